Source: an optimization exercise on an open RTL-to-GDS flow (aim: small area and a short achievable clock period). Production flows keep margins and buffers that such runs may drop.
At most, simulation tests tie the RTL to the original design; equivalence was not proved.
Order is by start time. A run may have started before the one above it ended, and the first run may already hold edits.
Some runs may be left out. An edit can pass the tests and still lose a function that they never use.
Only the layout flow was run in runs 5 to 9 and 18; the RTL was not checked for function there.

[design/flow/config.mk]
export PLATFORM = sky130hd
export DESIGN_NAME = mul_div_unit
export DESIGN_NICKNAME = mul_div_unit
export VERILOG_FILES = /design/flow/design.v
export SDC_FILE = /design/flow/constraint.sdc
export NUM_CORES = 4
export LEC_CHECK = 0
export CAP_MARGIN = 20
export CORE_MARGIN = 2
export CORE_UTILIZATION = 25
export PLACE_DENSITY = 0.35
export SLEW_MARGIN = 20
[design/flow/constraint.sdc]
create_clock -name core_clock -period 260.0 [get_ports {clk}]
set_input_delay 52.0000 -clock core_clock [delete_from_list [all_inputs] [get_ports {clk}]]
set_output_delay 52.0000 -clock core_clock [all_outputs]
set_load 0.01 [all_outputs]
[design/flow/design.v]
module mul_div_unit #(
   parameter int MULT_CYCLES = 5,
   parameter int DIV_CYCLES  = 10
) (
   input  logic        clk,
   input  logic        reset,
   input  logic [2:0]  op,
   input  logic        start,
   input  logic [31:0] rs_data,
   input  logic [31:0] rt_data,
   output logic        busy,
   output logic        done,
   output logic [31:0] hi,
   output logic [31:0] lo
);
   localparam logic [2:0] OP_MULT  = 3'd1;
   localparam logic [2:0] OP_MULTU = 3'd2;
   localparam logic [2:0] OP_DIV   = 3'd3;
   localparam logic [2:0] OP_DIVU  = 3'd4;
   localparam logic [2:0] OP_MTHI  = 3'd5;
   localparam logic [2:0] OP_MTLO  = 3'd6;
   logic [3:0]  count;
   logic        is_div;
   logic        sgn;       
   logic        neg_q;     
   logic        neg_r;     
   logic        dz;        
   logic [31:0] x;         
   logic [31:0] b;         
   logic [32:0] a;         
   logic        is_muldiv;
   assign is_muldiv = start && (op >= OP_MULT) && (op <= OP_DIVU);
   assign busy      = is_muldiv || (count != 4'd0);
   wire launch = (count == 4'd0) && is_muldiv;
   wire op_div = op[2] | (op[1] & op[0]);
   wire op_sd  = (op == OP_DIV);
   logic [32:0] ma;
   logic [31:0] mb;
   logic [32:0] ma4;
   logic [31:0] mb4;
   logic [32:0] xs;
   logic [33:0] t;
   logic        last;
   assign last = (count == 4'd1);
   always_comb begin
      xs = {sgn & x[31], x};
      ma = a;
      mb = b;
      ma4 = '0;
      mb4 = '0;
      for (int r = 0; r < 7; r++) begin
         if (last && r == 3 && sgn)
            t = {ma[32], ma} - (mb[0] ? {xs[32], xs} : 34'd0);
         else
            t = {ma[32], ma} + (mb[0] ? {xs[32], xs} : 34'd0);
         mb = {t[0], mb[31:1]};
         ma = t[33:1];
         if (r == 3) begin
            ma4 = ma;
            mb4 = mb;
         end
      end
   end
   logic [31:0] dr;
   logic [31:0] dq;
   logic [32:0] d2;
   logic [33:0] dt;
   always_comb begin
      dr = a[31:0];
      dq = b;
      for (int r = 0; r < 4; r++) begin
         d2 = {dr, dq[31]};
         dt = {1'b0, d2} - {2'b0, x};
         dq = {dq[30:0], ~dt[33]};
         dr = dt[33] ? d2[31:0] : dt[31:0];
      end
   end
   wire [31:0] q_out = neg_q ? -b : b;
   wire [31:0] r_out = neg_r ? -a[31:0] : a[31:0];
   wire [31:0] abs_rs = (op_sd & rs_data[31]) ? -rs_data : rs_data;
   wire [31:0] abs_rt = (op_sd & rt_data[31]) ? -rt_data : rt_data;
   always_ff @(posedge clk) begin
      if (reset) begin
         count <= 4'd0;
         done  <= 1'b0;
         hi    <= 32'd0;
         lo    <= 32'd0;
      end else begin
         done <= 1'b0;
         if (count != 4'd0) begin
            count <= count - 4'd1;
            if (last) begin
               done <= 1'b1;
               if (!is_div) begin
                  hi <= ma4[31:0];
                  lo <= mb4;
               end else if (!dz) begin
                  hi <= r_out;
                  lo <= q_out;
               end
            end
         end else if (start) begin
            case (op)
               OP_MULT, OP_MULTU: count <= 4'(MULT_CYCLES);
               OP_DIV, OP_DIVU:   count <= 4'(DIV_CYCLES);
               OP_MTHI: hi <= rs_data;
               OP_MTLO: lo <= rs_data;
               default: ;
            endcase
         end
      end
   end
   always_ff @(posedge clk) begin
      if (launch) begin
         is_div <= op_div;
         sgn    <= (op == OP_MULT);
         neg_q  <= op_sd & (rs_data[31] ^ rt_data[31]);
         neg_r  <= op_sd & rs_data[31];
         dz     <= (rt_data == 32'd0);
         x      <= op_div ? abs_rt : rt_data;
         b      <= op_div ? abs_rs : rs_data;
         a      <= 33'd0;
      end else if (!is_div) begin
         a <= ma;
         b <= mb;
      end else if (count > 4'd2) begin
         a <= {1'b0, dr};
         b <= dq;
      end
   end
endmodule
[design/flow/run.sh]
#!/bin/bash
# synth_recipe.tcl (not shown) runs the flow's synth.tcl, then flattens the netlist and writes it again
# the make line also repeats each setting of config.mk as NAME=value (left out here)
make -C /OpenROAD-flow-scripts/flow DESIGN_CONFIG=/design/flow/config.mk WORK_HOME=/design/flow/orfs CLKGATE_MAP_FILE= SYNTH_SCRIPT=/design/flow/synth_recipe.tcl finish
==> impl_metrics.ini, run 1 <==
[run_status]
status = no timing/DRC/antenna violations

[clocking]
path_clk_slew_ns = 0.08
hold_buffers = 0
cts.sinks = 171
clock_path_buffers = 2
clock-root-buffer = clkbuf_16
ctsResizeCount = 0
clock_latency_ns = 0.53
tritoncts = done
cts_setup_buffers = 0
numCtsBuffers = 17
cts.htree.levels = 4

[critical_path]
required_ns = 208.00
cp_max_fo = 6
end_kind = output port
cp.arrival_ns = 53.56
critPathLaunchType = input pin
crit_path_top_delay_cell = clkdlybuf4s50_1
crit_path_cell_trace = clkdlybuf4s50_1, nor2_1, xnor2_1, nand2_1, nand2_1, clkdlybuf4s50_1
critPathKind = input pin to output port
max_stage_delay_ns = 0.53

[cells_and_area]
mostFrequentLayoutCell = nor2_1
layout-drive-gt1-share_pct = 4.21
finalNetCount = 4568
layout_common_cells = nor2_1, a21oi_1, ha_1, nand2_1, xnor2_1
area_growth_pct = 12.5

[die]
dieArea_um2 = 123000
die_w_um = 350
rows = 127
placeableCoreArea_um2 = 119000
design.portCount = 136
die_h_um = 350
initial_utilization_pct = 25.1

[timing]
setup_violations = 0
worst_clock_skew_ns = 0.0267
min_period_ns = 105.56
tightest_slew_ns = 1.08
finalHoldViolCount = 0
rsz0062_at_grt = false
setup_tns_ns = 0
slew_headroom_pct = 27.2
fmax_mhz = 9.47
final_max_slew_viol_count = 0
setup_slack_ns = 154.44
finalCritPeriodShare_pct = 40.6

[global_route]
grt_max_degree = 142
grt_usage_pct = 20.4
grt_pass1_vias = 29500
antenna_found_initial = 8
overflow = 0
grt_pass1_wl_mm = 188

[route]
via_count = 29600
wl_mm = 128
first_pass_iters = 5
drt-wirelength-per-cell_um = 22.2
drc_errors = 0
first_iter_violations = 1593
detail_route.vias_per_cell = 5.16
ant_nets = 0

[job]
maxCapViolations = 0

[placed_design]
pre_cts_slack_ns = 154.44
dp_hpwl_mm = 105
place.gp.congestion = 0.837
port_buffers = 135

[logic_synthesis]
synth-async-reset-ratio_pct = 0
mappedNetlistArea_um2 = 30000
synthCells = 4079
synthDistinctLibCells = 77
syn-num-nets = 4528
synth_warnings = 1
synth-seq-cells = 171
synth_ff_type = dfxtp_1
synth_edf_count = 69
syn_area_per_cell_um2 = 7.36
synth-seq-area-share_pct = 13.7

[worst_hold_path]
hold_path.class = flop to flop
==> synth_stat cells (all sizes together) (74+ instances only) <==
cell type	count	area, um2
nor2	397	1490
inv	163	612
dfxtp	102	2040
xor2	174	1520
nand2	336	1260
xnor2	260	2280
clkbuf	144	542
nand3	88	440
a21oi	390	1950
a21o	143	1070
a211oi	101	763
nor3	74	370
o21ai	252	1260
and2	149	932
ha	368	4600
==> worst paths after layout <==
path	start	to	slack (ns)	cells after the start
max	op[1]	busy	154.44	6
min	hi[23]$_SDFFE_PP0P_	hi[23]$_SDFFE_PP0P_	0.46	2
max reg2reg	x[6]$_DFFE_PP_	a[1]$_SDFFE_PP0P_	244.79	54
min reg2reg	hi[23]$_SDFFE_PP0P_	hi[23]$_SDFFE_PP0P_	0.46	2
==> worst max-delay path: cells and delay by family <==
family / cells / cell delay [ns]
and+or+nand+nor: 3 / 0.38
xor gates and xnor gates: 1 / 0.15
buffers and inverters: 2 / 1.02
==> layer usage <==
metal	track usage [%]	wire length, um	up-vias
met1	28.0	62800	14200
li1	-	-	15000
met5	0	18	-
met4	2.97	1150	2
met2	35.1	60000	422
met3	1.82	3800	58
==> logic make-up after synthesis <==
logic type	count (synthesis)	share of synthesized area, %
AO/OA/AOI/OAI	1333	28.6
XOR/XNOR	434	12.7
adder cells (fa/ha/maj)	379	16.1
buffers and inverters	327	4.14
flip-flops	171	13.7
multiplexers	93	3.32
AND/OR/NAND/NOR	1342	21.5
==> per-stage QoR <==
step / hold WS, ns / cells / util [%] / instance area, um2
floorplan: 0.476 / 4079 / - / 30000
global placement: 0.449 / 5712 / 27.8 / 33200
detailed placement: 0.449 / 5712 / 27.8 / 33200
CTS: 0.460 / 5744 / 28.3 / 33800
global route: 0.503 / 5744 / 28.3 / 33800
finish: 0.459 / 5745 / 28.3 / 33800
==> state kept, by name, summed over array words and instances (netlist names) <==
name    count
x          32
done        1
sgn         1
neg_r       1
lo         32
dz          1
a          33
is_div      1
hi         32
neg_q       1
b          32
count       4
==> final cells by class <==
type,instances,area (um2)
Antenna cell,1,2.50
Clock inverter,13,138
Timing Repair Buffer,183,1720
Multi-Input combinational cell,3581,24700
Fill cell,13200,85700
Tap cell,1612,2020
Inverter,165,622
Sequential cell,171,4110
Clock buffer,19,464
Power of run 1 is not shown: default switching activity piles up to over one toggle a cycle in this logic, so the estimate is an artifact.
==> run 2, diff against run 1 <==
--- a/design/flow/config.mk
+++ b/design/flow/config.mk
@@ -5,8 +5,9 @@
 export SDC_FILE = /design/flow/constraint.sdc
 export NUM_CORES = 4
 export LEC_CHECK = 0
+export ABC_AREA = 1
 export CAP_MARGIN = 20
 export CORE_MARGIN = 2
-export CORE_UTILIZATION = 25
-export PLACE_DENSITY = 0.35
+export CORE_UTILIZATION = 50
+export PLACE_DENSITY = 0.6
 export SLEW_MARGIN = 20
==> run 2 against run 1 <==
Against the previous run:
- global-route usage rose by 19 points
- critical path depth rose by 1
- area after synthesis rose by 11%
- die area fell by 44%
- fmax barely moved
- via count rose by 28%
- hold slack got worse by 0.0011 ns
- clock skew rose by 0.0034 ns
- sequential cell count did not move
- count of clock-buffer cells in the layout fell by 1
- non-clock buffer count rose by 11
- register-to-register slack improved by 1.7 ns
==> impl_metrics.ini, run 2 <==
[timing]
worst_clock_skew_ns = 0.0301
final_max_slew_viol_count = 0
fmax_mhz = 9.47
slew_headroom_pct = 32.8
finalCritPeriodShare_pct = 40.6
setup_violations = 0
min_period_ns = 105.61
finalHoldViolCount = 0
setup_tns_ns = 0
tightest_slew_ns = 1.00
rsz0062_at_grt = false

[route]
drc_errors = 0
via_count = 37900
ant_nets = 0
detail_route.vias_per_cell = 5.79
first_iter_violations = 4296
first_pass_iters = 6
wl_mm = 138
drt-wirelength-per-cell_um = 21.1

[placed_design]
dp_hpwl_mm = 114
port_buffers = 135
place.gp.congestion = 1.02

[die]
dieArea_um2 = 68800
die_h_um = 262
placeableCoreArea_um2 = 65900
initial_utilization_pct = 50.6
rows = 94
design.portCount = 136
die_w_um = 262

[logic_synthesis]
synth-async-reset-ratio_pct = 0
synthTopCellsByCount = nand2_1, inv_1, a21oi_1
synth-seq-cells = 171
synth_area_leaders = nand2_1, ha_1, inv_1
mappedNetlistArea_um2 = 33300
yosys.area.top_type = nand2_1
synthDistinctLibCells = 72
syn-num-nets = 6069
synth_warnings = 1
synthCells = 5620
yosysTopAreaCellShare_pct = 16.3
synth_ff_type = dfxtp_1
synth-seq-area-share_pct = 12.3
yosys.cell_count.top_type = nand2_1
synth_edf_count = 69
syn_area_per_cell_um2 = 5.93

[clocking]
path_clk_slew_ns = 0.08
tritoncts = done
clock_latency_ns = 0.51
clock_path_buffers = 2
numCtsBuffers = 17
cts.sinks = 171
cts_setup_buffers = 0
cts.htree.levels = 4
clock-root-buffer = clkbuf_16
ctsResizeCount = 0
hold_buffers = 0

[critical_path]
critPathKind = input pin to output port
cp.arrival_ns = 53.61
end_kind = output port
critPathLaunchType = input pin
cp_max_fo = 5
required_ns = 208.00

[cells_and_area]
layout-drive-gt1-share_pct = 2.76
regMostFlops = a
largest_register_ffs = 33
mostFrequentLayoutCell = nand2_1
layout_common_cells = nand2_1, inv_1, a21oi_1, nor2_1, o21ai_0
area_growth_pct = 8.42
finalNetCount = 6118

[run_status]
status = no timing/DRC/antenna violations

[global_route]
grt_max_degree = 182
grt_pass1_wl_mm = 206
grt_pass1_vias = 34000
grt_usage_pct = 39.0
overflow = 0
antenna_found_initial = 18

[worst_hold_path]
hold_path.class = flop to flop

[job]
maxCapViolations = 0
[run 2: path summary, 6_finish.rpt]
kind                            from            endpoint  slack [ns]  depth (start not counted)
setup / recovery               op[1]                busy      154.39                          7
hold / removal    a[30]$_SDFFE_PP0P_  a[30]$_SDFFE_PP0P_        0.46                          2
setup reg to reg      x[4]$_DFFE_PP_  a[31]$_SDFFE_PP0P_      246.53                         59
hold reg to reg   a[30]$_SDFFE_PP0P_  a[30]$_SDFFE_PP0P_        0.46                          2
[run 2: critical path, stage by stage]
cell and delay (ns):
clkdlybuf4s50_1 0.45, inv_1 0.15, nand3_1 0.11, nand2_1 0.09
nand2_1 0.09, nand2_1 0.14, clkdlybuf4s50_1 0.57
[run 2: per-layer routing]
metal | vias to the layer above | global-route usage, % | part of all wire [%]
li1 | 18600 | - | -
met1 | 17400 | 53.9 | 43
met2 | 1672 | 59.4 | 42
met3 | 266 | 7.96 | 10
met4 | 6 | 14.6 | 4.2
met5 | - | 0 | 0.030
[run 2: cell type report]
type	instances	area (um2)
fill	7091	29700
multi-input combinational	4432	25300
sequential	171	4110
inverter	853	3210
timing repair buffer	194	1810
tap	864	1080
clock buffer	18	429
clock inverter	14	174
antenna	5	12.5
[run 2: cells by family after synthesis]
logic type | count (synthesis) | synth area share, %
simple gates | 2354 | 29.0
compound gates | 1283 | 21.4
buf+inv | 1017 | 11.8
xor+xnor | 414 | 10.9
fa+ha+maj | 379 | 14.5
flops | 171 | 12.3
mux | 2 | 0.0600
[run 2: per-stage QoR]
stage	cells	hold slack, ns	cell area (um2)	utilization [%]	worst slack, ns
after global routing	6548	0.518	36100	54.9	154.26
after CTS	6545	0.458	36100	54.8	154.42
after detailed placement	6513	0.442	35500	53.9	154.43
after floorplan	5620	0.435	33300	-	155.55
final	6551	0.457	36200	54.9	154.39
after global placement	6513	0.439	35500	53.9	154.42
Power of run 2 is left out for the same reason.
==> run 3, diff against run 2 <==
==> design/flow/design.v (replaced) <==
module mul_div_unit #(
   parameter int MULT_CYCLES = 5,
   parameter int DIV_CYCLES  = 10
) (
   input  logic        clk,
   input  logic        reset,
   input  logic [2:0]  op,
   input  logic        start,
   input  logic [31:0] rs_data,
   input  logic [31:0] rt_data,
   output logic        busy,
   output logic        done,
   output logic [31:0] hi,
   output logic [31:0] lo
);
   localparam logic [2:0] OP_MULT  = 3'd1;
   localparam logic [2:0] OP_MULTU = 3'd2;
   localparam logic [2:0] OP_DIV   = 3'd3;
   localparam logic [2:0] OP_DIVU  = 3'd4;
   localparam logic [2:0] OP_MTHI  = 3'd5;
   localparam logic [2:0] OP_MTLO  = 3'd6;
   localparam int ROWS = 4;
   localparam int W    = 35;
   logic [3:0]  count;
   logic        isdiv;     
   logic        sg;        
   logic        sa;        
   logic        yp;        
   logic [31:0] x;         
   logic [31:0] b;         
   logic [32:0] a;         
   logic is_muldiv;
   assign is_muldiv = start && (op >= OP_MULT) && (op <= OP_DIVU);
   assign busy      = is_muldiv || (count != 4'd0);
   wire launch = (count == 4'd0) && is_muldiv;
   wire last   = (count == 4'd1);
   wire x32    = sg & x[31];
   wire [W:0] xe = {{(W-31){x32}}, x, 1'b0};    
   logic [W-1:0] bin [ROWS];
   logic [W-1:0] pp  [ROWS];
   logic [W-1:0] s   [ROWS];
   logic [W:0]   c   [ROWS];
   logic         one [ROWS];
   logic         two [ROWS];
   logic         neg [ROWS];
   logic         rsg [ROWS];    
   genvar r, i;
   generate
      for (r = 0; r < ROWS; r++) begin : g_row
         logic mw;     
         logic b1, b0, bm;
         if (r == 0) begin : g_r0
            assign mw  = ~isdiv | last;
            assign b1  = last ? (sg & yp) : b[1];
            assign b0  = last ? (sg & yp) : b[0];
            assign bm  = yp;
            assign rsg[0] = a[32];
            for (i = 0; i < W; i++) begin : g_bit
               if (i == 0)
                  assign bin[0][i] = mw ? a[0] : b[31];
               else if (i < 33)
                  assign bin[0][i] = mw ? a[i] : a[i-1];
               else
                  assign bin[0][i] = a[32];
            end
         end else begin : g_rn
            assign mw  = ~isdiv;
            assign b1  = b[2*r+1];
            assign b0  = b[2*r];
            assign bm  = b[2*r-1];
            assign rsg[r] = s[r-1][32];
            for (i = 0; i < W; i++) begin : g_bit
               if (i == 0)
                  assign bin[r][i] = mw ? s[r-1][2] : b[31-r];
               else if (i < 33)
                  assign bin[r][i] = mw ? s[r-1][i+2] : s[r-1][i-1];
               else
                  assign bin[r][i] = s[r-1][W-1];
            end
         end
         wire sub = ~(rsg[r] ^ x32);
         wire bth = mw & ~(isdiv & last);
         assign one[r] = bth ? (b0 ^ bm) : 1'b1;
         assign two[r] = bth & ((b1 & ~b0 & ~bm) | (~b1 & b0 & bm));
         assign neg[r] = bth ? b1 : sub;
         for (i = 0; i < W; i++) begin : g_fa
            assign pp[r][i] = ((xe[i+1] & one[r]) | (xe[i] & two[r])) ^ neg[r];
            assign s[r][i]  = bin[r][i] ^ pp[r][i] ^ c[r][i];
            assign c[r][i+1] = (bin[r][i] & pp[r][i]) | (bin[r][i] & c[r][i]) |
                               (pp[r][i] & c[r][i]);
         end
         assign c[r][0] = neg[r];
      end
   endgenerate
   logic [ROWS-1:0] qb;
   always_comb for (int k = 0; k < ROWS; k++) qb[ROWS-1-k] = ~(rsg[k] ^ x32);
   wire        sub0  = ~(a[32] ^ x32);
   wire [32:0] t     = s[0][32:0];
   wire        use_t = (t == 33'd0) || ((a != 33'd0) && (a[32] != sa));
   wire        dz    = (x == 32'd0);
   wire [30:0] binc  = b[30:0] + 31'd1;
   wire [31:0] q_out = (use_t & sub0) ? {binc, 1'b0} : {b[30:0], ~use_t};
   wire [31:0] r_out = use_t ? t[31:0] : a[31:0];
   always_ff @(posedge clk) begin
      if (reset) begin
         count <= 4'd0;
         done  <= 1'b0;
         hi    <= 32'd0;
         lo    <= 32'd0;
      end else begin
         done <= 1'b0;
         if (count != 4'd0) begin
            count <= count - 4'd1;
            if (last) begin
               done <= 1'b1;
               if (!isdiv) begin
                  hi <= s[0][31:0];
                  lo <= b;
               end else if (!dz) begin
                  hi <= r_out;
                  lo <= q_out;
               end
            end
         end else if (start) begin
            case (op)
               OP_MULT, OP_MULTU: count <= 4'(MULT_CYCLES);
               OP_DIV, OP_DIVU:   count <= 4'(DIV_CYCLES);
               OP_MTHI: hi <= rs_data;
               OP_MTLO: lo <= rs_data;
               default: ;
            endcase
         end
      end
   end
   always_ff @(posedge clk) begin
      if (launch) begin
         isdiv <= op[2] | (op[1] & op[0]);
         sg    <= (op == OP_MULT) | (op == OP_DIV);
         sa    <= (op == OP_DIV) & rs_data[31];
         x     <= rt_data;
         b     <= rs_data;
         a     <= {33{(op == OP_DIV) & rs_data[31]}};
         yp    <= 1'b0;
      end else if (!isdiv) begin
         a  <= s[3][W-1:2];
         b  <= {s[3][1:0], s[2][1:0], s[1][1:0], s[0][1:0], b[31:8]};
         yp <= b[7];
      end else if (count != 4'd2) begin
         a <= s[3][32:0];
         b <= {b[27:0], qb};
      end
   end
endmodule
==> design/flow/config.mk (replaced) <==
export PLATFORM = sky130hd
export DESIGN_NAME = mul_div_unit
export DESIGN_NICKNAME = mul_div_unit
export VERILOG_FILES = /design/flow/design.v
export SDC_FILE = /design/flow/constraint.sdc
export NUM_CORES = 4
export LEC_CHECK = 0
export CAP_MARGIN = 20
export CORE_MARGIN = 2
export CORE_UTILIZATION = 25
export PLACE_DENSITY = 0.35
export SLEW_MARGIN = 20
==> run 3 against run 2 <==
Against the previous run:
- critical path type unchanged
- highest routed layer is now met4
- cell count shrank 61%
- clock skew down 0.0096 ns
- critical path depth stayed put
- worst setup slack lost 0.19 ns
- design area shrank 48%
- die area shrank 3.5%
- hold slack improved by 0.0019 ns
- non-clock buffer count down 24
==> impl_metrics.ini, run 3 <==
[run_status]
status = no timing/DRC/antenna violations

[logic_synthesis]
synth-seq-area-share_pct = 27.4
synth_mux_area_share_pct = 11.4
synth-async-reset-ratio_pct = 0
synth_simple_gate_area_share_pct = 11.0
mappedNetlistArea_um2 = 16100
synth_fa_ha_area_share_pct = 17.1
synth_warnings = 9
synthDistinctLibCells = 77
yosys.area.top_type = edfxtp_1
synth-seq-cells = 170
yosys.cell_count.top_type = nand2_1
synth_edf_count = 100
synth-xor-area-share_pct = 8.50
syn-num-nets = 1886
synthTopCellsByCount = nand2_1, clkbuf_1, fa_1
synth_area_leaders = edfxtp_1, fa_1, dfxtp_1
yosysTopAreaCellShare_pct = 18.7
syn_area_per_cell_um2 = 9.60
synth_ff_type = edfxtp_1
synth_comb_area_leader = compound AO/OA/AOI/OAI gates
synth_compound_area_share_pct = 19.8
synthCells = 1676

[cells_and_area]
largest_register_ffs = 33
area_growth_pct = 16.2
seq_area_um2 = 4400
mostFrequentLayoutCell = clkdlybuf4s50_1
finalNetCount = 1898
layout_common_cells = clkdlybuf4s50_1, fa_1, nand2_1, a22oi_1, mux2i_1
regMostFlops = a
layout-drive-gt1-share_pct = 9.64
fillers = 6689
multiInputGateArea_um2 = 10900

[global_route]
overflow = 0
antenna_found_initial = 1
grt_max_degree = 75
grt_usage_pct = 20.2
grt_pass1_vias = 13600
grt_pass1_wl_mm = 98.7

[clocking]
clock_latency_ns = 0.50
tritoncts = done
cts_setup_buffers = 0
cts.htree.levels = 4
path_clk_slew_ns = 0.08
ctsResizeCount = 0
numCtsBuffers = 17
clock-root-buffer = clkbuf_16
cts.sinks = 170
clock_path_buffers = 2
hold_buffers = 0

[critical_path]
cp.depth = 7
required_ns = 208.00
critPathKind = input pin to output port
cp.arrival_ns = 53.80
worstSetupStartpoint = op[1]
reg2reg_to = a[31]$_DFFE_PP_
r2r-start = count[1]$_SDFFE_PP0P_
critPathLaunchType = input pin
r2r_setup_slack_ns = 197.01
end_kind = output port
cp_max_fo = 6
crit_path_top_delay_cell = clkdlybuf4s50_1
cp.buffers_inverters = 3
cp_top_family = buffers and inverters
crit_path_cell_trace = clkdlybuf4s50_1, nor2_1, xnor2_1, and2_1, nor2_1, inv_1, clkdlybuf4s50_1
reg2reg_depth = 154
cp-endpoint = busy
max_stage_delay_ns = 0.56

[route]
wl_mm = 66.5
drc_errors = 0
drt-wirelength-per-cell_um = 26.1
first_pass_iters = 5
detail_route.vias_per_cell = 5.21
first_iter_violations = 979
ant_nets = 0
via_count = 13300

[die]
die_h_um = 258
design.portCount = 136
die_w_um = 258
placeableCoreArea_um2 = 63300
rows = 92
initial_utilization_pct = 25.4
dieArea_um2 = 66400

[placed_design]
place.gp.congestion = 0.862
dp_hpwl_mm = 50.0
port_buffers = 135

[timing]
worst_clock_skew_ns = 0.0205
finalHoldViolCount = 0
fmax_mhz = 9.45
slew_headroom_pct = 29.5
setup_violations = 0
tightest_slew_ns = 1.06
rsz0062_at_grt = false
final_max_slew_viol_count = 0
setup_tns_ns = 0
min_period_ns = 105.80
finalCritPeriodShare_pct = 40.7

[job]
maxCapViolations = 0

[worst_hold_path]
hold_path.class = flop to flop
run 3: routing by layer:
metal | global-route usage (%) | vias to the layer above | wire length [um]
li1 | - | 6162 | -
met1 | 28.2 | 6718 | 31300
met2 | 32.4 | 354 | 30900
met3 | 3.02 | 35 | 2910
met4 | 5.41 | 0 | 1370
met5 | 0 | - | 0
run 3: cell families after synthesis:
| family | Yosys count |
|---|---|
| AND/OR/NAND/NOR | 370 |
| multiplexers | 175 |
| XOR/XNOR | 156 |
| buffers and inverters | 197 |
| adder cells (fa/ha/maj) | 140 |
| AO/OA/AOI/OAI | 468 |
| flip-flops | 170 |
run 3: worst min-delay path by stage:
stage / end / slack [ns] / cells past startpoint / startpoint
after detailed placement: hi[28]$_SDFFE_PP0P_ / 0.44 / 2 / hi[28]$_SDFFE_PP0P_
after CTS: hi[28]$_SDFFE_PP0P_ / 0.46 / 2 / hi[28]$_SDFFE_PP0P_
after global placement: hi[28]$_SDFFE_PP0P_ / 0.44 / 2 / hi[28]$_SDFFE_PP0P_
final: hi[15]$_SDFFE_PP0P_ / 0.46 / 2 / hi[15]$_SDFFE_PP0P_
after floorplan: lo[0]$_SDFFE_PP0P_ / 0.48 / 2 / lo[0]$_SDFFE_PP0P_
after global routing: hi[28]$_SDFFE_PP0P_ / 0.48 / 2 / hi[28]$_SDFFE_PP0P_
run 3: final cells by class:
| type | instances | share of cell area (%) |
|---|---|---|
| multi-input cells | 1309 | 58.6 |
| repair buffers | 170 | 8.63 |
| flip-flops and latches | 170 | 23.6 |
| clock buffers | 21 | 2.58 |
| clock inverters | 11 | 0.576 |
| well taps | 846 | 5.66 |
| inverters | 20 | 0.408 |
| diodes | 1 | 0.0134 |
run 3: worst min-delay path: stages (launching register included):
cell and delay (ns):
dfxtp_1 0.33, nand2_1 0.04, o21ai_0 0.06
run 3: per-stage QoR:
| step | cells | utilization [%] | hold slack, ns | setup slack, ns | cell area [um2] |
|---|---|---|---|---|---|
| detailed placement | 2515 | 28.6 | 0.443 | 154.20 | 18100 |
| floorplan | 1676 | - | 0.481 | 155.24 | 16100 |
| global route | 2547 | 29.5 | 0.480 | 154.07 | 18700 |
| global placement | 2515 | 28.6 | 0.444 | 154.22 | 18100 |
| CTS | 2547 | 29.5 | 0.463 | 154.20 | 18700 |
| finish | 2548 | 29.5 | 0.459 | 154.20 | 18700 |
Power of run 3 is left out for the same reason.
==> run 4, diff against run 3 <==
==> design/flow/design.v (replaced) <==
module mul_div_unit #(
   parameter int MULT_CYCLES = 5,
   parameter int DIV_CYCLES  = 10
) (
   input  logic        clk,
   input  logic        reset,
   input  logic [2:0]  op,
   input  logic        start,
   input  logic [31:0] rs_data,
   input  logic [31:0] rt_data,
   output logic        busy,
   output logic        done,
   output logic [31:0] hi,
   output logic [31:0] lo
);
   localparam logic [2:0] OP_MULT  = 3'd1;
   localparam logic [2:0] OP_MULTU = 3'd2;
   localparam logic [2:0] OP_DIV   = 3'd3;
   localparam logic [2:0] OP_DIVU  = 3'd4;
   localparam logic [2:0] OP_MTHI  = 3'd5;
   localparam logic [2:0] OP_MTLO  = 3'd6;
   localparam int ROWS = 3;
   localparam int W    = 35;
   logic [3:0]  count;
   logic        isdiv;     
   logic        sg;        
   logic        sa;        
   logic        yp;        
   logic [31:0] x;         
   logic [31:0] b;         
   logic [32:0] a;         
   logic is_muldiv;
   assign is_muldiv = start && (op >= OP_MULT) && (op <= OP_DIVU);
   assign busy      = is_muldiv || (count != 4'd0);
   wire launch = (count == 4'd0) && is_muldiv;
   wire last   = (count == 4'd1);
   wire        op_div = op[2] | (op[1] & op[0]);
   wire        op_sg  = (op == OP_MULT) | (op == OP_DIV);
   wire        dv     = launch ? op_div : isdiv;
   wire        sge    = launch ? op_sg : sg;
   wire [31:0] xv     = launch ? rt_data : x;
   wire [31:0] bv     = launch ? rs_data : b;
   wire        ype    = ~launch & yp;
   wire [32:0] av     = launch ? {33{op_div & op_sg & rs_data[31]}} : a;
   wire        x32    = sge & xv[31];
   wire [W:0]  xe     = {{(W-31){x32}}, xv, 1'b0};    
   wire        dlast  = isdiv & last;                  
   logic [W-1:0] bin [ROWS];
   logic [W-1:0] pp  [ROWS];
   logic [W-1:0] s   [ROWS];
   logic [W:0]   c   [ROWS];
   logic         one [ROWS];
   logic         two [ROWS];
   logic         neg [ROWS];
   logic         rsg [ROWS];    
   genvar r, i;
   generate
      for (r = 0; r < ROWS; r++) begin : g_row
         logic b1, b0, bm;
         if (r == 0) begin : g_r0
            assign b1  = bv[1];
            assign b0  = bv[0];
            assign bm  = ype;
            assign rsg[0] = av[32];
            for (i = 0; i < W; i++) begin : g_bit
               if (i == 0)
                  assign bin[0][i] = dv ? bv[31] : av[0];
               else if (i < 33)
                  assign bin[0][i] = dv ? av[i-1] : av[i];
               else
                  assign bin[0][i] = av[32];
            end
         end else begin : g_rn
            if (r == 1) begin : g_ext
               assign b1 = last ? (sg & bv[1]) : bv[3];
               assign b0 = last ? (sg & bv[1]) : bv[2];
            end else begin : g_noext
               assign b1 = bv[2*r+1];
               assign b0 = bv[2*r];
            end
            assign bm  = bv[2*r-1];
            assign rsg[r] = s[r-1][32];
            for (i = 0; i < W; i++) begin : g_bit
               if (r == ROWS-1) begin : g_fix
                  if (i == 0)
                     assign bin[r][i] = dlast ? s[r-1][0] : dv ? bv[31-r] : s[r-1][2];
                  else if (i < 33)
                     assign bin[r][i] = dlast ? s[r-1][i] : dv ? s[r-1][i-1] : s[r-1][i+2];
                  else
                     assign bin[r][i] = s[r-1][W-1];
               end else begin : g_nofix
                  if (i == 0)
                     assign bin[r][i] = dv ? bv[31-r] : s[r-1][2];
                  else if (i < 33)
                     assign bin[r][i] = dv ? s[r-1][i-1] : s[r-1][i+2];
                  else
                     assign bin[r][i] = s[r-1][W-1];
               end
            end
         end
         wire sub = ~(rsg[r] ^ x32);
         assign one[r] = dv | (b0 ^ bm);
         assign two[r] = ~dv & ((b1 & ~b0 & ~bm) | (~b1 & b0 & bm));
         assign neg[r] = dv ? sub : b1;
         for (i = 0; i < W; i++) begin : g_fa
            assign pp[r][i] = ((xe[i+1] & one[r]) | (xe[i] & two[r])) ^ neg[r];
            assign s[r][i]  = bin[r][i] ^ pp[r][i] ^ c[r][i];
            assign c[r][i+1] = (bin[r][i] & pp[r][i]) | (bin[r][i] & c[r][i]) |
                               (pp[r][i] & c[r][i]);
         end
         assign c[r][0] = neg[r];
      end
   endgenerate
   logic [ROWS-1:0] qb;
   always_comb for (int k = 0; k < ROWS; k++) qb[ROWS-1-k] = ~(rsg[k] ^ x32);
   wire [32:0] rm    = s[1][32:0];      
   wire [32:0] t     = s[2][32:0];      
   wire        sub2  = qb[0];
   wire        use_t = (t == 33'd0) || ((rm != 33'd0) && (rm[32] != sa));
   wire        dz    = (x == 32'd0);
   wire [31:0] qp    = {b[29:0], qb[2], qb[1]};
   wire [30:0] qinc  = qp[30:0] + 31'd1;
   wire [31:0] q_out = (use_t & sub2) ? {qinc, 1'b0} : {qp[30:0], ~use_t};
   wire [31:0] r_out = use_t ? t[31:0] : rm[31:0];
   always_ff @(posedge clk) begin
      if (reset) begin
         count <= 4'd0;
         done  <= 1'b0;
         hi    <= 32'd0;
         lo    <= 32'd0;
      end else begin
         done <= 1'b0;
         if (count != 4'd0) begin
            count <= count - 4'd1;
            if (last) begin
               done <= 1'b1;
               if (!isdiv) begin
                  hi <= s[1][31:0];
                  lo <= {s[0][1:0], b[31:2]};
               end else if (!dz) begin
                  hi <= r_out;
                  lo <= q_out;
               end
            end
         end else if (start) begin
            case (op)
               OP_MULT, OP_MULTU: count <= 4'(MULT_CYCLES);
               OP_DIV, OP_DIVU:   count <= 4'(DIV_CYCLES);
               OP_MTHI: hi <= rs_data;
               OP_MTLO: lo <= rs_data;
               default: ;
            endcase
         end
      end
   end
   always_ff @(posedge clk) begin
      x  <= xv;
      yp <= bv[5];
      if (dv) begin
         a <= s[2][32:0];
         b <= {bv[28:0], qb};
      end else begin
         a <= s[2][W-1:2];
         b <= {s[2][1:0], s[1][1:0], s[0][1:0], bv[31:6]};
      end
      if (launch) begin
         isdiv <= op_div;
         sg    <= op_sg;
         sa    <= (op == OP_DIV) & rs_data[31];
      end
   end
endmodule
==> run 4 against run 3 <==
Against the previous run:
- still clean on timing, DRC and antenna
- clock skew fell by 0.0046 ns
- via count rose by 6.1%
- routed wire length fell by 3.6%
- cell count rose by 5.7%
- count of clock-buffer cells in the layout fell by 3
- fmax barely moved
- worst setup slack improved by 0.039 ns
- core utilization rose by 0.53 points
- critical path depth fell by 1
- register-to-register slack improved by 12 ns
- hold slack improved by 0.0015 ns
- critical path type unchanged
==> impl_metrics.ini, run 4 <==
[cells_and_area]
final_cells = 2692
mostFrequentLayoutCell = nand2_1
finalNetCount = 2087
layout_common_cells = nand2_1, dfxtp_1, clkdlybuf4s50_1, o22ai_1, nor2_1
layout-drive-gt1-share_pct = 7.47
largest_register_ffs = 33
fillers = 6212
regMostFlops = a
diodes = 0
area_growth_pct = 19.6

[global_route]
grt_pass1_vias = 13900
grt_max_degree = 91
antenna_found_initial = 1
grt_usage_pct = 21.5
overflow = 0
grt_pass1_wl_mm = 95.2

[clocking]
clock-root-buffer = clkbuf_16
hold_buffers = 0
tritoncts = done
path_clk_slew_ns = 0.08
clock_path_buffers = 2
cts.htree.levels = 4
cts.sinks = 170
clock_latency_ns = 0.51
cts_setup_buffers = 0
numCtsBuffers = 17
ctsResizeCount = 0

[worst_hold_path]
hold_path.class = flop to flop
hp-start = hi[11]$_SDFFE_PP0P_

[placed_design]
pre_cts_slack_ns = 154.26
dp_cells = 2661
dp_hpwl_mm = 46.5
port_buffers = 135
place.gp.congestion = 0.814

[die]
dieArea_um2 = 59600
rows = 88
design.portCount = 136
initial_utilization_pct = 25.1
die_h_um = 244
placeableCoreArea_um2 = 57400
die_w_um = 244

[critical_path]
critPathKind = input pin to output port
end_kind = output port
worstSetupStartpoint = op[1]
required_ns = 208.00
reg2reg_depth = 138
r2r_setup_slack_ns = 208.52
reg2reg_to = hi[19]$_SDFFE_PP0P_
r2r-start = count[0]$_SDFFE_PP0P_
critPathLaunchType = input pin
cp.arrival_ns = 53.76
cp-endpoint = busy
cp_max_fo = 11

[logic_synthesis]
synth-seq-area-share_pct = 23.7
synth-async-reset-ratio_pct = 0
synthDistinctLibCells = 71
syn_area_per_cell_um2 = 7.76
yosysTopAreaCellShare_pct = 23.5
synth_area_leaders = dfxtp_1, fa_1, nand2_1
yosys.cell_count.top_type = nand2_1
synthTopCellsByCount = nand2_1, dfxtp_1, clkbuf_1
yosys.area.top_type = dfxtp_1
syn-num-nets = 2031
synth_ff_type = dfxtp_1
synthCells = 1859
synth_edf_count = 1
mappedNetlistArea_um2 = 14400
synth-seq-cells = 170
synth_warnings = 9

[timing]
finalHoldViolCount = 0
fmax_mhz = 9.46
whs_ns = 0.461
min_period_ns = 105.76
rsz0062_at_grt = false
final_max_slew_viol_count = 0
tightest_slew_ns = 1.10
finalCritPeriodShare_pct = 40.7
slew_headroom_pct = 26.6
setup_slack_ns = 154.24
setup_violations = 0
setup_tns_ns = 0
worst_clock_skew_ns = 0.0159

[job]
maxCapViolations = 0

[route]
drc_errors = 0
drt-wirelength-per-cell_um = 23.8
wl_mm = 64.1
first_pass_iters = 5
first_iter_violations = 847
via_count = 14100
ant_nets = 0
detail_route.vias_per_cell = 5.23

[run_status]
status = no timing/DRC/antenna violations
run 4: metal layers:
metal / global-route usage (%) / up-vias / wire (um)
li1: - / 6661 / -
met1: 28.1 / 7041 / 29700
met2: 35.8 / 314 / 30700
met3: 4.01 / 69 / 2450
met4: 6.26 / 0 / 1240
met5: 0 / - / 0
run 4: layout make-up:
cell class | instances | area, um2 | share of cell area (%)
multi-input combinational | 1460 | 10200 | 59.2
sequential | 170 | 3410 | 19.8
timing repair buffer | 193 | 1780 | 10.3
tap | 765 | 957 | 5.55
clock buffer | 18 | 439 | 2.55
inverter | 73 | 279 | 1.62
clock inverter | 13 | 158 | 0.914
run 4: per-stage QoR:
| stage | utilization, % | area, um2 |
|---|---|---|
| 5_1_grt | 30.1 | 17200 |
| 4_1_cts | 30.1 | 17200 |
| 3_5_place_dp | 29.0 | 16600 |
| 6_report | 30.1 | 17200 |
| 3_3_place_gp | 29.0 | 16600 |
| 2_1_floorplan | - | 14400 |
run 4: cell families (layout without fill, tap and decap cells):
family / after synthesis / in the layout / share of synthesized area [%]
AND/OR/NAND/NOR: 659 / 659 / 20.4
AO/OA/AOI/OAI: 467 / 467 / 20.6
buffers and inverters: 229 / 297 / 6.17
flip-flops: 170 / 170 / 23.7
XOR/XNOR: 125 / 125 / 7.59
multiplexers: 107 / 107 / 7.49
adder cells (fa/ha/maj): 102 / 102 / 14.0
run 4: critical path, stage by stage:
cell and delay (ns):
clkdlybuf4s50_1 0.57, o21a_1 0.26, nor2_1 0.16, nand2_1 0.12, nand2_1 0.11, clkdlybuf4s50_1 0.53
run 4: how the worst min path moves through the flow:
| stage | endpoint | slack, ns | cells past startpoint |
|---|---|---|---|
| finish | hi[11]$_SDFFE_PP0P_ | 0.46 | 1 |
| global route | hi[30]$_SDFFE_PP0P_ | 0.48 | 1 |
| CTS | hi[11]$_SDFFE_PP0P_ | 0.46 | 1 |
| detailed placement | hi[11]$_SDFFE_PP0P_ | 0.44 | 1 |
| global placement | hi[4]$_SDFFE_PP0P_ | 0.44 | 1 |
| floorplan | sg$_DFF_P_ | 0.47 | 2 |
Power of run 4 is left out for the same reason.
==> run 5, diff against run 4 <==
--- a/design/flow/design.v
+++ b/design/flow/design.v
@@ -119,50 +119,54 @@
    wire        use_t = (t == 33'd0) || ((rm != 33'd0) && (rm[32] != sa));
    wire        dz    = (x == 32'd0);
    wire [31:0] qp    = {b[29:0], qb[2], qb[1]};
-   wire [30:0] qinc  = qp[30:0] + 31'd1;
-   wire [31:0] q_out = (use_t & sub2) ? {qinc, 1'b0} : {qp[30:0], ~use_t};
-   wire [31:0] r_out = use_t ? t[31:0] : rm[31:0];
+   logic [31:0] q_out;
+   logic        cy;
+   always_comb begin
+      cy = use_t & sub2;
+      q_out[0] = ~use_t;
+      for (int k = 1; k < 32; k++) begin
+         q_out[k] = qp[k-1] ^ cy;
+         cy = cy & qp[k-1];
+      end
+   end
+   wire idle   = (count == 4'd0);
+   wire ld_hi  = ~reset & idle & start & (op == OP_MTHI);
+   wire ld_lo  = ~reset & idle & start & (op == OP_MTLO);
+   wire fin    = ~reset & last;
+   wire fin_m  = fin & ~isdiv;
+   wire fin_d  = fin & isdiv & ~dz;
+   wire hi_s2  = fin_d & use_t;
+   wire hi_s1  = fin_m | (fin_d & ~use_t);
+   wire hold_h = ~reset & ~ld_hi & ~fin_m & ~fin_d;
+   wire hold_l = ~reset & ~ld_lo & ~fin_m & ~fin_d;
+   wire [31:0] lo_m = {s[0][1:0], b[31:2]};
    always_ff @(posedge clk) begin
+      hi <= ({32{ld_hi}} & rs_data) | ({32{hi_s1}} & s[1][31:0]) |
+            ({32{hi_s2}} & t[31:0]) | ({32{hold_h}} & hi);
+      lo <= ({32{ld_lo}} & rs_data) | ({32{fin_m}} & lo_m) |
+            ({32{fin_d}} & q_out) | ({32{hold_l}} & lo);
       if (reset) begin
          count <= 4'd0;
          done  <= 1'b0;
-         hi    <= 32'd0;
-         lo    <= 32'd0;
       end else begin
-         done <= 1'b0;
-         if (count != 4'd0) begin
+         done <= last;
+         if (!idle)
             count <= count - 4'd1;
-            if (last) begin
-               done <= 1'b1;
-               if (!isdiv) begin
-                  hi <= s[1][31:0];
-                  lo <= {s[0][1:0], b[31:2]};
-               end else if (!dz) begin
-                  hi <= r_out;
-                  lo <= q_out;
-               end
-            end
-         end else if (start) begin
-            case (op)
-               OP_MULT, OP_MULTU: count <= 4'(MULT_CYCLES);
-               OP_DIV, OP_DIVU:   count <= 4'(DIV_CYCLES);
-               OP_MTHI: hi <= rs_data;
-               OP_MTLO: lo <= rs_data;
-               default: ;
-            endcase
-         end
+         else if (is_muldiv)
+            count <= op_div ? 4'(DIV_CYCLES) : 4'(MULT_CYCLES);
       end
    end
    always_ff @(posedge clk) begin
       x  <= xv;
       yp <= bv[5];
-      if (dv) begin
+      if (dv)
          a <= s[2][32:0];
-         b <= {bv[28:0], qb};
-      end else begin
+      else
          a <= s[2][W-1:2];
-         b <= {s[2][1:0], s[1][1:0], s[0][1:0], bv[31:6]};
-      end
+      b <= ({32{launch & op_div}}   & {rs_data[28:0], qb}) |
+           ({32{~launch & isdiv}}   & {b[28:0], qb}) |
+           ({32{launch & ~op_div}}  & {s[2][1:0], s[1][1:0], s[0][1:0], rs_data[31:6]}) |
+           ({32{~launch & ~isdiv}}  & {s[2][1:0], s[1][1:0], s[0][1:0], b[31:6]});
       if (launch) begin
          isdiv <= op_div;
          sg    <= op_sg;
==> design/flow/flow/run.sh (new file) <==
#!/bin/bash
set -o pipefail
export BUFFER_PORTS_ARGS="-buffer_cell sky130_fd_sc_hd__buf_1"
bash standard.sh > standard.log 2>&1
==> design/flow/standard.sh (new file) <==
#!/bin/bash
# synth_recipe.tcl (not shown) runs the flow's synth.tcl, then flattens the netlist and writes it again
# the make line also repeats each setting of config.mk as NAME=value (left out here)
make -C /OpenROAD-flow-scripts/flow DESIGN_CONFIG=/design/flow/config.mk WORK_HOME=/design/flow/orfs CLKGATE_MAP_FILE= SYNTH_SCRIPT=/design/flow/synth_recipe.tcl "${@:-finish}"
==> design/flow/config.mk (replaced) <==
export PLATFORM = sky130hd
export DESIGN_NAME = mul_div_unit
export DESIGN_NICKNAME = mul_div_unit
export VERILOG_FILES = /design/flow/design.v
export SDC_FILE = /design/flow/constraint.sdc
export NUM_CORES = 4
export LEC_CHECK = 0
export CAP_MARGIN = 0
export CORE_MARGIN = 2
export CORE_UTILIZATION = 45
export PLACE_DENSITY = 0.6
export SLEW_MARGIN = 0
removed: design/flow/run.sh
==> run 5 against run 4 <==
Against the previous run:
- core utilization increased by 20 points
- still clean on timing, DRC and antenna
- global-route usage rose by 9.5 points
- register-to-register slack got worse by 6.0 ns
- routed wire length decreased by 23%
- sequential cell count did not move
- synthesized cell count down 13%
- hold slack worse by 0.021 ns
- count of clock-buffer cells in the layout grew 1
- worst setup slack got worse by 2.8 ns
- clock skew decreased by 0.0015 ns
- sequential share of layout area up 2.6 points
==> impl_metrics.ini, run 5 <==
[die]
dieArea_um2 = 32100
placeableCoreArea_um2 = 30300
die_w_um = 179
die_h_um = 179
initial_utilization_pct = 45.5
design.portCount = 136
rows = 64

[route]
via_count = 13200
first_pass_iters = 10
ant_nets = 0
wl_mm = 49.2
drc_errors = 0
drt-wirelength-per-cell_um = 23.6
detail_route.vias_per_cell = 6.34
first_iter_violations = 1825

[worst_hold_path]
hold_depth = 2
worstHoldEndpoint = lo[14]$_DFF_P_
hold_path.class = flop to flop
hp-start = lo[14]$_DFF_P_

[run_status]
status = no timing/DRC/antenna violations

[timing]
slew_headroom_pct = 34.6
tightest_slew_ns = 0.982
finalCritPeriodShare_pct = 41.8
finalHoldViolCount = 0
setup_violations = 0
final_max_slew_viol_count = 0
min_period_ns = 108.57
worst_clock_skew_ns = 0.0143
fmax_mhz = 9.21
rsz0062_at_grt = false
setup_tns_ns = 0

[logic_synthesis]
syn_area_per_cell_um2 = 8.57
synthDistinctLibCells = 78
yosys.cell_count.top_type = nand2_1
synth_edf_count = 1
synth-seq-cells = 170
syn-num-nets = 1812
synth-async-reset-ratio_pct = 0
synthCells = 1610
synth_ff_type = dfxtp_1
synth_area_leaders = dfxtp_1, fa_1, nand2_1
mappedNetlistArea_um2 = 13800
synth-seq-area-share_pct = 24.7
yosysTopAreaCellShare_pct = 24.5
synth_warnings = 9
synthTopCellsByCount = nand2_1, dfxtp_1, fa_1
yosys.area.top_type = dfxtp_1

[cells_and_area]
area_growth_pct = 10.6
largest_register_ffs = 33
diodes = 0
mostFrequentLayoutCell = nand2_1
regMostFlops = a
final_cells = 2082
layout_common_cells = nand2_1, dfxtp_1, buf_1, fa_1, o22ai_1
fillers = 2945
seq_area_um2 = 3420
layout-drive-gt1-share_pct = 8.30
finalNetCount = 1876
multiInputGateArea_um2 = 9650

[global_route]
grt_use_met1_pct = 40.4
overflow = 0
grt_max_degree = 92
grt_pass1_vias = 12800
antenna_found_initial = 0
grtUsageMet2_pct = 49.2
grt_pass1_wl_mm = 75.7
grt_usage_pct = 30.9
met3_usage_pct = 5.92
top_usage_layer = met2

[clocking]
clock_path_buffers = 2
cts.sinks = 170
clock_latency_ns = 0.45
hold_buffers = 0
cts.htree.levels = 4
tritoncts = done
ctsResizeCount = 0
path_clk_slew_ns = 0.08
numCtsBuffers = 17
clock-root-buffer = clkbuf_16
cts_setup_buffers = 0

[critical_path]
reg2reg_depth = 160
critPathLaunchType = input pin
cp_max_fo = 34
r2r_setup_slack_ns = 202.49
max_stage_delay_ns = 0.59
critPathKind = input pin to flop
required_ns = 260.34
end_kind = flop
reg2reg_to = lo[31]$_DFF_P_
path_common_cell = fa_1
r2r-start = count[0]$_SDFFE_PP0P_
crit_path_top_delay_cell = fa_1
cp.arrival_ns = 108.91

[placed_design]
dp_cells = 2051
place.gp.congestion = 0.960
dp_hpwl_mm = 35.4
port_buffers = 135

[job]
maxCapViolations = 0
[run 5: through the flow]
| stage | setup WS (ns) | cell area, um2 | util (%) | hold WS (ns) |
|---|---|---|---|---|
| floorplan | 154.41 | 13800 | - | 0.454 |
| finish | 151.43 | 15300 | 50.3 | 0.440 |
| detailed placement | 151.17 | 14600 | 48.1 | 0.432 |
| global route | 149.39 | 15300 | 50.3 | 0.454 |
| global placement | 151.69 | 14600 | 48.1 | 0.429 |
| CTS | 151.30 | 15300 | 50.3 | 0.444 |
[run 5: cell type report]
class                   count  share of cell area [%]
clock buffers              19                    3.04
clock inverters            12                    1.30
inverters                  52                    1.28
multi-input cells        1254                    63.3
flip-flops and latches    170                    22.4
well taps                 396                    3.25
repair buffers            179                    5.48
[run 5: logic make-up (layout without fill, tap and decap cells)]
group	Yosys count	in the layout	synth area share (%)
and+or+nand+nor	482	482	15.4
AOI/OAI and AO/OA	429	429	22.0
buffers and inverters	186	262	5.87
DFF	170	170	24.7
adders and majority gates	132	132	17.4
xor gates and xnor gates	109	109	6.92
muxes	102	102	7.70
[run 5: worst max path at each step]
| stage | from | endpoint | cells after the start |
|---|---|---|---|
| floorplan | op[2] | lo[31]$_DFF_P_ | 159 |
| global placement | op[2] | lo[31]$_DFF_P_ | 157 |
| detailed placement | op[0] | lo[31]$_DFF_P_ | 159 |
| CTS | op[0] | lo[31]$_DFF_P_ | 159 |
| global route | op[0] | lo[31]$_DFF_P_ | 159 |
| finish | op[1] | lo[31]$_DFF_P_ | 159 |
[run 5: metal layers]
layer / up-vias / share of wire, %
met5: - / 0
li1: 5966 / -
met2: 669 / 45
met4: 0 / 4.7
met1: 6431 / 41
met3: 134 / 8.7
[run 5: critical path, delay by kind of cell]
family | cells | cell delay [ns]
buffers and inverters | 10 | 2.27
multiplexers | 2 | 0.33
XOR/XNOR | 4 | 1.20
adder cells (fa/ha/maj) | 126 | 49.80
AND/OR/NAND/NOR | 7 | 1.24
AO/OA/AOI/OAI | 10 | 1.92
Power of run 5 is left out for the same reason.
==> run 6, diff against run 5 <==
--- a/design/flow/config.mk
+++ b/design/flow/config.mk
@@ -8,5 +8,6 @@
 export CAP_MARGIN = 0
 export CORE_MARGIN = 2
 export CORE_UTILIZATION = 45
+export CTS_BUF_LIST = sky130_fd_sc_hd__clkbuf_8
 export PLACE_DENSITY = 0.6
 export SLEW_MARGIN = 0
==> run 6 against run 5 <==
Against the previous run:
- still clean
- cell count did not move
- sequential cell count did not move
- first-iteration DRC count rose by 0.11%
==> impl_metrics.ini, run 6 <==
[timing]
fmax_mhz = 9.22
worst_clock_skew_ns = 0.0195
tightest_slew_ns = 0.997
final_max_slew_viol_count = 0
rsz0062_at_grt = false
setup_violations = 0
finalCritPeriodShare_pct = 41.7
min_period_ns = 108.50
slew_headroom_pct = 33.6
setup_tns_ns = 0
finalHoldViolCount = 0

[clocking]
clock-root-buffer = clkbuf_8
clock_path_buffers = 2
hold_buffers = 0
cts_setup_buffers = 0
cts.htree.levels = 4
tritoncts = done
clock_latency_ns = 0.50
path_clk_slew_ns = 0.11
cts.sinks = 170
numCtsBuffers = 17
ctsResizeCount = 0

[critical_path]
end_kind = flop
max_stage_delay_ns = 0.59
cp_max_fo = 34
critPathLaunchType = input pin
cp.arrival_ns = 108.89
r2r-start = count[0]$_SDFFE_PP0P_
crit_path_top_delay_cell = fa_1
path_common_cell = fa_1
critPathKind = input pin to flop
r2r_setup_slack_ns = 202.51
required_ns = 260.39
reg2reg_to = lo[31]$_DFF_P_
reg2reg_depth = 160

[job]
maxCapViolations = 0

[die]
initial_utilization_pct = 45.5
die_h_um = 179
die_w_um = 179
placeableCoreArea_um2 = 30300
rows = 64
dieArea_um2 = 32100
design.portCount = 136

[global_route]
antenna_found_initial = 0
grt_pass1_vias = 12800
grt_max_degree = 92
grt_pass1_wl_mm = 75.2
grt_usage_pct = 30.9
overflow = 0

[logic_synthesis]
synth-async-reset-ratio_pct = 0
yosys.cell_count.top_type = nand2_1
synth_area_leaders = dfxtp_1, fa_1, nand2_1
synth_warnings = 9
synthCells = 1610
syn_area_per_cell_um2 = 8.57
synthDistinctLibCells = 78
synthTopCellsByCount = nand2_1, dfxtp_1, fa_1
synth-seq-area-share_pct = 24.7
mappedNetlistArea_um2 = 13800
yosysTopAreaCellShare_pct = 24.5
synth_ff_type = dfxtp_1
synth_edf_count = 1
yosys.area.top_type = dfxtp_1
synth-seq-cells = 170
syn-num-nets = 1812

[route]
first_pass_iters = 10
via_count = 13200
first_iter_violations = 1827
drc_errors = 0
wl_mm = 49.3
ant_nets = 0
drt-wirelength-per-cell_um = 23.7
detail_route.vias_per_cell = 6.36

[cells_and_area]
largest_register_ffs = 33
area_growth_pct = 9.27
final_cells = 2082
mostFrequentLayoutCell = nand2_1
diodes = 0
layout_common_cells = nand2_1, dfxtp_1, buf_1, fa_1, o22ai_1
finalNetCount = 1876
regMostFlops = a
layout-drive-gt1-share_pct = 8.30

[placed_design]
port_buffers = 135
place.gp.congestion = 0.960
dp_hpwl_mm = 35.4
dp_cells = 2051

[worst_hold_path]
hold_depth = 2
worstHoldEndpoint = lo[14]$_DFF_P_
hp-start = lo[14]$_DFF_P_
hold_path.class = flop to flop

[run_status]
status = no timing/DRC/antenna violations
## run 6: cell counts after synthesis
Identical to the previous run, type by type.
## run 6: cell type report
type                            instances  area [um2]
Fill cell                            2964       15300
Multi-Input combinational cell       1254        9650
Sequential cell                       170        3420
Timing Repair Buffer                  179         837
Tap cell                              396         495
Clock buffer                           18         248
Clock inverter                         13         228
Inverter                               52         195
## run 6: cells by family after synthesis
family / after synthesis / synth area share (%)
and+or+nand+nor: 482 / 15.4
AOI/OAI and AO/OA: 429 / 22.0
buffers and inverters: 186 / 5.87
DFF: 170 / 24.7
adders and majority gates: 132 / 17.4
xor gates and xnor gates: 109 / 6.92
muxes: 102 / 7.70
## run 6: how the worst max path moves through the flow
stage           from        endpoint  slack, ns  depth (start not counted)
4_1_cts        op[0]  lo[31]$_DFF_P_     151.38                        159
2_1_floorplan  op[2]  lo[31]$_DFF_P_     154.41                        159
6_report       op[0]  lo[31]$_DFF_P_     151.50                        159
3_5_place_dp   op[0]  lo[31]$_DFF_P_     151.17                        159
5_1_grt        op[0]  lo[31]$_DFF_P_     149.50                        159
3_3_place_gp   op[2]  lo[31]$_DFF_P_     151.69                        157
## run 6: metal layers
metal | GRT usage [%] | vias to the layer above | wire length (um)
met5 | 0 | - | 0
met3 | 5.34 | 130 | 4310
met2 | 49.5 | 768 | 22600
met4 | 14.5 | 0 | 2150
met1 | 40.5 | 6383 | 20200
li1 | - | 5955 | -
## run 6: worst max-delay path: cells and delay by family
kind	cells	cell delay (ns)
AOI/OAI and AO/OA	10	1.92
adders and majority gates	126	49.77
buffers and inverters	10	2.28
muxes	2	0.33
xor gates and xnor gates	4	1.21
and+or+nand+nor	7	1.24
## run 6: through the flow
| stage | utilization, % | hold slack, ns | setup WS (ns) | cell area, um2 |
|---|---|---|---|---|
| global route | 49.7 | 0.459 | 149.50 | 15100 |
| finish | 49.7 | 0.444 | 151.50 | 15100 |
| global placement | 48.1 | 0.429 | 151.69 | 14600 |
| floorplan | - | 0.454 | 154.41 | 13800 |
| detailed placement | 48.1 | 0.432 | 151.17 | 14600 |
| CTS | 49.7 | 0.448 | 151.38 | 15100 |
Power of run 6 is left out for the same reason.
==> run 7, diff against run 6 <==
--- a/design/flow/design.v
+++ b/design/flow/design.v
@@ -119,16 +119,14 @@
    wire        use_t = (t == 33'd0) || ((rm != 33'd0) && (rm[32] != sa));
    wire        dz    = (x == 32'd0);
    wire [31:0] qp    = {b[29:0], qb[2], qb[1]};
-   logic [31:0] q_out;
-   logic        cy;
+   logic [31:0] ones;      
    always_comb begin
-      cy = use_t & sub2;
-      q_out[0] = ~use_t;
-      for (int k = 1; k < 32; k++) begin
-         q_out[k] = qp[k-1] ^ cy;
-         cy = cy & qp[k-1];
-      end
+      ones[0] = 1'b0;
+      ones[1] = 1'b1;
+      for (int k = 2; k < 32; k++) ones[k] = ones[k-1] & qp[k-2];
    end
+   wire         inc   = use_t & sub2;
+   wire  [31:0] q_out = {qp[30:0] ^ ({31{inc}} & ones[31:1]), ~use_t};
    wire idle   = (count == 4'd0);
    wire ld_hi  = ~reset & idle & start & (op == OP_MTHI);
    wire ld_lo  = ~reset & idle & start & (op == OP_MTLO);
==> run 7 against run 6 <==
Against the previous run:
- still clean on timing, DRC and antenna
- global-route usage shrank 0.98 points
- non-clock buffer count fell by 2
- design area down 0.42%
- sequential share of layout area grew 0.095 points
- hold slack better by 0.052 ns
- critical path type unchanged
- critical path depth is 29 lower
- sequential cell count is the same
- die area grew 0.42%
- clock skew up 0.0097 ns
==> impl_metrics.ini, run 7 <==
[logic_synthesis]
synth-seq-area-share_pct = 24.6
synth_warnings = 9
synth_compound_area_share_pct = 21.8
synthDistinctLibCells = 74
synthCells = 1617
synthTopCellsByCount = nand2_1, dfxtp_1, clkbuf_1
yosys.cell_count.top_type = nand2_1
syn_area_per_cell_um2 = 8.57
synth_fa_ha_area_share_pct = 14.7
syn-num-nets = 1790
synth_comb_area_leader = compound AO/OA/AOI/OAI gates
synth-seq-cells = 170
synth_area_leaders = dfxtp_1, fa_1, mux2i_1
synth-async-reset-ratio_pct = 0
synth_ff_type = dfxtp_1
synth-xor-area-share_pct = 7.84
synth_simple_gate_area_share_pct = 15.2
mappedNetlistArea_um2 = 13900
synth_mux_area_share_pct = 9.82
yosysTopAreaCellShare_pct = 24.4
synth_edf_count = 1
yosys.area.top_type = dfxtp_1

[route]
wl_mm = 49.1
via_count = 13400
drt-wirelength-per-cell_um = 23.6
first_iter_violations = 1971
detail_route.vias_per_cell = 6.46
first_pass_iters = 9
drc_errors = 0
ant_nets = 0

[die]
design.portCount = 136
placeableCoreArea_um2 = 30400
initial_utilization_pct = 45.5
dieArea_um2 = 32200
die_w_um = 179
die_h_um = 179
rows = 64

[critical_path]
end_kind = flop
crit_path_top_delay_cell = nand2_2
r2r_setup_slack_ns = 205.55
required_ns = 260.39
cp_max_fo = 68
cp.arrival_ns = 105.87
r2r-start = count[0]$_SDFFE_PP0P_
reg2reg_depth = 131
critPathLaunchType = input pin
max_stage_delay_ns = 1.03
critPathKind = input pin to flop
path_common_cell = fa_1
reg2reg_to = lo[1]$_DFF_P_

[timing]
finalCritPeriodShare_pct = 40.6
fmax_mhz = 9.48
tightest_slew_ns = 1.10
min_period_ns = 105.49
rsz0062_at_grt = false
worst_clock_skew_ns = 0.0291
slew_headroom_pct = 26.4
whs_ns = 0.496
setup_tns_ns = 0
setup_slack_ns = 154.51
finalHoldViolCount = 0
final_max_slew_viol_count = 0
setup_violations = 0

[worst_hold_path]
hold_path.class = flop to flop
hp-start = hi[25]$_DFF_P_
worstHoldEndpoint = hi[25]$_DFF_P_
hold_depth = 2

[clocking]
cts.sinks = 170
numCtsBuffers = 17
hold_buffers = 0
path_clk_slew_ns = 0.10
cts_setup_buffers = 0
cts.htree.levels = 4
ctsResizeCount = 0
clock_latency_ns = 0.51
clock_path_buffers = 2
clock-root-buffer = clkbuf_8
tritoncts = done

[placed_design]
pre_cts_slack_ns = 154.13
place.gp.congestion = 0.927
dp_hpwl_mm = 34.8
port_buffers = 135

[cells_and_area]
area_growth_pct = 8.34
mostFrequentLayoutCell = nand2_1
finalNetCount = 1843
post-route-util_pct = 49.3
largest_register_ffs = 33
regMostFlops = a
layout_common_cells = nand2_1, dfxtp_1, buf_1, mux2i_1, fa_1
layout-drive-gt1-share_pct = 8.15
diodes = 0

[global_route]
grt_use_met1_pct = 40.0
grt_usage_pct = 29.9
grt_pass1_wl_mm = 76.0
overflow = 0
grt_max_degree = 87
grtUsageMet2_pct = 47.7
grt_pass1_vias = 12800
top_usage_layer = met2
met3_usage_pct = 5.35
antenna_found_initial = 0

[job]
maxCapViolations = 0

[run_status]
status = no timing/DRC/antenna violations
==> run 7: changes by cell type after synthesis, sizes merged, moves of 10 or more <==
cell / change
nand2: -48
or4: +13
o21ai: +11
xor2: +28
mux2i: +29
a21boi: -28
o211ai: +10
xnor2: -13
ha: -29
==> run 7: final cells by class <==
cell class,instances,area (um2)
well taps,396,495
flip-flops and latches,170,3420
inverters,59,223
clock buffers,17,234
fillers,3004,15400
clock inverters,14,138
multi-input cells,1245,9680
repair buffers,177,822
==> run 7: routing by layer <==
metal | part of all wire, % | up-vias
met1 | 41 | 6544
met4 | 4.2 | 0
met2 | 46 | 725
met5 | 0 | -
li1 | - | 6024
met3 | 9.3 | 124
==> run 7: cells by family (layout without fill, tap and decap cells) <==
logic type | Yosys count | in the layout
DFF | 170 | 170
xor gates and xnor gates | 124 | 124
adders and majority gates | 103 | 103
AOI/OAI and AO/OA | 430 | 430
buffers and inverters | 202 | 267
muxes | 132 | 132
and+or+nand+nor | 456 | 456
==> run 7: worst max-delay path by stage <==
| stage | from | endpoint | slack, ns | cells past startpoint |
|---|---|---|---|---|
| 4_1_cts | op[0] | lo[1]$_DFF_P_ | 154.40 | 130 |
| 3_3_place_gp | op[0] | lo[1]$_DFF_P_ | 154.64 | 130 |
| 3_5_place_dp | op[0] | lo[1]$_DFF_P_ | 154.13 | 130 |
| 6_report | op[0] | lo[1]$_DFF_P_ | 154.51 | 130 |
| 5_1_grt | op[0] | lo[1]$_DFF_P_ | 152.42 | 130 |
| 2_1_floorplan | op[2] | busy | 155.26 | 4 |
==> run 7: critical path: cells and delay by family <==
kind | cells | cell delay [ns]
AO/OA/AOI/OAI | 9 | 2.52
XOR/XNOR | 4 | 1.15
adder cells (fa/ha/maj) | 97 | 44.41
buffers and inverters | 11 | 3.24
AND/OR/NAND/NOR | 9 | 2.47
==> run 7: per-stage QoR <==
stage	instances	cell area, um2
2_1_floorplan	1617	13900
6_report	2078	15000
5_1_grt	2078	15000
3_5_place_dp	2047	14600
3_3_place_gp	2047	14600
4_1_cts	2078	15000
Power of run 7 is left out for the same reason.
==> run 8, diff against run 7 <==
==> design/flow/flow/run.sh (replaced) <==
#!/bin/bash
# The standard layout (standard.sh), with two changes:
#  * synthesis maps the logic with an area-oriented ABC script (flow/abc_area.script)
#    instead of ORFS's speed script; everything else in the synthesis is the standard flow's own
#    synth_recipe.tcl, so the registers and their names are the standard synthesis's;
#  * the port buffers are the smallest plain buffer (sky130_fd_sc_hd__buf_1).
# Output of the whole run goes to standard.log; ORFS keeps each step's log in orfs/logs.
set -eo pipefail
here=$(pwd)
export BUFFER_PORTS_ARGS="-buffer_cell sky130_fd_sc_hd__buf_1"
export MY_ABC_SCRIPT="$here/flow/abc_area.script"
{
  echo 'proc abc {args} { set i [lsearch -exact $args -script]; if {$i >= 0} { lset args [expr {$i + 1}] $::env(MY_ABC_SCRIPT) }; yosys abc {*}$args }'
  cat synth_recipe.tcl
} > flow_synth.tcl
sed "s#SYNTH_SCRIPT=[^ ]*#SYNTH_SCRIPT=$here/flow_synth.tcl#" standard.sh > flow_standard.sh
bash flow_standard.sh > standard.log 2>&1
==> design/flow/flow/abc_area.script (new file) <==
strash
dch -f
amap -F 5 -A 10
topo
==> run 8 against run 7 <==
Against the previous run:
- clock skew fell by 0.0069 ns
- global-route usage rose by 4.7 points
- register-to-register slack lost 1.7 ns
- still clean
- non-clock buffer count down 1
- sequential share of layout area up 2.7 points
- cell count down 6.5%
- critical endpoint is now lo[30]$_DFF_P_
- routed wire length fell by 4.3%
- hold slack improved by 0.0042 ns
- largest cell class unchanged
- count of clock-buffer cells in the layout is the same
- critical path type unchanged
==> impl_metrics.ini, run 8 <==
[cells_and_area]
layout-drive-gt1-share_pct = 5.52
diodes = 0
regMostFlops = a
layout_common_cells = o22ai_1, dfxtp_1, clkinv_1, o21ai_0, buf_1
area_growth_pct = 14.9
mostFrequentLayoutCell = o22ai_1
largest_register_ffs = 33
postLayoutCellArea_um2 = 13400
fillers = 2468
finalNetCount = 1773
final_cells = 1942

[timing]
worst_clock_skew_ns = 0.0223
finalHoldViolCount = 0
min_period_ns = 107.39
final_max_slew_viol_count = 0
finalCritPeriodShare_pct = 41.3
tightest_slew_ns = 1.15
fmax_mhz = 9.31
setup_slack_ns = 152.61
slew_headroom_pct = 23.1
setup_violations = 0
rsz0062_at_grt = false
setup_tns_ns = 0

[clocking]
cts.htree.levels = 4
numCtsBuffers = 17
cts_setup_buffers = 0
ctsResizeCount = 0
clock-root-buffer = clkbuf_8
cts.sinks = 170
hold_buffers = 0
clock_path_buffers = 2
path_clk_slew_ns = 0.11
clock_latency_ns = 0.49
tritoncts = done

[route]
first_pass_iters = 10
ant_nets = 0
drc_errors = 0
first_iter_violations = 2068
detail_route.vias_per_cell = 6.67
wl_mm = 47.0
drt-wirelength-per-cell_um = 24.2
via_count = 12900

[logic_synthesis]
synth_area_leaders = dfxtp_1, fa_1, o22ai_1
yosys.cell_count.top_type = o22ai_1
synthCells = 1405
syn_area_per_cell_um2 = 8.30
synth_edf_count = 1
yosys.area.top_type = dfxtp_1
synthTopCellsByCount = o22ai_1, dfxtp_1, clkinv_1
synth-seq-area-share_pct = 29.3
synthDistinctLibCells = 37
mappedNetlistArea_um2 = 11700
synth-async-reset-ratio_pct = 0
synth_ff_type = dfxtp_1
yosysTopAreaCellShare_pct = 29.0
synth-seq-cells = 170
syn-num-nets = 1578
synth_warnings = 9

[placed_design]
pre_cts_slack_ns = 152.27
port_buffers = 135
dpl-instance-area_um2 = 13000
place.gp.congestion = 0.950
dp_hpwl_mm = 33.8
dp_cells = 1911

[die]
placeableCoreArea_um2 = 25300
rows = 58
design.portCount = 136
initial_utilization_pct = 46.1
dieArea_um2 = 27200
die_w_um = 165
die_h_um = 165

[global_route]
antenna_found_initial = 0
overflow = 0
grt_pass1_vias = 12200
grt_usage_pct = 34.6
grt_pass1_wl_mm = 71.6
grt_max_degree = 139

[critical_path]
critPathLaunchType = input pin
max_stage_delay_ns = 0.59
critPathKind = input pin to flop
required_ns = 260.39
cp_max_fo = 67
end_kind = flop
crit_path_top_delay_cell = clkinv_1
path_common_cell = fa_1
cp.arrival_ns = 107.77

[run_status]
status = no timing/DRC/antenna violations

[job]
maxCapViolations = 0

[worst_hold_path]
hold_path.class = flop to flop
run 8: cell types whose count changed after synthesis, moves of 31 or more:
| cell | previous run | this run |
|---|---|---|
| clkinv_1 | 2 | 168 |
| o22ai_1 | 94 | 244 |
| nand2_1 | 243 | 101 |
| clkbuf_1 | 103 | 0 |
| mux2i_1 | 101 | 0 |
| o21ai_0 | 78 | 166 |
| xor2_1 | 71 | 0 |
| a21oi_1 | 27 | 89 |
| inv_1 | 56 | 0 |
| a31oi_1 | 56 | 1 |
| xnor2_1 | 53 | 0 |
| nor2_1 | 64 | 113 |
| o22a_1 | 1 | 33 |
| mux2_2 | 31 | 0 |
run 8: per-layer routing:
metal	vias to the layer above	GRT usage [%]	part of all wire, %
met5	-	0	0
met1	6121	45.9	41
met2	802	54.5	45
met4	0	15.3	4.4
met3	116	7.11	10
li1	5906	-	-
run 8: path summary, 6_finish.rpt:
kind / from / slack, ns / cells after the start / endpoint
min reg2reg: lo[17]$_DFF_P_ / 0.50 / 1 / lo[17]$_DFF_P_
max: op[0] / 152.61 / 141 / lo[30]$_DFF_P_
min: lo[17]$_DFF_P_ / 0.50 / 1 / lo[17]$_DFF_P_
max reg2reg: count[0]$_SDFFE_PP0P_ / 203.84 / 141 / lo[30]$_DFF_P_
run 8: final cells by class:
type,count,area (um2),share of cell area (%)
inverter,168,633,4.72
clock inverter,14,160,1.19
sequential,170,3410,25.5
multi-input combinational,1067,7720,57.6
tap,330,413,3.08
timing repair buffer,176,827,6.17
clock buffer,17,234,1.75
run 8: through the flow:
stage                     util, %  hold WS [ns]
after global routing         52.9         0.533
final                        52.9         0.500
after global placement       51.4         0.475
after floorplan                 -         0.462
after detailed placement     51.4         0.471
after CTS                    52.9         0.499
run 8: kinds of logic after synthesis:
group	Yosys count	share of synthesized area [%]
and+or+nand+nor	302	11.3
AOI/OAI and AO/OA	662	36.7
adders and majority gates	103	17.4
buffers and inverters	168	5.40
DFF	170	29.3
run 8: worst max-delay path, delay by kind of cell:
kind	cells	cell delay, ns
AOI/OAI and AO/OA	15	3.12
adders and majority gates	96	44.24
buffers and inverters	15	4.19
and+or+nand+nor	15	4.11
Power of run 8 is left out for the same reason.
==> run 9, diff against run 8 <==
--- a/design/flow/design.v
+++ b/design/flow/design.v
@@ -29,19 +29,23 @@
    logic [31:0] x;         
    logic [31:0] b;         
    logic [32:0] a;         
+   logic [1:0]  al;        
    logic is_muldiv;
    assign is_muldiv = start && (op >= OP_MULT) && (op <= OP_DIVU);
    assign busy      = is_muldiv || (count != 4'd0);
-   wire launch = (count == 4'd0) && is_muldiv;
+   wire idle   = (count == 4'd0);
+   wire launch = idle && is_muldiv;
    wire last   = (count == 4'd1);
    wire        op_div = op[2] | (op[1] & op[0]);
    wire        op_sg  = (op == OP_MULT) | (op == OP_DIV);
-   wire        dv     = launch ? op_div : isdiv;
-   wire        sge    = launch ? op_sg : sg;
-   wire [31:0] xv     = launch ? rt_data : x;
-   wire [31:0] bv     = launch ? rs_data : b;
-   wire        ype    = ~launch & yp;
-   wire [32:0] av     = launch ? {33{op_div & op_sg & rs_data[31]}} : a;
+   wire        dv     = idle ? op_div : isdiv;
+   wire        sge    = idle ? op_sg : sg;
+   wire [31:0] xv     = idle ? rt_data : x;
+   wire [31:0] bv     = idle ? rs_data : b;
+   wire        ype    = ~idle & yp;
+   wire        ainit  = op_div & op_sg & rs_data[31];
+   wire [32:0] av     = idle ? {33{ainit}} : a;
+   wire [34:0] rv     = idle ? {35{ainit}} : {a, al};    
    wire        x32    = sge & xv[31];
    wire [W:0]  xe     = {{(W-31){x32}}, xv, 1'b0};    
    wire        dlast  = isdiv & last;                  
@@ -61,12 +65,12 @@
             assign b1  = bv[1];
             assign b0  = bv[0];
             assign bm  = ype;
-            assign rsg[0] = av[32];
+            assign rsg[0] = rv[32];
             for (i = 0; i < W; i++) begin : g_bit
                if (i == 0)
                   assign bin[0][i] = dv ? bv[31] : av[0];
                else if (i < 33)
-                  assign bin[0][i] = dv ? av[i-1] : av[i];
+                  assign bin[0][i] = dv ? rv[i-1] : av[i];
                else
                   assign bin[0][i] = av[32];
             end
@@ -81,26 +85,18 @@
             assign bm  = bv[2*r-1];
             assign rsg[r] = s[r-1][32];
             for (i = 0; i < W; i++) begin : g_bit
-               if (r == ROWS-1) begin : g_fix
-                  if (i == 0)
-                     assign bin[r][i] = dlast ? s[r-1][0] : dv ? bv[31-r] : s[r-1][2];
-                  else if (i < 33)
-                     assign bin[r][i] = dlast ? s[r-1][i] : dv ? s[r-1][i-1] : s[r-1][i+2];
-                  else
-                     assign bin[r][i] = s[r-1][W-1];
-               end else begin : g_nofix
-                  if (i == 0)
-                     assign bin[r][i] = dv ? bv[31-r] : s[r-1][2];
-                  else if (i < 33)
-                     assign bin[r][i] = dv ? s[r-1][i-1] : s[r-1][i+2];
-                  else
-                     assign bin[r][i] = s[r-1][W-1];
-               end
+               if (i == 0)
+                  assign bin[r][i] = dv ? bv[31-r] : s[r-1][2];
+               else if (i < 33)
+                  assign bin[r][i] = dv ? s[r-1][i-1] : s[r-1][i+2];
+               else
+                  assign bin[r][i] = s[r-1][W-1];
             end
          end
+         wire fx  = (r == ROWS-1) ? dlast : 1'b0;
          wire sub = ~(rsg[r] ^ x32);
-         assign one[r] = dv | (b0 ^ bm);
-         assign two[r] = ~dv & ((b1 & ~b0 & ~bm) | (~b1 & b0 & bm));
+         assign one[r] = (dv & ~fx) | (~dv & (b0 ^ bm));
+         assign two[r] = fx | (~dv & ((b1 & ~b0 & ~bm) | (~b1 & b0 & bm)));
          assign neg[r] = dv ? sub : b1;
          for (i = 0; i < W; i++) begin : g_fa
             assign pp[r][i] = ((xe[i+1] & one[r]) | (xe[i] & two[r])) ^ neg[r];
@@ -114,9 +110,9 @@
    logic [ROWS-1:0] qb;
    always_comb for (int k = 0; k < ROWS; k++) qb[ROWS-1-k] = ~(rsg[k] ^ x32);
    wire [32:0] rm    = s[1][32:0];      
-   wire [32:0] t     = s[2][32:0];      
+   wire [31:0] t     = s[2][32:1];      
    wire        sub2  = qb[0];
-   wire        use_t = (t == 33'd0) || ((rm != 33'd0) && (rm[32] != sa));
+   wire        use_t = (t == 32'd0) || ((rm[31:0] != 32'd0) && (rm[32] != sa));
    wire        dz    = (x == 32'd0);
    wire [31:0] qp    = {b[29:0], qb[2], qb[1]};
    logic [31:0] ones;      
@@ -127,7 +123,6 @@
    end
    wire         inc   = use_t & sub2;
    wire  [31:0] q_out = {qp[30:0] ^ ({31{inc}} & ones[31:1]), ~use_t};
-   wire idle   = (count == 4'd0);
    wire ld_hi  = ~reset & idle & start & (op == OP_MTHI);
    wire ld_lo  = ~reset & idle & start & (op == OP_MTLO);
    wire fin    = ~reset & last;
@@ -157,18 +152,15 @@
    always_ff @(posedge clk) begin
       x  <= xv;
       yp <= bv[5];
-      if (dv)
-         a <= s[2][32:0];
-      else
-         a <= s[2][W-1:2];
-      b <= ({32{launch & op_div}}   & {rs_data[28:0], qb}) |
-           ({32{~launch & isdiv}}   & {b[28:0], qb}) |
-           ({32{launch & ~op_div}}  & {s[2][1:0], s[1][1:0], s[0][1:0], rs_data[31:6]}) |
-           ({32{~launch & ~isdiv}}  & {s[2][1:0], s[1][1:0], s[0][1:0], b[31:6]});
-      if (launch) begin
-         isdiv <= op_div;
-         sg    <= op_sg;
-         sa    <= (op == OP_DIV) & rs_data[31];
-      end
+      a  <= s[2][W-1:2];
+      al <= s[2][1:0];
+      b <= ({32{idle & op_div}}   & {rs_data[28:0], qb}) |
+           ({32{~idle & isdiv}}   & {b[28:0], qb}) |
+           ({32{idle & ~op_div}}  & {s[2][1:0], s[1][1:0], s[0][1:0], rs_data[31:6]}) |
+           ({32{~idle & ~isdiv}}  & {s[2][1:0], s[1][1:0], s[0][1:0], b[31:6]});
+      isdiv <= dv;
+      sg    <= sge;
+      if (idle)
+         sa <= (op == OP_DIV) & rs_data[31];
    end
 endmodule
--- a/design/flow/config.mk
+++ b/design/flow/config.mk
@@ -9,5 +9,6 @@
 export CORE_MARGIN = 2
 export CORE_UTILIZATION = 45
 export CTS_BUF_LIST = sky130_fd_sc_hd__clkbuf_8
+export CTS_CLUSTER_SIZE = 10
 export PLACE_DENSITY = 0.6
 export SLEW_MARGIN = 0
==> run 9 against run 8 <==
Against the previous run:
- count of clock-buffer cells in the layout unchanged
- global-route usage decreased by 0.23 points
- area after synthesis decreased by 3.5%
- routed wire length decreased by 4.2%
- via count decreased by 6.0%
- hold slack got worse by 0.040 ns
- critical endpoint is now busy
==> impl_metrics.ini, run 9 <==
[route]
drc_errors = 0
first_pass_iters = 10
via_count = 12200
wl_mm = 45.0
ant_nets = 0
first_iter_violations = 1896
detail_route.vias_per_cell = 6.55
drt-wirelength-per-cell_um = 24.2

[die]
die_h_um = 162
rows = 57
dieArea_um2 = 26300
die_w_um = 162
initial_utilization_pct = 46.0
placeableCoreArea_um2 = 24500
design.portCount = 136

[global_route]
grt_usage_pct = 34.4
grt_use_met1_pct = 46.8
overflow = 0
antenna_found_initial = 0
grtUsageMet2_pct = 54.8
grt_pass1_vias = 11600
top_usage_layer = met2
grt_max_degree = 68
met3_usage_pct = 4.95
grt_pass1_wl_mm = 69.2

[clocking]
clock-root-buffer = clkbuf_8
cts_setup_buffers = 0
cts.htree.levels = 4
hold_buffers = 0
path_clk_slew_ns = 0.11
ctsResizeCount = 0
numCtsBuffers = 17
cts.sinks = 172
tritoncts = done
clock_latency_ns = 0.50
clock_path_buffers = 2

[cells_and_area]
layout-drive-gt1-share_pct = 5.02
diodes = 0
mostFrequentLayoutCell = o22ai_1
fillers = 2386
area_growth_pct = 14.3
layout_common_cells = o22ai_1, dfxtp_1, clkinv_1, o21ai_0, buf_1
finalNetCount = 1695
regMostFlops = a
largest_register_ffs = 33

[logic_synthesis]
synthCells = 1338
yosysTopAreaCellShare_pct = 30.4
synth_mux_area_share_pct = 0
synth_warnings = 9
synth_fa_ha_area_share_pct = 18.0
synth_area_leaders = dfxtp_1, fa_1, o22ai_1
synth_comb_area_leader = compound AO/OA/AOI/OAI gates
yosys.cell_count.top_type = o22ai_1
synth-xor-area-share_pct = 0.0778
synth-seq-cells = 172
synthDistinctLibCells = 39
synth_compound_area_share_pct = 34.5
syn_area_per_cell_um2 = 8.42
synth_simple_gate_area_share_pct = 11.0
synth_ff_type = dfxtp_1
synth_edf_count = 1
syn-num-nets = 1511
synth-async-reset-ratio_pct = 0
synthTopCellsByCount = o22ai_1, dfxtp_1, clkinv_1
mappedNetlistArea_um2 = 11300
synth-seq-area-share_pct = 30.7
yosys.area.top_type = dfxtp_1

[timing]
slew_headroom_pct = 38.9
setup_violations = 0
fmax_mhz = 9.53
final_max_slew_viol_count = 0
finalHoldViolCount = 0
finalCritPeriodShare_pct = 40.4
setup_tns_ns = 0
worst_clock_skew_ns = 0.0208
setup_slack_ns = 155.07
tightest_slew_ns = 0.915
min_period_ns = 104.93
rsz0062_at_grt = false

[critical_path]
cp.arrival_ns = 52.93
reg2reg_to = lo[29]$_DFF_P_
critPathKind = input pin to output port
required_ns = 208.00
reg2reg_depth = 138
r2r_setup_slack_ns = 205.65
r2r-start = count[0]$_SDFFE_PP0P_
cp_max_fo = 4
critPathLaunchType = input pin
end_kind = output port

[run_status]
status = no timing/DRC/antenna violations

[placed_design]
dp_hpwl_mm = 33.0
place.gp.congestion = 0.934
pre_cts_slack_ns = 154.76
port_buffers = 135

[worst_hold_path]
worstHoldEndpoint = lo[16]$_DFF_P_
hp-start = lo[16]$_DFF_P_
hold_path.class = flop to flop
hold_depth = 2

[job]
maxCapViolations = 0
run 9: cell count changes in the layout (fill, tap and decap cells not counted), moves of 9 or more:
cell	change
nor2_1	+16
or4_1	+11
o211ai_1	-9
o22ai_1	-18
nand3_1	-15
o22a_1	-32
nor4_1	-9
nand2_1	-20
buf_4	-10
run 9: worst max path at each step:
stage	to	start	cells past startpoint
2_1_floorplan	lo[28]$_DFF_P_	op[2]	134
3_3_place_gp	lo[28]$_DFF_P_	op[0]	136
3_5_place_dp	lo[29]$_DFF_P_	op[0]	137
4_1_cts	busy	op[2]	6
5_1_grt	lo[11]$_DFF_P_	op[0]	140
6_report	busy	op[2]	6
run 9: kinds of logic (layout without fill, tap and decap cells):
logic type | after synthesis | after routing
XOR/XNOR | 1 | 1
AO/OA/AOI/OAI | 608 | 608
flip-flops | 172 | 172
adder cells (fa/ha/maj) | 103 | 103
buffers and inverters | 170 | 367
AND/OR/NAND/NOR | 284 | 284
run 9: through the flow:
step / hold WS, ns / cells / instance area, um2 / utilization [%]
floorplan: 0.458 / 1338 / 11300 / -
finish: 0.460 / 1859 / 12900 / 52.6
global placement: 0.429 / 1827 / 12500 / 51.0
CTS: 0.464 / 1859 / 12900 / 52.6
global route: 0.506 / 1859 / 12900 / 52.6
detailed placement: 0.449 / 1827 / 12500 / 51.0
run 9: routing by layer:
| layer | vias to the layer above | share of wire, % |
|---|---|---|
| li1 | 5572 | - |
| met1 | 5689 | 40 |
| met2 | 763 | 45 |
| met3 | 144 | 9.9 |
| met4 | 0 | 4.5 |
| met5 | - | 0 |
run 9: worst max-delay path: stages:
cell and delay [ns]:
buf_1 0.13, clkinv_1 0.12, nand2_1 0.07, nand2_1 0.05, o21ai_0 0.35, buf_1 0.21
run 9: area by class of cell:
cell class	count	area, um2	area share, %
Tap cell	324	405	3.15
Inverter	170	639	4.97
Timing Repair Buffer	165	732	5.69
Clock buffer	17	234	1.82
Multi-Input combinational cell	996	7260	56.4
Sequential cell	172	3450	26.8
Clock inverter	15	154	1.20
Power of run 9 is left out for the same reason.
==> run 10, diff against run 9 <==
--- a/design/flow/design.v
+++ b/design/flow/design.v
@@ -34,7 +34,6 @@
    assign is_muldiv = start && (op >= OP_MULT) && (op <= OP_DIVU);
    assign busy      = is_muldiv || (count != 4'd0);
    wire idle   = (count == 4'd0);
-   wire launch = idle && is_muldiv;
    wire last   = (count == 4'd1);
    wire        op_div = op[2] | (op[1] & op[0]);
    wire        op_sg  = (op == OP_MULT) | (op == OP_DIV);
==> design/flow/flow/run.sh (replaced) <==
#!/bin/bash
set -o pipefail
export BUFFER_PORTS_ARGS="-buffer_cell sky130_fd_sc_hd__buf_1"
bash standard.sh > standard.log 2>&1
--- a/design/flow/config.mk
+++ b/design/flow/config.mk
@@ -8,7 +8,5 @@
 export CAP_MARGIN = 0
 export CORE_MARGIN = 2
 export CORE_UTILIZATION = 45
-export CTS_BUF_LIST = sky130_fd_sc_hd__clkbuf_8
-export CTS_CLUSTER_SIZE = 10
 export PLACE_DENSITY = 0.6
 export SLEW_MARGIN = 0
removed: design/flow/flow/abc_area.script
==> run 10 against run 9 <==
Against the previous run:
- clock skew is 0.0013 ns higher
- via count shrank 5.1%
- largest cell class unchanged
- first-iteration DRC count is 23% lower
- still clean on timing, DRC and antenna
- count of clock-buffer cells in the layout is the same
- routed wire length decreased by 0.57%
- die area rose by 11%
- non-clock buffer count increased by 4
- critical path type unchanged
- synthesized cell count is 4.7% higher
==> impl_metrics.ini, run 10 <==
[logic_synthesis]
synth-async-reset-ratio_pct = 0
synth_area_leaders = dfxtp_1, fa_1, xnor2_1
synthTopCellsByCount = nand2_1, dfxtp_1, fa_1
mappedNetlistArea_um2 = 12600
yosys.area.top_type = dfxtp_1
synth-seq-area-share_pct = 27.5
syn-num-nets = 1574
syn_area_per_cell_um2 = 8.97
synth-seq-cells = 172
yosys.cell_count.top_type = nand2_1
synthDistinctLibCells = 63
synth_ff_type = dfxtp_1
yosysTopAreaCellShare_pct = 27.2
synth_warnings = 9
synth_edf_count = 1
synthCells = 1401

[cells_and_area]
area_growth_pct = 11.7
layout-drive-gt1-share_pct = 8.26
largest_register_ffs = 33
finalNetCount = 1650
post-route-util_pct = 50.8
mostFrequentLayoutCell = nand2_1
regMostFlops = a
layout_common_cells = nand2_1, dfxtp_1, buf_1, fa_1, o22ai_1
diodes = 0

[clocking]
path_clk_slew_ns = 0.07
clock_latency_ns = 0.46
tritoncts = done
clock-root-buffer = clkbuf_16
clock_path_buffers = 2
ctsResizeCount = 0
cts.htree.levels = 4
numCtsBuffers = 17
cts_setup_buffers = 0
hold_buffers = 0
cts.sinks = 172

[run_status]
status = no timing/DRC/antenna violations

[route]
wl_mm = 44.7
ant_nets = 0
via_count = 11600
first_pass_iters = 9
detail_route.vias_per_cell = 6.18
drt-wirelength-per-cell_um = 23.9
drc_errors = 0
first_iter_violations = 1451

[timing]
fmax_mhz = 9.51
finalCritPeriodShare_pct = 40.4
min_period_ns = 105.15
worst_clock_skew_ns = 0.0221
tightest_slew_ns = 1.20
rsz0062_at_grt = false
final_max_slew_viol_count = 0
finalHoldViolCount = 0
setup_slack_ns = 154.86
setup_violations = 0
setup_tns_ns = 0
slew_headroom_pct = 19.9

[die]
die_h_um = 171
initial_utilization_pct = 45.5
dieArea_um2 = 29300
rows = 61
design.portCount = 136
die_w_um = 171
placeableCoreArea_um2 = 27600

[critical_path]
critPathLaunchType = input pin
max_stage_delay_ns = 0.40
crit_path_cell_trace = buf_1, nor2_1, xnor2_1, a21oi_1, inv_1, buf_1
end_kind = output port
cp_top_family = buffers and inverters
required_ns = 208.00
cp_max_fo = 9
cp.buffers_inverters = 3
path_common_cell = buf_1
critPathKind = input pin to output port
cp.arrival_ns = 53.14
crit_path_top_delay_cell = a21oi_1

[worst_hold_path]
hold_path.class = flop to flop

[job]
maxCapViolations = 0

[global_route]
antenna_found_initial = 0
overflow = 0
grt_usage_pct = 31.0
grt_pass1_wl_mm = 68.3
grt_max_degree = 57
grt_pass1_vias = 11200

[placed_design]
place.gp.congestion = 0.931
dp_hpwl_mm = 32.4
port_buffers = 135
pre_cts_slack_ns = 154.85
-- run 10: cells by family (layout without fill, tap and decap cells) --
kind of cell	count (synthesis)	after routing	share of synthesized area (%)
AOI/OAI and AO/OA	354	354	19.7
and+or+nand+nor	362	362	13.1
DFF	172	172	27.5
adders and majority gates	103	103	16.2
muxes	102	102	8.44
xor gates and xnor gates	139	139	9.68
buffers and inverters	169	258	5.41
-- run 10: worst reg2reg max path, delay by kind of cell (launching register included) --
family / cells / cell delay [ns]
fa+ha+maj: 97 / 44.07
buf+inv: 14 / 3.40
simple gates: 11 / 2.64
compound gates: 5 / 1.98
xor+xnor: 3 / 0.81
mux: 2 / 0.43
flops: 1 / 0.40
-- run 10: path summary, 6_finish.rpt --
path	from	end	slack [ns]	cells past startpoint
hold reg to reg	lo[2]$_DFF_P_	lo[2]$_DFF_P_	0.44	2
setup reg to reg	count[0]$_SDFFE_PP0P_	hi[8]$_DFF_P_	206.28	132
setup / recovery	op[0]	busy	154.86	6
hold / removal	lo[2]$_DFF_P_	lo[2]$_DFF_P_	0.44	2
-- run 10: area by class of cell --
type | count | area, um2
clock buffers | 17 | 425
clock inverters | 15 | 209
fillers | 2758 | 13600
inverters | 57 | 214
multi-input cells | 1060 | 8510
flip-flops and latches | 172 | 3450
well taps | 378 | 473
repair buffers | 169 | 762
-- run 10: per-stage QoR --
step	hold slack (ns)	instances	area (um2)
after global routing	0.489	1868	14000
after floorplan	0.459	1401	12600
after CTS	0.443	1868	14000
final	0.443	1868	14000
after global placement	0.428	1836	13400
after detailed placement	0.433	1836	13400
-- run 10: layer usage --
metal	vias to the layer above	global-route usage, %	share of wire [%]
met4	0	11.1	3.3
met2	586	50.6	47
met3	88	4.83	8.2
li1	5236	-	-
met1	5640	41.5	42
met5	-	0	0
Power of run 10 is left out for the same reason.
==> run 11, diff against run 10 <==
==> design/flow/flow/run.sh (replaced) <==
#!/bin/bash
# The standard layout (standard.sh), with two changes:
#  * synthesis maps the logic with an area-oriented ABC script (flow/abc_area.script)
#    instead of ORFS's speed script; everything else in the synthesis is the standard flow's own
#    synth_recipe.tcl, so the registers and their names are the standard synthesis's;
#  * the port buffers are the smallest plain buffer (sky130_fd_sc_hd__buf_1).
# Output of the whole run goes to standard.log; ORFS keeps each step's log in orfs/logs.
set -eo pipefail
here=$(pwd)
export BUFFER_PORTS_ARGS="-buffer_cell sky130_fd_sc_hd__buf_1"
export MY_ABC_SCRIPT="$here/flow/abc_area.script"
{
  echo 'proc abc {args} { set i [lsearch -exact $args -script]; if {$i >= 0} { lset args [expr {$i + 1}] $::env(MY_ABC_SCRIPT) }; yosys abc {*}$args }'
  cat synth_recipe.tcl
} > flow_synth.tcl
sed "s#SYNTH_SCRIPT=[^ ]*#SYNTH_SCRIPT=$here/flow_synth.tcl#" standard.sh > flow_standard.sh
bash flow_standard.sh > standard.log 2>&1
==> design/flow/flow/abc_area.script (new file) <==
strash
dch -f
amap -F 5 -A 10
topo
--- a/design/flow/config.mk
+++ b/design/flow/config.mk
@@ -8,5 +8,7 @@
 export CAP_MARGIN = 0
 export CORE_MARGIN = 2
 export CORE_UTILIZATION = 45
+export CTS_BUF_LIST = sky130_fd_sc_hd__clkbuf_8
+export CTS_CLUSTER_SIZE = 10
 export PLACE_DENSITY = 0.6
 export SLEW_MARGIN = 0
==> run 11 against run 10 <==
Against the previous run:
- still clean on timing, DRC and antenna
- design area fell by 8.4%
- register-to-register slack got worse by 0.63 ns
- core utilization is 1.8 points higher
- sequential share of layout area increased by 2.2 points
- hold slack improved by 0.017 ns
- clock skew decreased by 0.0013 ns
- global-route usage up 3.4 points
- via count is 5.4% higher
- routed wire length up 0.58%
- sequential cell count is the same
- non-clock buffer count shrank 4
- worst setup slack better by 0.22 ns
- highest routed layer unchanged
==> impl_metrics.ini, run 11 <==
[job]
maxCapViolations = 0

[logic_synthesis]
synth-seq-area-share_pct = 30.7
synth-async-reset-ratio_pct = 0
synth-seq-cells = 172
synth_ff_type = dfxtp_1
synth_edf_count = 1
syn_area_per_cell_um2 = 8.42
synth_area_leaders = dfxtp_1, fa_1, o22ai_1
synthDistinctLibCells = 39
syn-num-nets = 1511
yosysTopAreaCellShare_pct = 30.4
synthCells = 1338
mappedNetlistArea_um2 = 11300
synthTopCellsByCount = o22ai_1, dfxtp_1, clkinv_1
synth_warnings = 9
yosys.area.top_type = dfxtp_1
yosys.cell_count.top_type = o22ai_1

[placed_design]
place.gp.congestion = 0.934
port_buffers = 135
dp_cells = 1827
dp_hpwl_mm = 33.0

[critical_path]
critPathLaunchType = input pin
r2r_setup_slack_ns = 205.65
max_stage_delay_ns = 0.35
required_ns = 208.00
reg2reg_depth = 138
critPathKind = input pin to output port
cp_max_fo = 4
crit_path_cell_trace = buf_1, clkinv_1, nand2_1, nand2_1, o21ai_0, buf_1
r2r-start = count[0]$_SDFFE_PP0P_
end_kind = output port
cp-endpoint = busy
crit_path_top_delay_cell = o21ai_0
reg2reg_to = lo[29]$_DFF_P_
cp.arrival_ns = 52.93
worstSetupStartpoint = op[2]

[cells_and_area]
seq_area_um2 = 3450
fillers = 2386
largest_register_ffs = 33
diodes = 0
finalNetCount = 1695
mostFrequentLayoutCell = o22ai_1
regMostFlops = a
layout-drive-gt1-share_pct = 5.02
layout_common_cells = o22ai_1, dfxtp_1, clkinv_1, o21ai_0, buf_1
multiInputGateArea_um2 = 7260
area_growth_pct = 14.3
final_cells = 1859

[die]
dieArea_um2 = 26300
initial_utilization_pct = 46.0
die_h_um = 162
placeableCoreArea_um2 = 24500
rows = 57
die_w_um = 162
design.portCount = 136

[run_status]
status = no timing/DRC/antenna violations

[clocking]
tritoncts = done
clock-root-buffer = clkbuf_8
ctsResizeCount = 0
cts_setup_buffers = 0
clock_latency_ns = 0.50
path_clk_slew_ns = 0.11
numCtsBuffers = 17
cts.sinks = 172
hold_buffers = 0
clock_path_buffers = 2
cts.htree.levels = 4

[worst_hold_path]
hold_path.class = flop to flop
hp-start = lo[16]$_DFF_P_

[route]
via_count = 12200
drt-wirelength-per-cell_um = 24.2
detail_route.vias_per_cell = 6.55
first_pass_iters = 10
first_iter_violations = 1896
drc_errors = 0
wl_mm = 45.0
ant_nets = 0

[timing]
final_max_slew_viol_count = 0
whs_ns = 0.460
fmax_mhz = 9.53
min_period_ns = 104.93
setup_tns_ns = 0
tightest_slew_ns = 0.915
rsz0062_at_grt = false
setup_violations = 0
slew_headroom_pct = 38.9
finalCritPeriodShare_pct = 40.4
finalHoldViolCount = 0
worst_clock_skew_ns = 0.0208

[global_route]
grt_pass1_wl_mm = 69.2
grt_usage_pct = 34.4
antenna_found_initial = 0
overflow = 0
grt_max_degree = 68
grt_pass1_vias = 11600
## run 11: changes by cell type in the layout (fill, tap and decap cells not counted), moves of 29 or more
| cell | previous run | this run |
|---|---|---|
| xor2_1 | 45 | 0 |
| nor2_1 | 37 | 122 |
| xnor2_1 | 94 | 1 |
| a21oi_1 | 31 | 84 |
| a22oi_1 | 43 | 12 |
| o22ai_1 | 96 | 226 |
| mux2i_1 | 72 | 0 |
| inv_1 | 55 | 1 |
| o21ai_0 | 72 | 162 |
| nand2_1 | 208 | 81 |
| mux2_2 | 29 | 0 |
| clkinv_1 | 0 | 168 |
## run 11: worst max-delay path, delay by kind of cell
family / cells / cell delay [ns]
buffers and inverters: 3 / 0.46
and+or+nand+nor: 2 / 0.12
AOI/OAI and AO/OA: 1 / 0.35
## run 11: cells by family after synthesis
group / count (synthesis) / synth area share (%)
AOI/OAI and AO/OA: 608 / 34.5
and+or+nand+nor: 284 / 11.0
DFF: 172 / 30.7
buffers and inverters: 170 / 5.67
adders and majority gates: 103 / 18.0
xor gates and xnor gates: 1 / 0.0778
## run 11: routing by layer
layer	share of wire (%)	vias up	routed length [um]	GRT usage, %
met5	0	-	0	0
met4	4.5	0	2050	14.6
met3	9.9	144	4460	4.95
met2	45	763	20300	54.8
met1	40	5689	18200	46.8
li1	-	5572	-	-
## run 11: worst min path at each step
stage               slack (ns)  cells after the start        endpoint
floorplan                 0.46                      2      sg$_DFF_P_
global placement          0.43                      2  lo[16]$_DFF_P_
detailed placement        0.45                      2  lo[16]$_DFF_P_
CTS                       0.46                      2  lo[16]$_DFF_P_
global route              0.51                      2  lo[16]$_DFF_P_
finish                    0.46                      2  lo[16]$_DFF_P_
## run 11: final cells by class
cell class                 instances  share of cell area (%)
clock buffer                      17                    1.82
clock inverter                    15                    1.20
timing repair buffer             165                    5.69
multi-input combinational        996                    56.4
tap                              324                    3.15
sequential                       172                    26.8
inverter                         170                    4.97
## run 11: stage by stage
step                      worst slack, ns  cell area [um2]  utilization, %
after CTS                          155.07            12900            52.6
after floorplan                    145.42            11300               -
final                              155.07            12900            52.6
after global placement             155.11            12500            51.0
after detailed placement           154.76            12500            51.0
after global routing               152.75            12900            52.6
Power of run 11 is left out for the same reason.
==> run 12, diff against run 11 <==
==> design/flow/flow/abc_area.script (replaced) <==
strash
ifraig
dc2
dc2
dch -f
amap -F 5 -A 10
topo
--- a/design/flow/config.mk
+++ b/design/flow/config.mk
@@ -8,7 +8,6 @@
 export CAP_MARGIN = 0
 export CORE_MARGIN = 2
 export CORE_UTILIZATION = 45
-export CTS_BUF_LIST = sky130_fd_sc_hd__clkbuf_8
-export CTS_CLUSTER_SIZE = 10
+export CTS_BUF_LIST = sky130_fd_sc_hd__clkbuf_8 sky130_fd_sc_hd__clkbuf_16
 export PLACE_DENSITY = 0.6
 export SLEW_MARGIN = 0
==> run 12 against run 11 <==
Against the previous run:
- still clean on timing, DRC and antenna
- design area shrank 0.72%
- area after synthesis fell by 2.5%
- hold slack improved by 0.028 ns
- sequential share of layout area is 0.19 points higher
- register-to-register slack worse by 2.7 ns
- worst setup slack worse by 2.4 ns
- fmax is 2.3% lower
==> impl_metrics.ini, run 12 <==
[timing]
setup_violations = 0
min_period_ns = 107.34
final_max_slew_viol_count = 0
finalHoldViolCount = 0
setup_tns_ns = 0
rsz0062_at_grt = false
slew_headroom_pct = 30.1
worst_clock_skew_ns = 0.0136
finalCritPeriodShare_pct = 41.3
fmax_mhz = 9.32
tightest_slew_ns = 1.04

[worst_hold_path]
hold_depth = 2
hp-start = lo[1]$_DFF_P_
hold_path.class = flop to flop
worstHoldEndpoint = lo[1]$_DFF_P_

[critical_path]
max_stage_delay_ns = 0.71
end_kind = flop
required_ns = 260.31
crit_path_top_delay_cell = clkinv_1
cp_max_fo = 67
r2r-start = count[0]$_SDFFE_PP0P_
path_common_cell = fa_1
reg2reg_to = lo[31]$_DFF_P_
reg2reg_depth = 163
cp_top_family = adder cells
cp.arrival_ns = 107.66
critPathKind = input pin to flop
r2r_setup_slack_ns = 202.95
critPathLaunchType = input pin
cp.buffers_inverters = 21

[clocking]
cts.htree.levels = 4
numCtsBuffers = 17
path_clk_slew_ns = 0.08
cts_setup_buffers = 0
tritoncts = done
cts.sinks = 172
hold_buffers = 0
clock-root-buffer = clkbuf_16
clock_path_buffers = 2
clock_latency_ns = 0.45
ctsResizeCount = 0

[route]
first_iter_violations = 1822
ant_nets = 0
via_count = 11500
detail_route.vias_per_cell = 6.46
drc_errors = 0
first_pass_iters = 6
drt-wirelength-per-cell_um = 24.1
wl_mm = 43.0

[logic_synthesis]
syn_area_per_cell_um2 = 8.71
synth-seq-cells = 172
synth_edf_count = 1
yosysTopAreaCellShare_pct = 31.2
synth_warnings = 9
mappedNetlistArea_um2 = 11000
synthTopCellsByCount = o22ai_1, dfxtp_1, o21ai_0
synth_ff_type = dfxtp_1
synth-async-reset-ratio_pct = 0
synth-seq-area-share_pct = 31.4
yosys.area.top_type = dfxtp_1
synth_area_leaders = dfxtp_1, fa_1, o22ai_1
synthCells = 1261
yosys.cell_count.top_type = o22ai_1
syn-num-nets = 1434
synthDistinctLibCells = 33

[placed_design]
port_buffers = 135
dp_hpwl_mm = 30.9
place.gp.congestion = 0.947
dpl-instance-area_um2 = 12200

[job]
maxCapViolations = 0

[cells_and_area]
area_growth_pct = 16.4
largest_register_ffs = 33
postLayoutCellArea_um2 = 12800
finalNetCount = 1618
layout_common_cells = o22ai_1, dfxtp_1, o21ai_0, clkinv_1, buf_1
regMostFlops = a
diodes = 0
layout-drive-gt1-share_pct = 5.35
mostFrequentLayoutCell = o22ai_1
fillers = 2382
post-route-util_pct = 53.0

[global_route]
grt_pass1_wl_mm = 65.2
grt_max_degree = 68
antenna_found_initial = 0
grt_pass1_vias = 10900
overflow = 0
grt_usage_pct = 33.0

[die]
rows = 57
die_w_um = 160
dieArea_um2 = 25700
die_h_um = 160
placeableCoreArea_um2 = 24100
initial_utilization_pct = 45.6
design.portCount = 136

[run_status]
status = no timing/DRC/antenna violations
run 12: cell types whose count changed after synthesis, sizes merged, moves of 4 or more:
cell	change
a22oi	+4
or4	-12
clkinv	-30
nor2	-15
a221oi	+10
o21ai	-10
a21o	+21
nand2	-12
nor2b	+5
o22ai	-17
nand3	-7
o211ai	-7
run 12: layer usage:
layer  global-route usage [%]  share of wire, %  up-vias
li1                         -                 -     5323
met4                     14.0               3.7        0
met3                     6.70               9.4       97
met1                     43.6                41     5470
met5                        0                 0        -
met2                     52.8                46      622
run 12: per-stage QoR:
step / hold WS, ns / instances / setup slack [ns]
CTS: 0.492 / 1782 / 152.61
global route: 0.521 / 1782 / 149.75
global placement: 0.465 / 1750 / 152.83
detailed placement: 0.479 / 1750 / 152.33
floorplan: 0.453 / 1261 / 144.85
finish: 0.487 / 1782 / 152.66
run 12: worst max-delay path by stage:
stage                      from  cells after the start  slack (ns)             end
after global placement    op[0]                    161      152.83  lo[31]$_DFF_P_
after CTS                 op[0]                    161      152.61  lo[31]$_DFF_P_
after global routing      op[0]                    163      149.75  lo[31]$_DFF_P_
after detailed placement  op[0]                    161      152.33  lo[31]$_DFF_P_
final                     op[0]                    161      152.66  lo[31]$_DFF_P_
after floorplan           op[0]                    160      144.85  lo[31]$_DFF_P_
run 12: worst reg2reg max path, delay by kind of cell, from the launching register on:
kind	cells	cell delay [ns]
flip-flops	1	0.39
AO/OA/AOI/OAI	10	2.80
AND/OR/NAND/NOR	33	5.16
buffers and inverters	22	4.70
adder cells (fa/ha/maj)	97	43.71
XOR/XNOR	1	0.16
run 12: cell families after synthesis:
logic type | synth area share (%)
AND/OR/NAND/NOR | 9.04
buffers and inverters | 4.79
AO/OA/AOI/OAI | 36.1
adder cells (fa/ha/maj) | 18.5
XOR/XNOR | 0.0798
flip-flops | 31.4
run 12: area by class of cell:
cell class	count	area (um2)	area share (%)
clock buffer	17	425	3.33
clock inverter	15	156	1.22
inverter	140	526	4.11
multi-input combinational	949	7080	55.4
sequential	172	3450	27.0
tap	324	405	3.17
timing repair buffer	165	732	5.73
Power of run 12 is left out for the same reason.
==> run 13, diff against run 12 <==
==> design/flow/flow/abc_area.script (replaced) <==
strash
dch -f
amap -F 5 -A 10
topo
--- a/design/flow/config.mk
+++ b/design/flow/config.mk
@@ -8,6 +8,8 @@
 export CAP_MARGIN = 0
 export CORE_MARGIN = 2
 export CORE_UTILIZATION = 45
-export CTS_BUF_LIST = sky130_fd_sc_hd__clkbuf_8 sky130_fd_sc_hd__clkbuf_16
+export CTS_BUF_LIST = sky130_fd_sc_hd__clkbuf_8
+export CTS_CLUSTER_SIZE = 10
+export GPL_TIMING_DRIVEN = 0
 export PLACE_DENSITY = 0.6
 export SLEW_MARGIN = 0
==> run 13 against run 12 <==
Against the previous run:
- still clean
- die area is 2.5% higher
- first-iteration DRC count is 10% higher
- routed wire length is 3.5% higher
- count of clock-buffer cells in the layout stayed put
- synthesized cell count is 6.1% higher
- register-to-register slack worse by 0.02 ns
==> impl_metrics.ini, run 13 <==
[logic_synthesis]
synth_mux_area_share_pct = 0
synth_simple_gate_area_share_pct = 11.0
syn_area_per_cell_um2 = 8.42
mappedNetlistArea_um2 = 11300
synth_comb_area_leader = compound AO/OA/AOI/OAI gates
yosysTopAreaCellShare_pct = 30.4
synthDistinctLibCells = 39
synth_edf_count = 1
synthTopCellsByCount = o22ai_1, dfxtp_1, clkinv_1
synth-seq-area-share_pct = 30.7
synthCells = 1338
synth_compound_area_share_pct = 34.5
synth-async-reset-ratio_pct = 0
synth_ff_type = dfxtp_1
synth-seq-cells = 172
synth-xor-area-share_pct = 0.0778
synth_area_leaders = dfxtp_1, fa_1, o22ai_1
syn-num-nets = 1511
yosys.area.top_type = dfxtp_1
synth_fa_ha_area_share_pct = 18.0
synth_warnings = 9
yosys.cell_count.top_type = o22ai_1

[timing]
finalCritPeriodShare_pct = 41.1
rsz0062_at_grt = false
finalHoldViolCount = 0
worst_clock_skew_ns = 0.0191
whs_ns = 0.463
final_max_slew_viol_count = 0
min_period_ns = 106.73
tightest_slew_ns = 1.43
setup_violations = 0
slew_headroom_pct = 4.49
setup_tns_ns = 0
fmax_mhz = 9.37

[clocking]
cts.htree.levels = 4
cts_setup_buffers = 0
numCtsBuffers = 17
clock_latency_ns = 0.47
tritoncts = done
clock_path_buffers = 2
hold_buffers = 0
ctsResizeCount = 0
path_clk_slew_ns = 0.11
cts.sinks = 172
clock-root-buffer = clkbuf_8

[die]
die_w_um = 162
rows = 57
placeableCoreArea_um2 = 24500
design.portCount = 136
dieArea_um2 = 26300
initial_utilization_pct = 46.0
die_h_um = 162

[route]
first_iter_violations = 2009
wl_mm = 44.5
drt-wirelength-per-cell_um = 24.1
detail_route.vias_per_cell = 6.57
drc_errors = 0
via_count = 12100
ant_nets = 0
first_pass_iters = 7

[cells_and_area]
seq_area_um2 = 3450
fillers = 2440
multiInputGateArea_um2 = 7300
mostFrequentLayoutCell = o22ai_1
post-route-util_pct = 53.3
layout_common_cells = o22ai_1, dfxtp_1, clkinv_1, o21ai_0, buf_1
diodes = 0
regMostFlops = a
layout-drive-gt1-share_pct = 4.60
largest_register_ffs = 33
area_growth_pct = 15.8
finalNetCount = 1683
final_cells = 1847

[global_route]
grt_pass1_wl_mm = 67.9
overflow = 0
antenna_found_initial = 3
grt_pass1_vias = 11500
grt_usage_pct = 33.8
grt_max_degree = 112

[worst_hold_path]
hold_path.class = flop to flop

[job]
maxCapViolations = 0

[critical_path]
cp.buffers_inverters = 11
critPathLaunchType = input pin
path_common_cell = fa_1
cp.depth = 129
cp_max_fo = 111
worstSetupStartpoint = op[0]
critPathKind = input pin to flop
cp.arrival_ns = 107.06
cp-endpoint = hi[18]$_DFF_P_
reg2reg_depth = 132
reg2reg_to = hi[18]$_DFF_P_
crit_path_top_delay_cell = nor2_1
required_ns = 260.33
cp_top_family = adder cells
r2r_setup_slack_ns = 202.93
end_kind = flop
max_stage_delay_ns = 1.06
r2r-start = count[0]$_SDFFE_PP0P_

[run_status]
status = no timing/DRC/antenna violations

[placed_design]
place.gp.congestion = 0.883
dp_cells = 1815
port_buffers = 135
dp_hpwl_mm = 33.5
## run 13: layer usage
layer,track usage [%],up-vias,part of all wire (%)
met1,45.5,5732,41
met2,52.7,714,45
met3,6.15,125,9.7
met4,15.8,2,4.5
li1,-,5553,-
met5,0,-,0.020
## run 13: cells by family after synthesis
family	Yosys count
AOI/OAI and AO/OA	608
adders and majority gates	103
DFF	172
xor gates and xnor gates	1
buffers and inverters	170
and+or+nand+nor	284
## run 13: tightest hold or removal path, cell delays in order (launching register included)
cell and delay [ns]:
dfxtp_1 0.33, nand2_1 0.06, nand2_1 0.04
## run 13: through the flow
step	worst slack, ns	instance area (um2)
after CTS	153.28	13000
after global placement	132.70	12200
after detailed placement	153.00	12700
final	153.27	13000
after global routing	151.27	13000
after floorplan	145.42	11300
## run 13: final cells by class
type / count / area share (%)
clock inverters: 15 / 1.04
well taps: 324 / 3.11
flip-flops and latches: 172 / 26.5
multi-input cells: 996 / 56.0
repair buffers: 153 / 6.65
clock buffers: 17 / 1.79
inverters: 170 / 4.94
## run 13: how the worst min path moves through the flow
| stage | start | to | slack [ns] | depth (start not counted) |
|---|---|---|---|---|
| finish | lo[16]$_DFF_P_ | lo[16]$_DFF_P_ | 0.46 | 2 |
| global route | lo[16]$_DFF_P_ | lo[16]$_DFF_P_ | 0.52 | 2 |
| CTS | lo[16]$_DFF_P_ | lo[16]$_DFF_P_ | 0.46 | 2 |
| detailed placement | lo[16]$_DFF_P_ | lo[16]$_DFF_P_ | 0.45 | 2 |
| global placement | lo[16]$_DFF_P_ | lo[16]$_DFF_P_ | 0.43 | 2 |
| floorplan | sg$_DFF_P_ | sg$_DFF_P_ | 0.46 | 2 |
Power of run 13 is left out for the same reason.
==> run 14, diff against run 13 <==
--- a/design/flow/config.mk
+++ b/design/flow/config.mk
@@ -7,9 +7,8 @@
 export LEC_CHECK = 0
 export CAP_MARGIN = 0
 export CORE_MARGIN = 2
-export CORE_UTILIZATION = 45
+export CORE_UTILIZATION = 55
 export CTS_BUF_LIST = sky130_fd_sc_hd__clkbuf_8
 export CTS_CLUSTER_SIZE = 10
-export GPL_TIMING_DRIVEN = 0
 export PLACE_DENSITY = 0.6
 export SLEW_MARGIN = 0
==> run 14 against run 13 <==
Against the previous run:
- still clean on timing, DRC and antenna
- worst setup slack improved by 1.7 ns
- clock skew fell by 0.00057 ns
- hold slack got worse by 0.021 ns
- global-route usage rose by 6.5 points
- critical endpoint is now lo[29]$_DFF_P_
==> impl_metrics.ini, run 14 <==
[clocking]
path_clk_slew_ns = 0.10
numCtsBuffers = 17
ctsResizeCount = 0
cts.htree.levels = 4
clock-root-buffer = clkbuf_8
tritoncts = done
clock_path_buffers = 2
cts_setup_buffers = 0
clock_latency_ns = 0.48
cts.sinks = 172
hold_buffers = 0

[critical_path]
crit_path_top_delay_cell = clkinv_1
critPathLaunchType = input pin
cp.arrival_ns = 105.47
end_kind = flop
critPathKind = input pin to flop
required_ns = 260.42
path_common_cell = fa_1
max_stage_delay_ns = 0.67
r2r_setup_slack_ns = 205.48
worstSetupStartpoint = op[0]
r2r-start = count[0]$_SDFFE_PP0P_
cp_max_fo = 67

[cells_and_area]
diodes = 0
finalNetCount = 1700
layout_common_cells = o22ai_1, dfxtp_1, clkinv_1, o21ai_0, buf_1
largest_register_ffs = 33
fillers = 1906
layout-drive-gt1-share_pct = 5.39
mostFrequentLayoutCell = o22ai_1
area_growth_pct = 14.1
postLayoutCellArea_um2 = 12900
regMostFlops = a

[timing]
finalHoldViolCount = 0
rsz0062_at_grt = false
slew_headroom_pct = 39.7
final_max_slew_viol_count = 0
setup_tns_ns = 0
finalCritPeriodShare_pct = 40.4
setup_slack_ns = 154.95
worst_clock_skew_ns = 0.0186
setup_violations = 0
min_period_ns = 105.05
tightest_slew_ns = 0.901
fmax_mhz = 9.52

[route]
drc_errors = 0
first_iter_violations = 1782
first_pass_iters = 8
ant_nets = 0
detail_route.vias_per_cell = 6.84
wl_mm = 43.9
drt-wirelength-per-cell_um = 24.3
via_count = 12400

[global_route]
grt_pass1_vias = 11500
overflow = 0
grt_usage_pct = 40.2
grt_pass1_wl_mm = 66.8
antenna_found_initial = 0
grt_max_degree = 68

[die]
rows = 52
die_w_um = 147
design.portCount = 136
die_h_um = 147
initial_utilization_pct = 55.8
dieArea_um2 = 21600
placeableCoreArea_um2 = 20200

[placed_design]
port_buffers = 135
dp_hpwl_mm = 32.0
pre_cts_slack_ns = 154.83
dpl-instance-area_um2 = 12500
place.gp.congestion = 0.963

[run_status]
status = no timing/DRC/antenna violations

[logic_synthesis]
synth-seq-cells = 172
yosysTopAreaCellShare_pct = 30.4
yosys.cell_count.top_type = o22ai_1
synthDistinctLibCells = 39
synthCells = 1338
synth-async-reset-ratio_pct = 0
synth_area_leaders = dfxtp_1, fa_1, o22ai_1
synth_edf_count = 1
synthTopCellsByCount = o22ai_1, dfxtp_1, clkinv_1
synth_ff_type = dfxtp_1
yosys.area.top_type = dfxtp_1
syn-num-nets = 1511
synth-seq-area-share_pct = 30.7
mappedNetlistArea_um2 = 11300
syn_area_per_cell_um2 = 8.42
synth_warnings = 9

[worst_hold_path]
hold_path.class = flop to flop
hp-start = lo[16]$_DFF_P_

[job]
maxCapViolations = 0
-- run 14: kinds of logic (layout without fill, tap and decap cells) --
kind of cell             count (synthesis)  in the layout  synth area share (%)
AO/OA/AOI/OAI                          608            608                  34.5
adder cells (fa/ha/maj)                103            103                  18.0
XOR/XNOR                                 1              1                0.0778
flip-flops                             172            172                  30.7
buffers and inverters                  170            372                  5.67
AND/OR/NAND/NOR                        284            284                  11.0
-- run 14: worst paths after layout --
| path | end | depth (start not counted) |
|---|---|---|
| setup / recovery | lo[29]$_DFF_P_ | 140 |
| hold reg to reg | lo[16]$_DFF_P_ | 2 |
| setup reg to reg | lo[29]$_DFF_P_ | 142 |
| hold / removal | lo[16]$_DFF_P_ | 2 |
-- run 14: critical path: cells and delay by family --
| family | cells | cell delay, ns |
|---|---|---|
| compound gates | 13 | 2.13 |
| fa+ha+maj | 96 | 43.46 |
| buf+inv | 15 | 3.78 |
| simple gates | 16 | 3.95 |
-- run 14: through the flow --
stage	hold slack, ns	instances	utilization (%)
after floorplan	0.458	1338	-
after global placement	0.426	1778	61.7
after detailed placement	0.431	1778	61.7
after CTS	0.446	1810	63.7
after global routing	0.481	1810	63.7
final	0.442	1810	63.7
-- run 14: final cells by class --
| cell class | instances | area (um2) | area share (%) |
|---|---|---|---|
| Clock buffer | 18 | 248 | 1.93 |
| Clock inverter | 14 | 156 | 1.22 |
| Inverter | 170 | 639 | 4.97 |
| Multi-Input combinational cell | 996 | 7250 | 56.4 |
| Sequential cell | 172 | 3450 | 26.9 |
| Tap cell | 270 | 338 | 2.63 |
| Timing Repair Buffer | 170 | 769 | 5.99 |
-- run 14: metal layers --
layer | global-route usage [%] | share of wire [%]
met1 | 53.6 | 38
met4 | 17.4 | 4.5
met2 | 64.8 | 46
met3 | 7.14 | 12
met5 | 0 | 0
Power of run 14 is left out for the same reason.
==> run 15, diff against run 14 <==
--- a/design/flow/config.mk
+++ b/design/flow/config.mk
@@ -7,7 +7,7 @@
 export LEC_CHECK = 0
 export CAP_MARGIN = 0
 export CORE_MARGIN = 2
-export CORE_UTILIZATION = 55
+export CORE_UTILIZATION = 35
 export CTS_BUF_LIST = sky130_fd_sc_hd__clkbuf_8
 export CTS_CLUSTER_SIZE = 10
 export PLACE_DENSITY = 0.6
==> run 15 against run 14 <==
Against the previous run:
- still clean
- die area is 55% higher
- first-iteration DRC count increased by 7.5%
- non-clock buffer count down 4
- design area rose by 1.0%
- fmax down 0.13%
- largest cell class unchanged
==> impl_metrics.ini, run 15 <==
[logic_synthesis]
synth-async-reset-ratio_pct = 0
synthDistinctLibCells = 39
synth_ff_type = dfxtp_1
synth_edf_count = 1
synth-seq-area-share_pct = 30.7
syn-num-nets = 1511
yosys.cell_count.top_type = o22ai_1
yosys.area.top_type = dfxtp_1
synth-seq-cells = 172
synthCells = 1338
mappedNetlistArea_um2 = 11300
synth_area_leaders = dfxtp_1, fa_1, o22ai_1
synthTopCellsByCount = o22ai_1, dfxtp_1, clkinv_1
synth_warnings = 9
yosysTopAreaCellShare_pct = 30.4
syn_area_per_cell_um2 = 8.42

[clocking]
cts_setup_buffers = 0
clock_path_buffers = 2
hold_buffers = 0
numCtsBuffers = 17
clock_latency_ns = 0.51
cts.sinks = 172
path_clk_slew_ns = 0.10
cts.htree.levels = 4
ctsResizeCount = 0
tritoncts = done
clock-root-buffer = clkbuf_8

[die]
die_w_um = 183
die_h_um = 183
initial_utilization_pct = 35.6
rows = 65
dieArea_um2 = 33600
placeableCoreArea_um2 = 31600
design.portCount = 136

[run_status]
status = no timing/DRC/antenna violations

[route]
drt-met1-wl_mm = 19.4
detail_route.vias_per_cell = 6.34
drc_errors = 0
wl_met3_mm = 5.21
first_iter_violations = 1916
route.met2.wl_mm = 21.2
first_pass_iters = 9
wl_mm = 46.9
via_count = 12300
dr.max_layer_used = met5
drt-wirelength-per-cell_um = 24.2
ant_nets = 0

[placed_design]
place.gp.congestion = 0.963
dp_hpwl_mm = 34.4
port_buffers = 135

[worst_hold_path]
hp-start = lo[16]$_DFF_P_
hold_path.class = flop to flop

[timing]
min_period_ns = 105.19
rsz0062_at_grt = false
final_max_slew_viol_count = 0
worst_clock_skew_ns = 0.0148
finalHoldViolCount = 0
slew_headroom_pct = 39.1
tightest_slew_ns = 0.909
setup_tns_ns = 0
fmax_mhz = 9.51
setup_violations = 0
whs_ns = 0.443
finalCritPeriodShare_pct = 40.5

[global_route]
grt_pass1_vias = 11500
grt_usage_pct = 27.7
antenna_found_initial = 3
grt_pass1_wl_mm = 71.2
overflow = 0
grt_max_degree = 68

[cells_and_area]
largest_register_ffs = 33
area_growth_pct = 15.3
mostFrequentLayoutCell = o22ai_1
finalNetCount = 1696
layout_common_cells = o22ai_1, dfxtp_1, clkinv_1, o21ai_0, buf_1
layout-drive-gt1-share_pct = 5.14
post-route-util_pct = 41.0
regMostFlops = a

[critical_path]
r2r-start = count[0]$_SDFFE_PP0P_
worstSetupStartpoint = op[1]
end_kind = output port
cp.arrival_ns = 53.19
cp_max_fo = 4
critPathKind = input pin to output port
required_ns = 208.00
critPathLaunchType = input pin

[job]
maxCapViolations = 0
[run 15: cell counts after synthesis]
Identical to the previous run, type by type.
[run 15: path summary, 6_finish.rpt]
kind	end	slack, ns	cells after the start
setup / recovery	busy	154.81	6
hold / removal	lo[16]$_DFF_P_	0.44	2
setup reg to reg	lo[28]$_DFF_P_	205.19	140
hold reg to reg	lo[16]$_DFF_P_	0.44	2
[run 15: routing by layer]
layer / up-vias / track usage, %
li1: 5551 / -
met3: 89 / 5.50
met1: 5854 / 38.7
met4: 6 / 7.90
met5: - / 0
met2: 787 / 43.5
[run 15: area by class of cell]
| class | count | area, um2 |
|---|---|---|
| Fill cell | 3273 | 18700 |
| Multi-Input combinational cell | 996 | 7250 |
| Sequential cell | 172 | 3450 |
| Timing Repair Buffer | 166 | 739 |
| Inverter | 170 | 639 |
| Tap cell | 402 | 503 |
| Clock buffer | 17 | 234 |
| Clock inverter | 15 | 163 |
| Antenna cell | 1 | 2.50 |
[run 15: kinds of logic after synthesis]
logic type                 after synthesis  synth area share, %
and+or+nand+nor                        284                 11.0
xor gates and xnor gates                 1               0.0778
adders and majority gates              103                 18.0
AOI/OAI and AO/OA                      608                 34.5
buffers and inverters                  170                 5.67
DFF                                    172                 30.7
[run 15: critical path, cell delays in order]
cell and delay (ns):
buf_1 0.24, nor2_1 0.10, nand2_1 0.08, nand2_1 0.04
o21ai_0 0.51, buf_1 0.22
[run 15: through the flow]
stage / cell area (um2) / worst slack [ns] / instances
final: 13000 / 154.81 / 1939
after global routing: 13000 / 153.12 / 1938
after CTS: 13000 / 154.85 / 1938
after detailed placement: 12600 / 154.86 / 1906
after global placement: 12600 / 154.84 / 1906
after floorplan: 11300 / 145.42 / 1338
Power of run 15 is left out for the same reason.
==> run 16, diff against run 15 <==
==> design/flow/flow/abc_area.script (replaced) <==
strash
ifraig
dc2
dc2
dch -f
amap -F 5 -A 10
topo
==> run 16 against run 15 <==
Against the previous run:
- still clean
- clock skew rose by 0.0087 ns
- synthesized cell count fell by 5.8%
- area after synthesis fell by 2.5%
- non-clock buffer count fell by 2
- global-route usage fell by 1.5 points
- critical endpoint is now lo[31]$_DFF_P_
- highest routed layer is now met4
==> impl_metrics.ini, run 16 <==
[run_status]
status = no timing/DRC/antenna violations

[timing]
rsz0062_at_grt = false
final_max_slew_viol_count = 0
setup_tns_ns = 0
tightest_slew_ns = 1.06
setup_violations = 0
finalCritPeriodShare_pct = 41.4
fmax_mhz = 9.29
setup_slack_ns = 152.32
slew_headroom_pct = 29.2
worst_clock_skew_ns = 0.0235
finalHoldViolCount = 0
min_period_ns = 107.68

[global_route]
grt_usage_pct = 26.2
grt_pass1_vias = 11000
grt_pass1_wl_mm = 66.7
antenna_found_initial = 0
overflow = 0
grt_max_degree = 68

[die]
placeableCoreArea_um2 = 30700
rows = 64
design.portCount = 136
die_w_um = 181
initial_utilization_pct = 35.7
dieArea_um2 = 32800
die_h_um = 181

[placed_design]
port_buffers = 135
place.gp.congestion = 0.913
dp_hpwl_mm = 31.5
dp_cells = 1821
pre_cts_slack_ns = 152.05

[logic_synthesis]
mappedNetlistArea_um2 = 11000
synth-async-reset-ratio_pct = 0
synth_area_leaders = dfxtp_1, fa_1, o22ai_1
synth_simple_gate_area_share_pct = 9.04
yosys.area.top_type = dfxtp_1
syn_area_per_cell_um2 = 8.71
synth-xor-area-share_pct = 0.0798
synth_fa_ha_area_share_pct = 18.5
synth_ff_type = dfxtp_1
synth_mux_area_share_pct = 0
synth-seq-cells = 172
synth_edf_count = 1
yosys.cell_count.top_type = o22ai_1
yosysTopAreaCellShare_pct = 31.2
synth_comb_area_leader = compound AO/OA/AOI/OAI gates
synthDistinctLibCells = 33
synth_warnings = 9
synthCells = 1261
synth-seq-area-share_pct = 31.4
synthTopCellsByCount = o22ai_1, dfxtp_1, o21ai_0
synth_compound_area_share_pct = 36.1
syn-num-nets = 1434

[route]
drt-wirelength-per-cell_um = 23.5
ant_nets = 0
wl_mm = 43.6
detail_route.vias_per_cell = 6.33
drc_errors = 0
via_count = 11700
first_iter_violations = 1737
first_pass_iters = 8

[clocking]
clock_latency_ns = 0.49
cts.htree.levels = 4
path_clk_slew_ns = 0.11
cts_setup_buffers = 0
tritoncts = done
clock-root-buffer = clkbuf_8
hold_buffers = 0
numCtsBuffers = 17
clock_path_buffers = 2
cts.sinks = 172
ctsResizeCount = 0

[critical_path]
max_stage_delay_ns = 0.71
cp_max_fo = 67
reg2reg_to = lo[31]$_DFF_P_
r2r_setup_slack_ns = 202.96
path_common_cell = fa_1
critPathLaunchType = input pin
reg2reg_depth = 163
crit_path_top_delay_cell = clkinv_1
critPathKind = input pin to flop
end_kind = flop
required_ns = 260.36
cp.arrival_ns = 108.04
r2r-start = count[0]$_SDFFE_PP0P_

[worst_hold_path]
hp-start = b[18]$_DFF_P_
worstHoldEndpoint = lo[16]$_DFF_P_
hold_depth = 2
hold_path.class = flop to flop

[cells_and_area]
layout_common_cells = o22ai_1, dfxtp_1, o21ai_0, clkinv_1, buf_1
fillers = 3213
area_growth_pct = 15.6
final_cells = 1853
finalNetCount = 1617
largest_register_ffs = 33
layout-drive-gt1-share_pct = 5.35
mostFrequentLayoutCell = o22ai_1
diodes = 0
regMostFlops = a

[job]
maxCapViolations = 0
[run 16: worst max path at each step]
stage,startpoint,to,slack [ns],cells after the start
2_1_floorplan,op[0],lo[31]$_DFF_P_,144.85,160
3_3_place_gp,op[0],lo[31]$_DFF_P_,152.43,163
3_5_place_dp,op[0],lo[31]$_DFF_P_,152.05,161
4_1_cts,op[0],lo[31]$_DFF_P_,152.35,161
5_1_grt,op[0],lo[31]$_DFF_P_,149.59,165
6_report,op[0],lo[31]$_DFF_P_,152.32,163
[run 16: final cells by class]
class                   count  area, um2  area share [%]
repair buffers            164        724            5.71
multi-input cells         949       7080            55.8
flip-flops and latches    172       3450            27.2
well taps                 396        495            3.90
inverters                 140        526            4.14
clock buffers              17        234            1.84
clock inverters            15        179            1.41
[run 16: worst max-delay path, delay by kind of cell]
kind	cells	cell delay [ns]
adder cells (fa/ha/maj)	96	43.61
XOR/XNOR	1	0.15
buffers and inverters	21	3.98
AO/OA/AOI/OAI	12	2.81
AND/OR/NAND/NOR	33	5.40
[run 16: through the flow]
step / utilization, % / cell area, um2 / hold WS, ns
floorplan: - / 11000 / 0.453
global placement: 39.9 / 12300 / 0.486
detailed placement: 39.9 / 12300 / 0.492
CTS: 41.3 / 12700 / 0.515
global route: 41.3 / 12700 / 0.544
finish: 41.3 / 12700 / 0.502
[run 16: layer usage]
| metal | wire length (um) | global-route usage (%) |
|---|---|---|
| met2 | 20000 | 42.0 |
| met3 | 4630 | 5.76 |
| met1 | 17900 | 35.5 |
| met5 | 0 | 0 |
| met4 | 1170 | 7.80 |
[run 16: cells by family after synthesis]
family / after synthesis
AO/OA/AOI/OAI: 611
adder cells (fa/ha/maj): 103
AND/OR/NAND/NOR: 234
XOR/XNOR: 1
flip-flops: 172
buffers and inverters: 140
Power of run 16 is left out for the same reason.
==> run 17, diff against run 16 <==
==> design/flow/flow/abc_area.script (replaced) <==
strash
ifraig
dc2
dc2
dch -f
amap -m -F 5 -A 10
topo
==> run 17 against run 16 <==
Against the previous run:
- still clean
- hold slack got worse by 0.024 ns
- routed wire length rose by 2.6%
- register-to-register slack better by 0.93 ns
- critical path type unchanged
- largest cell class unchanged
==> impl_metrics.ini, run 17 <==
[run_status]
status = no timing/DRC/antenna violations

[critical_path]
required_ns = 260.43
path_common_cell = fa_1
cp.buffers_inverters = 13
critPathLaunchType = input pin
max_stage_delay_ns = 0.57
critPathKind = input pin to flop
cp_max_fo = 67
crit_path_top_delay_cell = o21ai_0
end_kind = flop
cp.arrival_ns = 107.00
cp_top_family = adder cells

[die]
die_h_um = 181
dieArea_um2 = 32800
placeableCoreArea_um2 = 30700
rows = 64
initial_utilization_pct = 35.7
design.portCount = 136
die_w_um = 181

[global_route]
antenna_found_initial = 0
grt_pass1_vias = 10900
grt_max_degree = 68
grt_pass1_wl_mm = 67.2
overflow = 0
grt_usage_pct = 26.7

[cells_and_area]
finalNetCount = 1616
final_cells = 1853
layout_common_cells = o22ai_1, dfxtp_1, o21ai_0, clkinv_1, buf_1
mostFrequentLayoutCell = o22ai_1
area_growth_pct = 15.5
largest_register_ffs = 33
layout-drive-gt1-share_pct = 5.22
regMostFlops = a
fillers = 3195

[clocking]
tritoncts = done
numCtsBuffers = 17
ctsResizeCount = 0
path_clk_slew_ns = 0.10
cts.sinks = 172
cts_setup_buffers = 0
clock-root-buffer = clkbuf_8
hold_buffers = 0
clock_latency_ns = 0.51
clock_path_buffers = 2
cts.htree.levels = 4

[timing]
slew_headroom_pct = 31.9
setup_violations = 0
finalCritPeriodShare_pct = 41.0
final_max_slew_viol_count = 0
rsz0062_at_grt = false
tightest_slew_ns = 1.02
min_period_ns = 106.57
finalHoldViolCount = 0
fmax_mhz = 9.38
worst_clock_skew_ns = 0.0225
setup_tns_ns = 0

[route]
drc_errors = 0
drt-wirelength-per-cell_um = 24.1
first_pass_iters = 7
detail_route.vias_per_cell = 6.30
via_count = 11700
ant_nets = 0
wl_mm = 44.7
first_iter_violations = 1664

[logic_synthesis]
yosys.area.top_type = dfxtp_1
synthDistinctLibCells = 34
syn-num-nets = 1434
synth_area_leaders = dfxtp_1, fa_1, o22ai_1
mappedNetlistArea_um2 = 11000
synth-async-reset-ratio_pct = 0
syn_area_per_cell_um2 = 8.70
synth_edf_count = 1
synth_ff_type = dfxtp_1
synthTopCellsByCount = o22ai_1, dfxtp_1, o21ai_0
synthCells = 1261
synth_warnings = 9
yosys.cell_count.top_type = o22ai_1
synth-seq-cells = 172
synth-seq-area-share_pct = 31.5
yosysTopAreaCellShare_pct = 31.2

[placed_design]
place.gp.congestion = 0.966
port_buffers = 135
dp_cells = 1820
dp_hpwl_mm = 32.7

[worst_hold_path]
hold_path.class = flop to flop

[job]
maxCapViolations = 0
[run 17: changes by cell type after synthesis, moves of 2 or more]
cell	previous run	this run
nand2_1	70	75
clkinv_1	140	137
a221o_1	3	5
a222oi_1	80	78
a21oi_1	86	88
a21o_1	28	30
a22oi_1	16	8
o21ai_0	154	152
[run 17: path summary, 6_finish.rpt]
path	from	end	slack, ns	cells after the start
worst max-delay path	op[0]	lo[31]$_DFF_P_	153.43	156
worst min-delay path	lo[31]$_DFF_P_	lo[31]$_DFF_P_	0.48	2
worst max register to register	count[0]$_SDFFE_PP0P_	lo[31]$_DFF_P_	203.89	157
worst min register to register	lo[31]$_DFF_P_	lo[31]$_DFF_P_	0.48	2
[run 17: per-layer routing]
metal | vias up | track usage, % | wire length (um)
met1 | 5563 | 36.9 | 18100
met3 | 80 | 4.72 | 4880
li1 | 5323 | - | -
met4 | 0 | 7.97 | 1190
met2 | 714 | 42.8 | 20500
met5 | - | 0 | 0
[run 17: kinds of logic (layout without fill, tap and decap cells)]
| kind of cell | after synthesis | after routing | synth area share, % |
|---|---|---|---|
| simple gates | 238 | 238 | 9.15 |
| other cells | 0 | 1 | 0 |
| buf+inv | 137 | 332 | 4.69 |
| xor+xnor | 1 | 1 | 0.0798 |
| fa+ha+maj | 103 | 103 | 18.5 |
| flops | 172 | 172 | 31.5 |
| compound gates | 610 | 610 | 36.1 |
[run 17: worst min-delay path, delay by kind of cell (launching register included)]
family,cells,cell delay [ns]
DFF,1,0.34
AOI/OAI and AO/OA,2,0.12
[run 17: cell type report]
class | count | area, um2 | share of cell area (%)
inverter | 137 | 514 | 4.06
multi-input combinational | 952 | 7100 | 56.0
clock buffer | 17 | 234 | 1.85
timing repair buffer | 163 | 717 | 5.66
clock inverter | 15 | 159 | 1.25
sequential | 172 | 3450 | 27.2
tap | 396 | 495 | 3.91
antenna | 1 | 2.50 | 0.0197
[run 17: per-stage QoR]
stage	setup slack, ns	util, %	area (um2)	hold slack [ns]
final	153.43	41.2	12700	0.478
after global routing	150.72	41.2	12700	0.527
after CTS	153.32	41.2	12700	0.482
after detailed placement	152.92	39.9	12300	0.459
after global placement	153.63	39.9	12300	0.468
after floorplan	145.28	-	11000	0.448
Power of run 17 is left out for the same reason.
==> run 18, diff against run 17 <==
--- a/design/flow/design.v
+++ b/design/flow/design.v
@@ -114,14 +114,17 @@
    wire        use_t = (t == 32'd0) || ((rm[31:0] != 32'd0) && (rm[32] != sa));
    wire        dz    = (x == 32'd0);
    wire [31:0] qp    = {b[29:0], qb[2], qb[1]};
-   logic [31:0] ones;      
+   logic [30:0] qinc;
+   logic [31:0] hc;
    always_comb begin
-      ones[0] = 1'b0;
-      ones[1] = 1'b1;
-      for (int k = 2; k < 32; k++) ones[k] = ones[k-1] & qp[k-2];
+      hc[0] = 1'b1;
+      for (int k = 0; k < 31; k++) begin
+         qinc[k]  = qp[k] ^ hc[k];
+         hc[k+1]  = qp[k] & hc[k];
+      end
    end
    wire         inc   = use_t & sub2;
-   wire  [31:0] q_out = {qp[30:0] ^ ({31{inc}} & ones[31:1]), ~use_t};
+   wire  [31:0] q_out = {inc ? qinc : qp[30:0], ~use_t};
    wire ld_hi  = ~reset & idle & start & (op == OP_MTHI);
    wire ld_lo  = ~reset & idle & start & (op == OP_MTLO);
    wire fin    = ~reset & last;
==> run 18 against run 17 <==
Against the previous run:
- cell count grew 1.7%
- die area is 2.9% higher
- register-to-register slack better by 1.4 ns
- core utilization increased by 0.13 points
- global-route usage grew 0.19 points
- critical path type is now input pin to output port
==> impl_metrics.ini, run 18 <==
[placed_design]
place.gp.congestion = 0.904
dp_hpwl_mm = 32.3
dp_cells = 1852
port_buffers = 135
dpl-instance-area_um2 = 12600

[timing]
final_max_slew_viol_count = 0
setup_tns_ns = 0
finalCritPeriodShare_pct = 40.3
worst_clock_skew_ns = 0.0202
slew_headroom_pct = 35.6
setup_violations = 0
rsz0062_at_grt = false
tightest_slew_ns = 0.960
min_period_ns = 104.87
finalHoldViolCount = 0
fmax_mhz = 9.54

[global_route]
grt_max_degree = 68
grt_usage_pct = 26.9
antenna_found_initial = 0
grt_pass1_vias = 11300
grt_pass1_wl_mm = 69.1
overflow = 0

[die]
initial_utilization_pct = 35.6
design.portCount = 136
dieArea_um2 = 33700
die_w_um = 184
rows = 65
placeableCoreArea_um2 = 31700
die_h_um = 184

[cells_and_area]
area_growth_pct = 16.0
final_cells = 1885
postLayoutCellArea_um2 = 13100
finalNetCount = 1670
regMostFlops = a
layout_common_cells = o22ai_1, dfxtp_1, o21ai_0, buf_1, clkinv_1
mostFrequentLayoutCell = o22ai_1
largest_register_ffs = 33
layout-drive-gt1-share_pct = 5.53

[route]
wl_mm = 45.4
first_iter_violations = 1890
drc_errors = 0
via_count = 11900
drt-wirelength-per-cell_um = 24.1
first_pass_iters = 6
detail_route.vias_per_cell = 6.32
ant_nets = 0

[critical_path]
end_kind = output port
critPathKind = input pin to output port
cp_max_fo = 4
critPathLaunchType = input pin
required_ns = 208.00
cp.arrival_ns = 52.87

[logic_synthesis]
synth_comb_area_leader = compound AO/OA/AOI/OAI gates
synth_area_leaders = dfxtp_1, fa_1, o22ai_1
syn_area_per_cell_um2 = 8.80
synth_compound_area_share_pct = 35.0
yosysTopAreaCellShare_pct = 30.3
synthTopCellsByCount = o22ai_1, dfxtp_1, o21ai_0
synthCells = 1284
mappedNetlistArea_um2 = 11300
synthDistinctLibCells = 33
synth-seq-area-share_pct = 30.6
synth-seq-cells = 172
synth_mux_area_share_pct = 0
synth_simple_gate_area_share_pct = 8.98
syn-num-nets = 1485
synth_warnings = 9
synth-xor-area-share_pct = 0
yosys.cell_count.top_type = o22ai_1
synth-async-reset-ratio_pct = 0
yosys.area.top_type = dfxtp_1
synth_edf_count = 1
synth_ff_type = dfxtp_1
synth_fa_ha_area_share_pct = 21.1

[clocking]
cts.htree.levels = 4
cts.sinks = 172
path_clk_slew_ns = 0.10
numCtsBuffers = 17
ctsResizeCount = 0
clock-root-buffer = clkbuf_8
tritoncts = done
clock_path_buffers = 2
clock_latency_ns = 0.50
hold_buffers = 0
cts_setup_buffers = 0

[run_status]
status = no timing/DRC/antenna violations

[worst_hold_path]
hold_path.class = flop to flop

[job]
maxCapViolations = 0
-- run 18: path summary, 6_finish.rpt --
kind,cells after the start,start,slack [ns],end
max,5,op[1],155.13,busy
min,2,b[28]$_DFF_P_,0.50,b[31]$_DFF_P_
max reg2reg,134,count[0]$_SDFFE_PP0P_,205.30,lo[23]$_DFF_P_
min reg2reg,2,b[28]$_DFF_P_,0.50,b[31]$_DFF_P_
-- run 18: area by class of cell --
cell class / count / area [um2]
inverters: 132 / 495
flip-flops and latches: 172 / 3450
multi-input cells: 980 / 7440
well taps: 402 / 503
fillers: 3229 / 18600
diodes: 1 / 2.50
clock buffers: 20 / 275
repair buffers: 166 / 739
clock inverters: 12 / 208
-- run 18: through the flow --
stage | utilization, % | setup slack, ns | hold WS (ns)
floorplan | - | 147.17 | 0.453
global placement | 39.8 | 155.15 | 0.482
detailed placement | 39.8 | 155.00 | 0.477
CTS | 41.3 | 155.14 | 0.500
global route | 41.3 | 153.32 | 0.532
finish | 41.3 | 155.13 | 0.503
-- run 18: cells by family (layout without fill, tap and decap cells) --
logic type,count (synthesis),in the layout
simple gates,240,240
flops,172,172
fa+ha+maj,131,131
compound gates,609,609
buf+inv,132,330
other cells,0,1
-- run 18: critical path, cell delays in order --
cell and delay [ns]:
buf_1 0.14, clkinv_1 0.15, a21oi_1 0.17, o21ai_0 0.19, buf_1 0.22
-- run 18: routing by layer --
layer	GRT usage, %	wire (um)	share of wire [%]	vias to the layer above
met4	7.36	1050	2.3	0
li1	-	-	-	5429
met3	6.18	5080	11	74
met2	42.5	20500	45	727
met1	37.0	18700	41	5686
met5	0	0	0	-
Power of run 18 is left out for the same reason.

## what the ideal ports hide
No port has a modelled driver above. Below, the same layouts with a new extraction and two added sets of constraints.
Step 1 sets driving cells, clkbuf_16 on the clock port and buf_2 on the other inputs (assumed; they add their load-dependent delay and slew).
Step 2 moves the port delays by t, midway between the first and last clock arrival at a register: inputs arrive t later, outputs are due t later. That takes back most of the time a late clock gives input paths.
Slacks: ideal / step 1 / step 2; pairs: ideal / step 1.
run	shift t [ns]	slack for setup (ns)	worst setup path at the end	pins driven straight from the clock port
run 1	0.586	154.438 / 154.411 / 154.411	input to output	1
run 2	0.563	154.394 / 154.374 / 154.374	input to output	1
run 3	0.556	154.203 / 154.180 / 154.180	input to output	1
run 4	0.565	154.242 / 154.218 / 154.218	input to output	1
run 5	0.490	151.425 / 151.456 / 150.966	input to register	1
run 6	0.535	151.501 / 151.525 / 150.990	input to register	1
run 7	0.540	154.514 / 154.534 / 153.995	input to register	1
run 8	0.521	152.614 / 152.635 / 152.114	input to register	1
run 9	0.530	155.074 / 155.052 / 154.665	input to register	1
run 10	0.500	154.855 / 154.805 / 154.805	input to output	1
run 11	0.530	155.074 / 155.052 / 154.665	input to register	1
run 12	0.490	152.659 / 152.686 / 152.196	input to register	1
run 13	0.511	153.268 / 153.291 / 152.780	input to register	1
run 14	0.520	154.948 / 154.974 / 154.453	input to register	1
run 15	0.549	154.806 / 154.736 / 154.736	input to output	1
run 16	0.528	152.321 / 152.329 / 151.802	input to register	1
run 17	0.544	153.434 / 153.436 / 152.892	input to register	1
run 18	0.536	155.126 / 155.095 / 154.961	input to register	1
After both steps every run listed still meets setup and hold. For run 17, which loses most, drivers alone change the setup slack by +0.002 ns; drivers and shift together by -0.542 ns.
